What follows belongs to an exercise in optimizing a design on an open flow for a short achievable clock period and few clock cycles per item; a production flow would make more cautious choices.
The RTL was checked by simulation tests, not by an equivalence proof against the original design.
The runs stand in the order in which they began. Some may have run side by side, so a run need not build on the results above it, and the first need not be the original design.
Some runs may be left out. An edit can pass the tests and still lose a function that they never use.
Power figures rest on the tool's default switching activity, not on a simulated workload.

$ cat run.sh
#!/bin/bash
# synth_recipe.tcl (not shown) runs the flow's synth.tcl, then flattens the netlist and writes it again
# the make line also repeats each setting of config.mk as NAME=value (left out here)
make -C /OpenROAD-flow-scripts/flow DESIGN_CONFIG=/design/flow/config.mk WORK_HOME=/design/flow/orfs CLKGATE_MAP_FILE= SYNTH_SCRIPT=/design/flow/synth_recipe.tcl finish
$ cat config.mk
export PLATFORM = sky130hd
export DESIGN_NAME = data_mem_top
export DESIGN_NICKNAME = data_mem_top
export VERILOG_FILES = /design/flow/design.v
export SDC_FILE = /design/flow/constraint.sdc
export NUM_CORES = 4
export LEC_CHECK = 0
export CAP_MARGIN = 20
export CORE_MARGIN = 2
export CORE_UTILIZATION = 40
export SLEW_MARGIN = 20
$ cat constraint.sdc
create_clock -name core_clock -period 10.0 [get_ports {clk}]
set_input_delay 2.0000 -clock core_clock [delete_from_list [all_inputs] [get_ports {clk}]]
set_output_delay 2.0000 -clock core_clock [all_outputs]
set_load 0.01 [all_outputs]
$ cat design.v
package mem_pkg;
    localparam int DATA_W = 32;
    localparam int LANE_W = 8;
    localparam int LANES  = 4;
    localparam int ADDR_W = 10;
    localparam int ROW_W  = ADDR_W - 2;
    localparam logic [1:0] SIZE_BYTE  = 2'd0;
    localparam logic [1:0] SIZE_HALF  = 2'd1;
    localparam logic [1:0] SIZE_THREE = 2'd2;
    localparam logic [1:0] SIZE_WORD  = 2'd3;
endpackage
module lsu_request (
    input  logic                                          clk,
    input  logic                                          rst_n,
    input  logic                                          req,
    input  logic                                          we,
    input  logic [1:0]                                    size,
    input  logic                                          sign,
    input  logic [mem_pkg::ADDR_W-1:0]                    addr,
    input  logic [mem_pkg::DATA_W-1:0]                    wdata,
    output logic [mem_pkg::LANES*mem_pkg::ROW_W-1:0]      bank_row,
    output logic [mem_pkg::LANES-1:0]                     bank_we,
    output logic [mem_pkg::DATA_W-1:0]                    bank_wdata,
    output logic                                          ld_valid,
    output logic [1:0]                                    ld_size,
    output logic                                          ld_sign,
    output logic [1:0]                                    ld_shift
);
    localparam int ADDR_W = mem_pkg::ADDR_W;
    localparam int ROW_W  = mem_pkg::ROW_W;
    localparam int LANES  = mem_pkg::LANES;
    localparam int LANE_W = mem_pkg::LANE_W;
    localparam int DATA_W = mem_pkg::DATA_W;
    logic [1:0]                  lane_off;
    logic [ROW_W-1:0]            base_row;
    logic [2:0]                  byte_cnt;
    logic [LANES-1:0]            be_lin;
    logic [LANES-1:0]            be_rot;
    logic [DATA_W-1:0]           wdata_rot;
    logic [LANES*ROW_W-1:0]      row_next;
    assign lane_off = addr[1:0];
    assign base_row = addr[ADDR_W-1:2];
    assign byte_cnt = {1'b0, size} + 3'd1;
    always_comb begin : lin_enables
        for (int i = 0; i < LANES; i++) begin
            be_lin[i] = (3'(i) < byte_cnt);
        end
    end
    always_comb begin : lane_rotate
        logic [1:0] src;
        src = '0;
        for (int k = 0; k < LANES; k++) begin
            src                          = 2'(k) - lane_off;
            be_rot[k]                    = be_lin[src];
            wdata_rot[k*LANE_W +: LANE_W] = wdata[src*LANE_W +: LANE_W];
            row_next[k*ROW_W +: ROW_W]   = base_row + ROW_W'(2'(k) < lane_off);
        end
    end
    always_ff @(posedge clk or negedge rst_n) begin
        if (!rst_n) begin
            bank_we  <= '0;
            ld_valid <= 1'b0;
        end else begin
            bank_we  <= (req && we) ? be_rot : '0;
            ld_valid <= req && !we;
        end
    end
    always_ff @(posedge clk) begin
        if (req) begin
            bank_row   <= row_next;
            bank_wdata <= wdata_rot;
            ld_size    <= size;
            ld_sign    <= sign;
            ld_shift   <= lane_off;
        end
    end
endmodule
module byte_bank_ram (
    input  logic                                          clk,
    input  logic                                          rst_n,
    input  logic [mem_pkg::LANES*mem_pkg::ROW_W-1:0]      bank_row,
    input  logic [mem_pkg::LANES-1:0]                     bank_we,
    input  logic [mem_pkg::DATA_W-1:0]                    bank_wdata,
    input  logic                                          ld_valid,
    input  logic [1:0]                                    ld_size,
    input  logic                                          ld_sign,
    input  logic [1:0]                                    ld_shift,
    output logic [mem_pkg::DATA_W-1:0]                    bank_rdata,
    output logic                                          ext_valid,
    output logic [1:0]                                    ext_size,
    output logic                                          ext_sign,
    output logic [1:0]                                    ext_shift
);
    localparam int ROW_W  = mem_pkg::ROW_W;
    localparam int LANES  = mem_pkg::LANES;
    localparam int LANE_W = mem_pkg::LANE_W;
    for (genvar k = 0; k < LANES; k++) begin : g_bank
        logic [LANE_W-1:0] mem [0:2**ROW_W-1];
        logic [LANE_W-1:0] rd_q;
        logic [ROW_W-1:0]  row;
        assign row = bank_row[k*ROW_W +: ROW_W];
        always_ff @(posedge clk) begin
            if (bank_we[k]) begin
                mem[row] <= bank_wdata[k*LANE_W +: LANE_W];
            end
            rd_q <= mem[row];
        end
        assign bank_rdata[k*LANE_W +: LANE_W] = rd_q;
    end
    always_ff @(posedge clk or negedge rst_n) begin
        if (!rst_n) begin
            ext_valid <= 1'b0;
        end else begin
            ext_valid <= ld_valid;
        end
    end
    always_ff @(posedge clk) begin
        ext_size  <= ld_size;
        ext_sign  <= ld_sign;
        ext_shift <= ld_shift;
    end
endmodule
module load_extend (
    input  logic                       clk,
    input  logic                       rst_n,
    input  logic [mem_pkg::DATA_W-1:0] bank_rdata,
    input  logic                       ext_valid,
    input  logic [1:0]                 ext_size,
    input  logic                       ext_sign,
    input  logic [1:0]                 ext_shift,
    output logic [mem_pkg::DATA_W-1:0] rdata,
    output logic                       rvalid
);
    localparam int DATA_W = mem_pkg::DATA_W;
    localparam int LANE_W = mem_pkg::LANE_W;
    localparam int LANES  = mem_pkg::LANES;
    logic [DATA_W-1:0] algn;
    logic [DATA_W-1:0] keep_mask;
    logic              sign_bit;
    logic [DATA_W-1:0] ext_word;
    always_comb begin : lane_unrotate
        logic [1:0] src;
        src = '0;
        for (int k = 0; k < LANES; k++) begin
            src                      = 2'(k) + ext_shift;
            algn[k*LANE_W +: LANE_W] = bank_rdata[src*LANE_W +: LANE_W];
        end
    end
    always_comb begin : size_select
        case (ext_size)
            mem_pkg::SIZE_BYTE: begin
                sign_bit  = algn[LANE_W-1];
                keep_mask = DATA_W'({LANE_W{1'b1}});
            end
            mem_pkg::SIZE_HALF: begin
                sign_bit  = algn[2*LANE_W-1];
                keep_mask = DATA_W'({(2*LANE_W){1'b1}});
            end
            mem_pkg::SIZE_THREE: begin
                sign_bit  = algn[3*LANE_W-1];
                keep_mask = DATA_W'({(3*LANE_W){1'b1}});
            end
            default: begin
                sign_bit  = 1'b0;
                keep_mask = '1;
            end
        endcase
    end
    assign ext_word = (algn & keep_mask) | ({DATA_W{ext_sign & sign_bit}} & ~keep_mask);
    always_ff @(posedge clk or negedge rst_n) begin
        if (!rst_n) begin
            rvalid <= 1'b0;
            rdata  <= '0;
        end else begin
            rvalid <= ext_valid;
            if (ext_valid) begin
                rdata <= ext_word;
            end
        end
    end
endmodule
module data_mem_top (
    input  logic                       clk,
    input  logic                       rst_n,
    input  logic                       req,
    input  logic                       we,
    input  logic [1:0]                 size,
    input  logic                       sign,
    input  logic [mem_pkg::ADDR_W-1:0] addr,
    input  logic [mem_pkg::DATA_W-1:0] wdata,
    output logic [mem_pkg::DATA_W-1:0] rdata,
    output logic                       rvalid
);
    localparam int LANES  = mem_pkg::LANES;
    localparam int ROW_W  = mem_pkg::ROW_W;
    localparam int DATA_W = mem_pkg::DATA_W;
    logic [LANES*ROW_W-1:0]      bank_row;
    logic [LANES-1:0]            bank_we;
    logic [DATA_W-1:0]           bank_wdata;
    logic                        ld_valid;
    logic [1:0]                  ld_size;
    logic                        ld_sign;
    logic [1:0]                  ld_shift;
    logic [DATA_W-1:0]           bank_rdata;
    logic                        ext_valid;
    logic [1:0]                  ext_size;
    logic                        ext_sign;
    logic [1:0]                  ext_shift;
    lsu_request i_request (
        .clk        (clk),
        .rst_n      (rst_n),
        .req        (req),
        .we         (we),
        .size       (size),
        .sign       (sign),
        .addr       (addr),
        .wdata      (wdata),
        .bank_row   (bank_row),
        .bank_we    (bank_we),
        .bank_wdata (bank_wdata),
        .ld_valid   (ld_valid),
        .ld_size    (ld_size),
        .ld_sign    (ld_sign),
        .ld_shift   (ld_shift)
    );
    byte_bank_ram i_ram (
        .clk        (clk),
        .rst_n      (rst_n),
        .bank_row   (bank_row),
        .bank_we    (bank_we),
        .bank_wdata (bank_wdata),
        .ld_valid   (ld_valid),
        .ld_size    (ld_size),
        .ld_sign    (ld_sign),
        .ld_shift   (ld_shift),
        .bank_rdata (bank_rdata),
        .ext_valid  (ext_valid),
        .ext_size   (ext_size),
        .ext_sign   (ext_sign),
        .ext_shift  (ext_shift)
    );
    load_extend i_extend (
        .clk        (clk),
        .rst_n      (rst_n),
        .bank_rdata (bank_rdata),
        .ext_valid  (ext_valid),
        .ext_size   (ext_size),
        .ext_sign   (ext_sign),
        .ext_shift  (ext_shift),
        .rdata      (rdata),
        .rvalid     (rvalid)
    );
endmodule
==> flow_metrics.py, run 1 <==
metrics = {
    "die": {
        "start_util": 0.402,
        "num_rows": 327,
        "die-area_um2": 804000,
        "io_pins": 82,
        "coreArea_um2": 794000,
        "die_w_um": 897,
        "die_height_um": 897,
    },
    "synth": {
        "synth_top_area_frac": 0.778,
        "netlist_instances": 14554,
        "ys_seq_area_frac": 0.783,
        "yosys.cell_types.count": 44,
        "synth_top_area_cell": "edfxtp_1",
        "async_flop_share": 0.00468,
        "synth_common_cells": "8261 x edfxtp_1, 2081 x mux4_2, 1072 x nor2_1",
        "yosysWarnings": 3,
        "synth_edf_count": 8261,
        "netlist_area_um2": 319000,
        "synthTopCellsByArea": "edfxtp_1 78%, mux4_2 15%, a22oi_1 2.4%, nor2_1 1.3%, a21oi_1 0.85%",
        "avgSynthCellArea_um2": 21.9,
        "synth_most_common_cell": "edfxtp_1",
        "syn_nets": 14611,
        "synth_flop_cell": "edfxtp_1",
        "ys_seq_elements": 8337,
    },
    "worst_setup_path": {
        "crit_required_ns": 10.97,
        "cpPeakStageDelay_ns": 0.97,
        "rrSetupSlack_ns": 5.22,
        "slowest_stage": "o41ai_1",
        "endpoint_kind": "register",
        "worstPathCellList": "buf_12 > buf_4 > buf_4 > mux4_2 > a22oi_1 > a21oi_1 > o41ai_1 > nand4_1",
        "cp_max_fo": 71,
        "crit_type": "reg -> reg",
        "timing.critical_path.arrival_ns": 5.74,
        "setup.worst_path.start_class": "register",
        "crit_top_cell": "buf_4",
    },
    "grt": {
        "grt-busiest-layer": "met2",
        "grt_pass1_vias": 151774,
        "grt_antenna_before_repair": 41,
        "overflow": 0,
        "use_met3": 0.0334,
        "track_usage": 0.191,
        "grt_pass1_wl_um": 1130000,
        "use_met2": 0.302,
        "grtUsageMet1": 0.278,
        "grt_max_degree": 256,
    },
    "place": {
        "place_hpwl_um": 457000,
        "gp_congestion": 0.808,
        "io_buffers": 81,
    },
    "sta": {
        "worst_slew_pin_slew_ns": 1.37,
        "setup_violations": 0,
        "period_minus_slack_ns": 4.78,
        "max_clock_freq_ghz": 0.209,
        "rsz0062_at_grt": "no",
        "skew_ns": 0.135,
        "final_max_slew_viol_count": 0,
        "final-hold-violation-count": 0,
        "post-route-period-util": 0.478,
        "worst_slew_margin_rel": 0.0900,
        "setup_tns_ns": 0,
    },
    "cts": {
        "cts_hold_buf": 0,
        "tritoncts": "done",
        "cts.path.max_buffers": 4,
        "clk_latency_ns": 1.18,
        "cts_made_buffers": 815,
        "cts.sinks": 8337,
        "cts_resized": 0,
        "cts_root_buf": "clkbuf_16",
        "clk_pin_slew_worst_paths_ns": 0.06,
        "post_cts_buffers": 0,
        "cts_max_level": 6,
    },
    "routing": {
        "drtIter0Drc": 18226,
        "vias": 151491,
        "wl_um": 791000,
        "first_pass_iters": 8,
        "vias_per_cell": 5.81,
        "drc": 0,
        "wl_per_cell_um": 30.3,
        "ant_nets": 0,
    },
    "final_layout": {
        "num-fill-cells": 65921,
        "layout-drive-gt1-share": 0.234,
        "nets": 14890,
        "area_growth_syn_to_layout_pct": 12.4,
    },
    "flow_run": {
        "drv_cap": 0,
    },
    "status": {
        "status": "finished clean",
    },
    "power_and_ir_drop": {
        "power.density_nw_per_um2": 210,
        "power_leakage_nw": 107,
        "total_power_mw": 75.2,
        "peakVddDrop_v": 0.000195,
    },
    "hold_path": {
        "hold_path.class": "reg -> reg",
    },
}
## area by class of cell
cell class | instances | area [µm²] | share of cell area
clock inverters | 445 | 4040 | 0.0113
repair buffers | 394 | 3990 | 0.0111
well taps | 10528 | 13200 | 0.0368
multi-input cells | 5280 | 65500 | 0.183
inverters | 5 | 18.8 | 0.0000524
clock buffers | 1056 | 21700 | 0.0607
flip-flops and latches | 8337 | 250000 | 0.697
diodes | 36 | 90.1 | 0.000251
## where the power goes
part / switching [mW] / internal, mW / total, mW
clock: 13.3 / 16.6 / 29.8
combinational: 3.83 / 2.02 / 5.84
sequential: 0.326 / 39.2 / 39.5
total: 17.4 / 57.8 / 75.2
## flip-flops by register name, summed over array words and instances (netlist names)
signal / count
i_ram.ext_sign: 1
i_extend.rdata: 32
i_ram.ext_valid: 1
i_request.ld_shift: 2
i_ram.ext_shift: 2
i_request.ld_sign: 1
i_request.bank_wdata: 32
i_request.bank_we: 4
i_ram.ext_size: 2
i_extend.rvalid: 1
i_ram.g_bank.rd_q: 32
i_request.ld_size: 2
i_ram.g_bank.mem: 8192
i_request.bank_row: 32
i_request.ld_valid: 1
## per-stage QoR
step | instance area (µm²) | setup WS [ns] | std cells | hold slack [ns] | utilization
floorplan | 319000 | 5.56 | 14554 | 0.323 | -
global placement | 332000 | 4.82 | 24532 | 0.331 | 0.418
detailed placement | 332000 | 5.11 | 24538 | 0.330 | 0.419
CTS | 358000 | 5.07 | 26039 | 0.342 | 0.451
global route | 358000 | 4.83 | 26064 | 0.360 | 0.451
finish | 358000 | 5.22 | 26081 | 0.340 | 0.451
## critical path: cells and delay by family, from the launching register on
| family | cells | cell delay [ns] |
|---|---|---|
| buffers and inverters | 3 | 1.99 |
| multiplexers | 1 | 0.61 |
| AO/OA/AOI/OAI | 3 | 1.31 |
| flip-flops | 1 | 0.40 |
| AND/OR/NAND/NOR | 1 | 0.15 |
## cell usage in the layout (no fill, tap or decap), types with 12 or more instances in the layout
cell             instances
mux4_2                2081
clkinv_2               123
nand2_1                106
bufinv_16               46
dfrtp_1                 38
a31oi_1                 16
nand3_1                 21
buf_4                  248
inv_6                   15
nor3_1                  12
buf_12                  56
clkinv_1               202
clkbuf_1               205
edfxtp_1              8261
nand3_2                 22
clkinv_16               19
nor2_1                1067
o41ai_1                105
nand2_2                 39
nor2b_1                 28
clkbuf_8                29
a21oi_1                539
mux2i_1                 31
clkbuf_16              822
diode_2                 36
and2_1                  14
a22oi_1               1024
inv_16                  15
nand4_1                 41
dfxtp_1                 36
o41ai_2                 23
clkdlybuf4s50_1         77
## routing by layer
metal,wire (µm),part of all wire
met1,332000,0.42
met2,376000,0.48
met3,61300,0.078
met4,21400,0.027
met5,58,0.000073
## worst paths after layout
kind,startpoint,endpoint,cells past startpoint
max,i_request.bank_row[8]$_DFFE_PP_,i_ram.g_bank[1].rd_q[0]$_DFF_P_,8
min,i_request.ld_shift[0]$_DFFE_PP_,i_ram.ext_shift[0]$_DFF_P_,0
max reg2reg,i_request.bank_row[8]$_DFFE_PP_,i_ram.g_bank[1].rd_q[0]$_DFF_P_,8
min reg2reg,i_request.ld_shift[0]$_DFFE_PP_,i_ram.ext_shift[0]$_DFF_P_,0
max in group asynchronous,rst_n,i_ram.ext_valid$_DFF_PN0_,2
min in group asynchronous,rst_n,i_extend.rdata[4]$_DFFE_PN0P_,2
## logic make-up after synthesis
logic type / synth area share
XOR/XNOR: 0.000522
flip-flops: 0.783
buffers and inverters: 0.0127
AND/OR/NAND/NOR: 0.0179
multiplexers: 0.148
adder cells (fa/ha/maj): 0.000345
AO/OA/AOI/OAI: 0.0367
Testbench counts, summed over its fixed seeds: cycles 26,466, loads 7,229.
==> run 2, diff against run 1 <==
==> design.v (replaced) <==
package mem_pkg;
    localparam int DATA_W = 32;
    localparam int LANE_W = 8;
    localparam int LANES  = 4;
    localparam int ADDR_W = 10;
    localparam int ROW_W  = ADDR_W - 2;
    localparam logic [1:0] SIZE_BYTE  = 2'd0;
    localparam logic [1:0] SIZE_HALF  = 2'd1;
    localparam logic [1:0] SIZE_THREE = 2'd2;
    localparam logic [1:0] SIZE_WORD  = 2'd3;
endpackage
module lsu_request (
    input  logic                                     clk,
    input  logic                                     rst_n,
    input  logic                                     req,
    input  logic                                     we,
    input  logic [1:0]                               size,
    input  logic                                     sign,
    input  logic [mem_pkg::ADDR_W-1:0]               addr,
    input  logic [mem_pkg::DATA_W-1:0]               wdata,
    output logic [mem_pkg::LANES*64-1:0]             lsel,
    output logic [mem_pkg::LANES*4-1:0]              hsel,
    output logic [mem_pkg::LANES-1:0]                bank_we,
    output logic [mem_pkg::DATA_W-1:0]               bank_wdata,
    output logic                                     ld_valid,
    output logic [mem_pkg::LANES*mem_pkg::LANES-1:0] bsel,
    output logic [mem_pkg::LANES*mem_pkg::LANES-1:0] fsel
);
    localparam int LANES  = mem_pkg::LANES;
    localparam int LANE_W = mem_pkg::LANE_W;
    localparam int ROW_W  = mem_pkg::ROW_W;
    logic [1:0]             lane_off;
    logic [LANES*64-1:0]    lsel_d;
    logic [LANES*4-1:0]     hsel_d;
    logic [LANES-1:0]       be_d;
    logic [mem_pkg::DATA_W-1:0] wdata_rot;
    logic [LANES*LANES-1:0] bsel_d;
    logic [LANES*LANES-1:0] fsel_d;
    assign lane_off = addr[1:0];
    always_comb begin : decode
        logic [ROW_W-1:0] row;
        logic [1:0]       src;
        for (int k = 0; k < LANES; k++) begin
            row = addr[mem_pkg::ADDR_W-1:2] + ROW_W'(2'(k) < lane_off);
            for (int i = 0; i < 64; i++) lsel_d[k*64 + i] = (row[5:0] == 6'(i));
            for (int i = 0; i < 4; i++)  hsel_d[k*4 + i]  = (row[7:6] == 2'(i));
            src = 2'(k) - lane_off;
            be_d[k] = (src <= size);
            wdata_rot[k*LANE_W +: LANE_W] = wdata[src*LANE_W +: LANE_W];
        end
        for (int j = 0; j < LANES; j++) begin
            for (int k = 0; k < LANES; k++) begin
                bsel_d[j*LANES + k] = (2'(k) == 2'(lane_off + 2'(j))) && (2'(j) <= size);
                fsel_d[j*LANES + k] = (2'(k) == 2'(lane_off + size)) && (2'(j) > size) && sign;
            end
        end
    end
    always_ff @(posedge clk or negedge rst_n) begin
        if (!rst_n) begin
            bank_we  <= '0;
            ld_valid <= 1'b0;
        end else begin
            bank_we  <= (req && we) ? be_d : '0;
            ld_valid <= req && !we;
        end
    end
    always_ff @(posedge clk) begin
        lsel       <= lsel_d;
        hsel       <= hsel_d;
        bank_wdata <= wdata_rot;
        bsel       <= bsel_d;
        fsel       <= fsel_d;
    end
endmodule
module byte_bank_ram (
    input  logic                          clk,
    input  logic [63:0]                   lsel,
    input  logic [3:0]                    hsel,
    input  logic                          wen,
    input  logic [mem_pkg::LANE_W-1:0]    wbyte,
    output logic [mem_pkg::LANE_W-1:0]    rbyte
);
    localparam int LANE_W = mem_pkg::LANE_W;
    logic [256*LANE_W-1:0] mem;
    for (genvar r = 0; r < 256; r++) begin : g_row
        always_ff @(posedge clk) begin
            if (wen && hsel[r/64] && lsel[r%64]) begin
                mem[r*LANE_W +: LANE_W] <= wbyte;
            end
        end
    end
    always_comb begin : read_mux
        logic [LANE_W-1:0] grp;
        rbyte = '0;
        for (int h = 0; h < 4; h++) begin
            grp = '0;
            for (int l = 0; l < 64; l++) begin
                grp = grp | (mem[(h*64 + l)*LANE_W +: LANE_W] & {LANE_W{lsel[l]}});
            end
            rbyte = rbyte | (grp & {LANE_W{hsel[h]}});
        end
    end
endmodule
module load_extend (
    input  logic [mem_pkg::DATA_W-1:0]               bank_rdata,
    input  logic [mem_pkg::LANES*mem_pkg::LANES-1:0] bsel,
    input  logic [mem_pkg::LANES*mem_pkg::LANES-1:0] fsel,
    output logic [mem_pkg::DATA_W-1:0]               ext_word
);
    localparam int LANES  = mem_pkg::LANES;
    localparam int LANE_W = mem_pkg::LANE_W;
    always_comb begin : assemble
        for (int j = 0; j < LANES; j++) begin
            ext_word[j*LANE_W +: LANE_W] = '0;
            for (int k = 0; k < LANES; k++) begin
                ext_word[j*LANE_W +: LANE_W] = ext_word[j*LANE_W +: LANE_W]
                    | (bank_rdata[k*LANE_W +: LANE_W] & {LANE_W{bsel[j*LANES + k]}})
                    | ({LANE_W{bank_rdata[k*LANE_W + LANE_W-1] & fsel[j*LANES + k]}});
            end
        end
    end
endmodule
module data_mem_top (
    input  logic                       clk,
    input  logic                       rst_n,
    input  logic                       req,
    input  logic                       we,
    input  logic [1:0]                 size,
    input  logic                       sign,
    input  logic [mem_pkg::ADDR_W-1:0] addr,
    input  logic [mem_pkg::DATA_W-1:0] wdata,
    output logic [mem_pkg::DATA_W-1:0] rdata,
    output logic                       rvalid
);
    localparam int LANES  = mem_pkg::LANES;
    localparam int LANE_W = mem_pkg::LANE_W;
    localparam int DATA_W = mem_pkg::DATA_W;
    logic [LANES*64-1:0]    lsel;
    logic [LANES*4-1:0]     hsel;
    logic [LANES-1:0]       bank_we;
    logic [DATA_W-1:0]      bank_wdata;
    logic                   ld_valid;
    logic [LANES*LANES-1:0] bsel;
    logic [LANES*LANES-1:0] fsel;
    logic [DATA_W-1:0]      bank_rdata;
    logic [DATA_W-1:0]      ext_word;
    lsu_request i_request (
        .clk        (clk),
        .rst_n      (rst_n),
        .req        (req),
        .we         (we),
        .size       (size),
        .sign       (sign),
        .addr       (addr),
        .wdata      (wdata),
        .lsel       (lsel),
        .hsel       (hsel),
        .bank_we    (bank_we),
        .bank_wdata (bank_wdata),
        .ld_valid   (ld_valid),
        .bsel       (bsel),
        .fsel       (fsel)
    );
    for (genvar k = 0; k < LANES; k++) begin : g_bank
        byte_bank_ram i_bank (
            .clk   (clk),
            .lsel  (lsel[k*64 +: 64]),
            .hsel  (hsel[k*4 +: 4]),
            .wen   (bank_we[k]),
            .wbyte (bank_wdata[k*LANE_W +: LANE_W]),
            .rbyte (bank_rdata[k*LANE_W +: LANE_W])
        );
    end
    load_extend i_extend (
        .bank_rdata (bank_rdata),
        .bsel       (bsel),
        .fsel       (fsel),
        .ext_word   (ext_word)
    );
    always_ff @(posedge clk or negedge rst_n) begin
        if (!rst_n) begin
            rvalid <= 1'b0;
        end else begin
            rvalid <= ld_valid;
        end
    end
    always_ff @(posedge clk) begin
        rdata <= ext_word;
    end
endmodule
==> flow/run.sh (new file) <==
#!/bin/bash
# The standard layout, run in two parts: synthesis to placement as is,
# then clock tree, routing and finish with the resizer aiming for more
# setup slack than the 10 ns clock needs (period and constraints unchanged).
set -uo pipefail
bash standard.sh synth floorplan place > make_place.log 2>&1 || exit 1
bash standard.sh SETUP_SLACK_MARGIN=6.5 finish > make_finish.log 2>&1
==> standard.sh (new file) <==
#!/bin/bash
# synth_recipe.tcl (not shown) runs the flow's synth.tcl, then flattens the netlist and writes it again
# the make line also repeats each setting of config.mk as NAME=value (left out here)
make -C /OpenROAD-flow-scripts/flow DESIGN_CONFIG=/design/flow/config.mk WORK_HOME=/design/flow/orfs CLKGATE_MAP_FILE= SYNTH_SCRIPT=/design/flow/synth_recipe.tcl "${@:-finish}"
--- a/config.mk
+++ b/config.mk
@@ -8,4 +8,7 @@
 export CAP_MARGIN = 20
 export CORE_MARGIN = 2
 export CORE_UTILIZATION = 40
+export CTS_CLUSTER_DIAMETER = 80
+export CTS_CLUSTER_SIZE = 20
+export PLACE_DENSITY = 0.45
 export SLEW_MARGIN = 20
removed: run.sh
==> run 2 against run 1 <==
Effect of this change:
- hold slack improved by 0.011 ns
- critical path depth is 6 lower
- register-to-register slack improved by 1.2 ns
- clock power down 22%
- clock skew down 0.088 ns
- area after synthesis shrank 2.9%
- sequential power is 3% higher
- largest cell class unchanged
- highest routed layer unchanged
- setup slack improved by 0.88 ns
- total power shrank 11%
- non-clock buffer count grew 380
==> flow_metrics.py, run 2 <==
metrics = {
    "status": {
        "status": "finished clean",
    },
    "worst_setup_path": {
        "endpoint_kind": "output pin",
        "setup.worst_path.start_class": "register",
        "crit_type": "reg -> out",
        "timing.critical_path.arrival_ns": 1.89,
        "crit_required_ns": 8.00,
        "cp_max_fo": 1,
    },
    "final_layout": {
        "layout-drive-gt1-share": 0.132,
        "top_regs": "g_bank.i_bank.mem x8192, i_request.lsel x256",
        "final_util": 0.449,
        "register_area_um2": 254000,
        "nets": 16777,
        "mostFrequentLayoutCells": "8192 x edfxtp_1, 1540 x a22oi_1, 1280 x a22o_1",
        "final_common_cell": "edfxtp_1",
        "multiInputGateArea_um2": 54600,
        "largest_reg_flops": 8192,
        "num-fill-cells": 66211,
        "area_growth_syn_to_layout_pct": 12.0,
        "regMostFlops": "g_bank.i_bank.mem",
    },
    "synth": {
        "avgSynthCellArea_um2": 18.5,
        "synth_compound_area_frac": 0.116,
        "yosysWarnings": 4,
        "synth_comb_area_leader": "compound AO/OA/AOI/OAI gates",
        "synth_top_area_frac": 0.795,
        "synthXorXnorAreaFrac": 0.000651,
        "ys_seq_area_frac": 0.819,
        "synth_most_common_cell": "edfxtp_1",
        "async_flop_share": 0.000701,
        "synth.area.mux_share": 0.00233,
        "synth_flop_cell": "edfxtp_1",
        "netlist_area_um2": 310000,
        "ys_seq_elements": 8562,
        "synth_common_cells": "8192 x edfxtp_1, 1576 x a22oi_1, 1292 x a22o_1",
        "synth-simple-area-share": 0.0453,
        "yosys.cell_types.count": 47,
        "netlist_instances": 16715,
        "synth_fa_ha_area_frac": 0.000897,
        "syn_nets": 16785,
        "synth_edf_count": 8192,
        "synth_top_area_cell": "edfxtp_1",
        "synthTopCellsByArea": "edfxtp_1 79%, a22oi_1 3.8%, a22o_1 3.7%, a221oi_1 3.6%, dfxtp_1 2.4%",
    },
    "cts": {
        "cts_made_buffers": 529,
        "clk_pin_slew_worst_paths_ns": 0.07,
        "tritoncts": "done",
        "cts.sinks": 8562,
        "cts.path.max_buffers": 4,
        "clk_latency_ns": 1.15,
        "cts_root_buf": "clkbuf_16",
        "cts_max_level": 6,
    },
    "sta": {
        "period_minus_slack_ns": 3.89,
        "worst_slew_pin_slew_ns": 1.38,
        "max_clock_freq_ghz": 0.257,
        "post-route-period-util": 0.389,
        "skew_ns": 0.0470,
        "hold-worst-slack_ns": 0.351,
        "timing.final.ws_setup_ns": 6.11,
        "worst_slew_margin_rel": 0.0815,
        "setup_tns_ns": 0,
        "final-hold-violation-count": 0,
        "setup_violations": 0,
        "final_max_slew_viol_count": 0,
        "rsz0062_at_grt": "yes",
    },
    "place": {
        "place_hpwl_um": 722000,
        "gp_congestion": 0.855,
        "io_buffers": 81,
        "post-place-ws_ns": 4.49,
    },
    "power_and_ir_drop": {
        "peakVddDrop_v": 0.000194,
        "power_leakage_nw": 110,
        "power.density_nw_per_um2": 194,
    },
    "grt": {
        "grt_antenna_before_repair": 96,
        "overflow": 0,
        "track_usage": 0.281,
        "grt_pass1_vias": 168505,
        "grt_max_degree": 196,
        "grt_pass1_wl_um": 1530000,
    },
    "die": {
        "start_util": 0.401,
        "die-area_um2": 781000,
        "io_pins": 82,
        "coreArea_um2": 772000,
        "die_height_um": 884,
        "die_w_um": 884,
        "num_rows": 323,
    },
    "routing": {
        "drc": 0,
        "wl_per_cell_um": 41.8,
        "drtIter0Drc": 26246,
        "first_pass_iters": 8,
        "vias_per_cell": 6.46,
        "vias": 176455,
        "wl_um": 1140000,
        "ant_nets": 0,
    },
    "flow_run": {
        "drv_cap": 0,
    },
    "hold_path": {
        "hold_path.class": "reg -> reg",
    },
}
[run 2: cell count changes after synthesis, moves of 69 or more]
cell / previous run / this run
a22o_1: 0 / 1292
a21oi_1: 539 / 7
clkbuf_1: 593 / 1180
edfxtp_1: 8261 / 8192
dfxtp_1: 37 / 364
nor2_1: 1072 / 302
and3_1: 5 / 1032
nand3_1: 43 / 314
a22oi_1: 1024 / 1576
buf_2: 189 / 14
nand4_1: 41 / 509
mux4_2: 2081 / 32
or4_1: 0 / 126
a221oi_1: 0 / 1278
[run 2: cell families after synthesis]
group / Yosys count
XOR/XNOR: 23
flip-flops: 8562
AO/OA/AOI/OAI: 4306
multiplexers: 32
adder cells (fa/ha/maj): 21
AND/OR/NAND/NOR: 2441
buffers and inverters: 1330
[run 2: final timing paths]
kind                                             endpoint  slack (ns)  depth (start not counted)                          from
setup reg to reg                        rdata[21]$_DFF_P_        6.38                         12   i_request.lsel[252]$_DFF_P_
hold / removal                           rvalid$_DFF_PN0_        0.35                          0  i_request.ld_valid$_DFF_PN0_
hold reg to reg                          rvalid$_DFF_PN0_        0.35                          0  i_request.ld_valid$_DFF_PN0_
max in group asynchronous  i_request.bank_we[1]$_DFF_PN0_        7.68                          1                         rst_n
min in group asynchronous    i_request.ld_valid$_DFF_PN0_        1.47                          1                         rst_n
setup / recovery                                   rvalid        6.11                          2              rvalid$_DFF_PN0_
[run 2: repair_timing]
| item | 4_1_cts | 5_1_grt |
|---|---|---|
| endpoints found under the hold margin | 0 | 0 |
| setup buffers | 86 | 46 |
| hold buffers | 0 | 0 |
| gates cloned | 7 | 9 |
| pin swaps | 123 | 126 |
| gates resized for setup | 870 | 480 |
| setup endpoints to repair | 212 | 201 |
[run 2: per-stage QoR]
| step | power [mW] | instances | instance area [µm²] |
|---|---|---|---|
| after floorplan | 42.6 | 16715 | 310000 |
| after global placement | 44.5 | 26262 | 323000 |
| after detailed placement | 44.5 | 26264 | 323000 |
| after CTS | 67.3 | 27182 | 344000 |
| after global routing | 68.7 | 27270 | 347000 |
| final | 67.1 | 27295 | 347000 |
[run 2: final cells by class]
| cell class | count | share of cell area |
|---|---|---|
| Antenna cell | 57 | 0.000412 |
| Clock buffer | 669 | 0.0410 |
| Timing Repair Buffer | 774 | 0.0254 |
| Clock inverter | 156 | 0.00492 |
| Tap cell | 10237 | 0.0370 |
| Multi-Input combinational cell | 6823 | 0.158 |
| Inverter | 17 | 0.000195 |
| Sequential cell | 8562 | 0.734 |
[run 2: worst max-delay path, cell delays in order, from the launching register on]
cell	delay, ns
dfrtp_1	0.40
buf_12	0.16
buf_6	0.15
[run 2: power breakdown]
part / switching (mW) / leakage, nW / internal (mW)
clock network: 12.3 / 7.74 / 10.8
logic: 2.67 / 25.1 / 0.798
registers: 0.514 / 76.8 / 40.0
total: 15.4 / 110 / 51.7
[run 2: metal layers]
metal	share of wire	GRT usage
met2	0.46	0.446
met3	0.079	0.0375
met5	0.000057	0
met1	0.43	0.411
met4	0.032	0.0762
Testbench counts for the RTL of run 2, summed over its fixed seeds: cycles 19,237, loads 7,229.
==> run 3, diff against run 2 <==
--- a/design.v
+++ b/design.v
@@ -18,8 +18,7 @@
     input  logic                                     sign,
     input  logic [mem_pkg::ADDR_W-1:0]               addr,
     input  logic [mem_pkg::DATA_W-1:0]               wdata,
-    output logic [mem_pkg::LANES*64-1:0]             lsel,
-    output logic [mem_pkg::LANES*4-1:0]              hsel,
+    output logic [mem_pkg::LANES*256-1:0]            rsel,
     output logic [mem_pkg::LANES-1:0]                bank_we,
     output logic [mem_pkg::DATA_W-1:0]               bank_wdata,
     output logic                                     ld_valid,
@@ -30,20 +29,20 @@
     localparam int LANE_W = mem_pkg::LANE_W;
     localparam int ROW_W  = mem_pkg::ROW_W;
     logic [1:0]             lane_off;
-    logic [LANES*64-1:0]    lsel_d;
-    logic [LANES*4-1:0]     hsel_d;
+    logic [255:0]           row_hot;
+    logic [LANES*256-1:0]   rsel_d;
     logic [LANES-1:0]       be_d;
     logic [mem_pkg::DATA_W-1:0] wdata_rot;
     logic [LANES*LANES-1:0] bsel_d;
     logic [LANES*LANES-1:0] fsel_d;
     assign lane_off = addr[1:0];
     always_comb begin : decode
-        logic [ROW_W-1:0] row;
-        logic [1:0]       src;
+        logic [1:0] src;
+        for (int r = 0; r < 256; r++) row_hot[r] = (addr[mem_pkg::ADDR_W-1:2] == ROW_W'(r));
         for (int k = 0; k < LANES; k++) begin
-            row = addr[mem_pkg::ADDR_W-1:2] + ROW_W'(2'(k) < lane_off);
-            for (int i = 0; i < 64; i++) lsel_d[k*64 + i] = (row[5:0] == 6'(i));
-            for (int i = 0; i < 4; i++)  hsel_d[k*4 + i]  = (row[7:6] == 2'(i));
+            for (int r = 0; r < 256; r++) begin
+                rsel_d[k*256 + r] = (2'(k) < lane_off) ? row_hot[(r + 255) % 256] : row_hot[r];
+            end
             src = 2'(k) - lane_off;
             be_d[k] = (src <= size);
             wdata_rot[k*LANE_W +: LANE_W] = wdata[src*LANE_W +: LANE_W];
@@ -65,8 +64,7 @@
         end
     end
     always_ff @(posedge clk) begin
-        lsel       <= lsel_d;
-        hsel       <= hsel_d;
+        rsel       <= rsel_d;
         bank_wdata <= wdata_rot;
         bsel       <= bsel_d;
         fsel       <= fsel_d;
@@ -74,8 +72,7 @@
 endmodule
 module byte_bank_ram (
     input  logic                          clk,
-    input  logic [63:0]                   lsel,
-    input  logic [3:0]                    hsel,
+    input  logic [255:0]                  rsel,
     input  logic                          wen,
     input  logic [mem_pkg::LANE_W-1:0]    wbyte,
     output logic [mem_pkg::LANE_W-1:0]    rbyte
@@ -84,20 +81,15 @@
     logic [256*LANE_W-1:0] mem;
     for (genvar r = 0; r < 256; r++) begin : g_row
         always_ff @(posedge clk) begin
-            if (wen && hsel[r/64] && lsel[r%64]) begin
+            if (wen && rsel[r]) begin
                 mem[r*LANE_W +: LANE_W] <= wbyte;
             end
         end
     end
     always_comb begin : read_mux
-        logic [LANE_W-1:0] grp;
         rbyte = '0;
-        for (int h = 0; h < 4; h++) begin
-            grp = '0;
-            for (int l = 0; l < 64; l++) begin
-                grp = grp | (mem[(h*64 + l)*LANE_W +: LANE_W] & {LANE_W{lsel[l]}});
-            end
-            rbyte = rbyte | (grp & {LANE_W{hsel[h]}});
+        for (int r = 0; r < 256; r++) begin
+            rbyte = rbyte | (mem[r*LANE_W +: LANE_W] & {LANE_W{rsel[r]}});
         end
     end
 endmodule
@@ -135,8 +127,7 @@
     localparam int LANES  = mem_pkg::LANES;
     localparam int LANE_W = mem_pkg::LANE_W;
     localparam int DATA_W = mem_pkg::DATA_W;
-    logic [LANES*64-1:0]    lsel;
-    logic [LANES*4-1:0]     hsel;
+    logic [LANES*256-1:0]   rsel;
     logic [LANES-1:0]       bank_we;
     logic [DATA_W-1:0]      bank_wdata;
     logic                   ld_valid;
@@ -153,8 +144,7 @@
         .sign       (sign),
         .addr       (addr),
         .wdata      (wdata),
-        .lsel       (lsel),
-        .hsel       (hsel),
+        .rsel       (rsel),
         .bank_we    (bank_we),
         .bank_wdata (bank_wdata),
         .ld_valid   (ld_valid),
@@ -164,8 +154,7 @@
     for (genvar k = 0; k < LANES; k++) begin : g_bank
         byte_bank_ram i_bank (
             .clk   (clk),
-            .lsel  (lsel[k*64 +: 64]),
-            .hsel  (hsel[k*4 +: 4]),
+            .rsel  (rsel[k*256 +: 256]),
             .wen   (bank_we[k]),
             .wbyte (bank_wdata[k*LANE_W +: LANE_W]),
             .rbyte (bank_rdata[k*LANE_W +: LANE_W])
==> flow/run.sh (replaced) <==
#!/bin/bash
# The standard layout, run in parts:
#  1. synthesis to placement as is;
#  2. each output register and its port buffer moved next to the port,
#     then the placement legalized again;
#  3. clock tree (H-tree wire unit of 50 um), routing and finish, with the
#     resizer aiming for more setup slack than the 10 ns clock needs
#     (period and constraints unchanged).
set -uo pipefail
CTS="-sink_clustering_enable -repair_clock_nets -sink_clustering_size 20 -sink_clustering_max_diameter 80 -wire_unit 50"
bash standard.sh "CTS_ARGS=$CTS" synth floorplan place > make_place.log 2>&1 || exit 1
RES=orfs/results/${FLOW_PLATFORM}/data_mem_top/base
PLACE_ODB=$RES/3_place.odb openroad -no_init -exit flow/move_out.tcl > move_out.log 2>&1 || exit 1
bash standard.sh "CTS_ARGS=$CTS" SETUP_SLACK_MARGIN=6.5 finish > make_finish.log 2>&1
==> flow/move_out.tcl (new file) <==
# Pull each output port's buffer next to its pin, and the register that
# drives that buffer next to the buffer; then legalize the placement.
set odb $::env(PLACE_ODB)
read_db $odb
set block [ord::get_db_block]
set core [$block getCoreArea]
set cx0 [$core xMin]; set cy0 [$core yMin]; set cx1 [$core xMax]; set cy1 [$core yMax]

proc clamp {v lo hi} { expr {$v < $lo ? $lo : ($v > $hi ? $hi : $v)} }

proc driver_inst {net} {
  foreach it [$net getITerms] {
    if {[$it isOutputSignal]} { return [$it getInst] }
  }
  return ""
}

set moved 0
foreach bt [$block getBTerms] {
  if {[$bt getIoType] != "OUTPUT"} { continue }
  set net [$bt getNet]
  set buf [driver_inst $net]
  if {$buf == ""} { continue }
  set bb [$bt getBBox]
  set px [expr {([$bb xMin] + [$bb xMax]) / 2}]
  set py [expr {([$bb yMin] + [$bb yMax]) / 2}]
  set bx [clamp $px $cx0 [expr {$cx1 - 20000}]]
  set by [clamp $py $cy0 [expr {$cy1 - 3000}]]
  $buf setLocation $bx $by
  # the register behind the buffer
  foreach it [$buf getITerms] {
    if {[$it isInputSignal]} {
      set n2 [$it getNet]
      if {$n2 == "NULL"} { continue }
      set ff [driver_inst $n2]
      if {$ff != "" && [[$ff getMaster] isSequential]} {
        # one step further into the core than the buffer
        set fx [clamp [expr {$bx + ($px <= $cx0 ? 6000 : ($px >= $cx1 ? -6000 : 0))}] $cx0 [expr {$cx1 - 20000}]]
        set fy [clamp [expr {$by + ($py <= $cy0 ? 6000 : ($py >= $cy1 ? -6000 : 0))}] $cy0 [expr {$cy1 - 3000}]]
        $ff setLocation $fx $fy
        puts "moved [$ff getName] and [$buf getName] to pin [$bt getName]"
        incr moved
      }
    }
  }
}
puts "moved $moved registers"
detailed_placement
check_placement -verbose
write_db $odb
--- a/config.mk
+++ b/config.mk
@@ -7,8 +7,8 @@
 export LEC_CHECK = 0
 export CAP_MARGIN = 20
 export CORE_MARGIN = 2
-export CORE_UTILIZATION = 40
+export CORE_UTILIZATION = 50
 export CTS_CLUSTER_DIAMETER = 80
 export CTS_CLUSTER_SIZE = 20
-export PLACE_DENSITY = 0.45
+export PLACE_DENSITY = 0.55
 export SLEW_MARGIN = 20
==> run 3 against run 2 <==
Effect of this change:
- total power grew 4.1%
- area after synthesis grew 7.1%
- synthesized cell count grew 12%
- hold slack gained 0.0094 ns
- clock power grew 3%
- combinational power shrank 26%
- via count grew 8.1%
- global-route usage grew 8.5 points
- clock skew grew 0.024 ns
- critical path type is now reg -> reg
==> flow_metrics.py, run 3 <==
metrics = {
    "sta": {
        "final_max_slew_viol_count": 0,
        "rsz0062_at_grt": "yes",
        "timing.final.ws_setup_ns": 6.32,
        "final-hold-violation-count": 0,
        "max_clock_freq_ghz": 0.272,
        "worst_slew_pin_slew_ns": 1.23,
        "period_minus_slack_ns": 3.68,
        "skew_ns": 0.0715,
        "worst_slew_margin_rel": 0.177,
        "post-route-period-util": 0.368,
        "setup_tns_ns": 0,
        "hold-worst-slack_ns": 0.361,
        "setup_violations": 0,
    },
    "place": {
        "gp_congestion": 1.07,
        "io_buffers": 81,
        "place_hpwl_um": 918000,
        "dp.cells": 26824,
        "post-place-ws_ns": 4.36,
    },
    "routing": {
        "wl_met3_um": 148000,
        "top_layer": "met5",
        "wl_um": 1250000,
        "vias_per_cell": 6.87,
        "wl_per_cell_um": 45.0,
        "wl_met2_um": 529000,
        "drt-met1-wl_um": 487000,
        "ant_nets": 0,
        "drtIter0Drc": 31413,
        "drc": 0,
        "first_pass_iters": 7,
        "vias": 190680,
    },
    "die": {
        "coreArea_um2": 662000,
        "start_util": 0.501,
        "io_pins": 82,
        "num_rows": 299,
        "die_w_um": 818,
        "die_height_um": 818,
        "die-area_um2": 670000,
    },
    "worst_setup_path": {
        "cp_max_fo": 9,
        "crit_type": "reg -> reg",
        "cpPeakStageDelay_ns": 0.65,
        "worstPathCellList": "a221oi_1 > nand4_1 > nor4_4 > and4_1 > buf_6 > o22ai_1 > a2111o_1",
        "timing.critical_path.arrival_ns": 4.58,
        "r2r_cells": 7,
        "slowest_stage": "dfxtp_1",
        "crit_required_ns": 10.90,
        "setup.worst_path.start_class": "register",
        "endpoint_kind": "register",
    },
    "status": {
        "status": "finished clean",
    },
    "grt": {
        "grt_antenna_before_repair": 142,
        "track_usage": 0.366,
        "grt_pass1_vias": 177875,
        "grt_max_degree": 190,
        "grt_pass1_wl_um": 1640000,
        "overflow": 0,
    },
    "synth": {
        "synth_common_cells": "8192 x edfxtp_1, 2031 x a22o_1, 2002 x a221oi_1",
        "ys_seq_area_frac": 0.809,
        "avgSynthCellArea_um2": 17.7,
        "ys_seq_elements": 9314,
        "netlist_area_um2": 332000,
        "synthTopCellsByArea": "edfxtp_1 74%, dfxtp_1 6.7%, a22o_1 5.4%, a221oi_1 5.3%, and2_1 1.9%",
        "netlist_instances": 18778,
        "synth_top_area_frac": 0.742,
        "async_flop_share": 0.000644,
        "yosys.cell_types.count": 43,
        "yosysWarnings": 4,
        "syn_nets": 18842,
        "synth_most_common_cell": "edfxtp_1",
        "synth_edf_count": 8192,
        "synth_flop_cell": "edfxtp_1",
        "synth_top_area_cell": "edfxtp_1",
    },
    "power_and_ir_drop": {
        "peakVddDrop_v": 0.000165,
        "power_leakage_nw": 115,
        "power.density_nw_per_um2": 193,
    },
    "cts": {
        "cts_made_buffers": 569,
        "clk_pin_slew_worst_paths_ns": 0.08,
        "cts_max_level": 6,
        "cts.sinks": 9314,
        "cts_root_buf": "clkbuf_16",
        "cts.path.max_buffers": 5,
        "clk_latency_ns": 1.07,
        "tritoncts": "done",
        "cts_hold_buf": 0,
    },
    "final_layout": {
        "nets": 18784,
        "register_area_um2": 269000,
        "multiInputGateArea_um2": 58800,
        "num-fill-cells": 51745,
        "regMostFlops": "g_bank.i_bank.mem",
        "final_common_cell": "edfxtp_1",
        "largest_reg_flops": 8192,
        "layout-drive-gt1-share": 0.108,
        "mostFrequentLayoutCells": "8192 x edfxtp_1, 2027 x a22o_1, 1908 x a221oi_1",
        "area_growth_syn_to_layout_pct": 9.35,
        "layout.cells.non_filler": 27758,
        "top_regs": "g_bank.i_bank.mem x8192, i_request.rsel x1024",
    },
    "hold_path": {
        "whs_path_depth": 0,
        "hold_path.class": "reg -> reg",
    },
    "flow_run": {
        "drv_cap": 0,
    },
}
[run 3: changes by cell type after synthesis, moves of 122 or more]
cell,delta
and2_1,+1022
nand3_1,-312
a22o_1,+739
buf_2,+150
nand2_1,+922
o21ai_0,+758
inv_1,+270
a221oi_1,+724
nor4_1,+122
a22oi_1,-1556
and3_1,-1028
dfxtp_1,+752
nor2_1,-251
[run 3: final timing paths]
| kind | startpoint | end | slack, ns |
|---|---|---|---|
| worst min-delay path | i_request.ld_valid$_DFF_PN0_ | rvalid$_DFF_PN0_ | 0.36 |
| min in group asynchronous | rst_n | i_request.bank_we[1]$_DFF_PN0_ | 1.20 |
| max in group asynchronous | rst_n | i_request.bank_we[3]$_DFF_PN0_ | 8.54 |
| worst max register to register | i_request.rsel[174]$_DFF_P_ | rdata[25]$_DFF_P_ | 6.32 |
| worst max-delay path | i_request.rsel[174]$_DFF_P_ | rdata[25]$_DFF_P_ | 6.32 |
| worst min register to register | i_request.ld_valid$_DFF_PN0_ | rvalid$_DFF_PN0_ | 0.36 |
[run 3: per-stage QoR]
stage	area [µm²]	util	power [mW]
2_1_floorplan	332000	-	45.2
3_3_place_gp	343000	0.519	46.6
3_5_place_dp	343000	0.519	46.7
4_1_cts	362000	0.547	69.8
5_1_grt	363000	0.548	71.3
6_report	363000	0.548	69.9
[run 3: report_power, final]
| group | leakage [nW] | switching, mW | internal, mW |
|---|---|---|---|
| Clock | 7.91 | 12.8 | 11.1 |
| Sequential | 82.8 | 0.398 | 43.0 |
| Combinational | 24.7 | 2.09 | 0.467 |
| Total | 115 | 15.3 | 54.6 |
[run 3: metal layers]
layer  up-vias  global-route usage
met1    101563               0.512
met4        32               0.204
met2     10944               0.520
met3      1721               0.102
met5         -                   0
li1      76420                   -
[run 3: what timing repair did]
| item | 4_1_cts | 5_1_grt |
|---|---|---|
| hold endpoints to repair | 0 | 0 |
| setup buffers | 45 | 6 |
| gates resized for setup | 590 | 204 |
| pin swaps | 96 | 67 |
| endpoints found under the setup margin | 1248 | 530 |
| cloned | 1 | 1 |
[run 3: critical path, delay by kind of cell, from the launching register on]
kind,cells,cell delay (ns)
buffers and inverters,1,0.29
AOI/OAI and AO/OA,3,1.15
and+or+nand+nor,3,1.38
DFF,1,0.65
[run 3: cell type report]
class | instances | area share
clock buffers | 736 | 0.0425
clock inverters | 85 | 0.00226
multi-input cells | 7822 | 0.162
well taps | 8729 | 0.0301
diodes | 59 | 0.000407
repair buffers | 726 | 0.0178
flip-flops and latches | 9314 | 0.742
inverters | 287 | 0.00305
[run 3: kinds of logic (layout without fill, tap and decap cells)]
| family | Yosys count | count (layout) | synth area share |
|---|---|---|---|
| other cells | 0 | 59 | 0 |
| fa+ha+maj | 15 | 15 | 0.000611 |
| compound gates | 4946 | 4946 | 0.123 |
| mux | 32 | 32 | 0.00217 |
| flops | 9314 | 9314 | 0.809 |
| simple gates | 2829 | 2829 | 0.0454 |
| buf+inv | 1642 | 1834 | 0.0196 |
Testbench counts for the RTL of run 3, summed over its fixed seeds: cycles 19,237, loads 7,229.
==> run 4, diff against run 3 <==
--- a/config.mk
+++ b/config.mk
@@ -11,4 +11,4 @@
 export CTS_CLUSTER_DIAMETER = 80
 export CTS_CLUSTER_SIZE = 20
 export PLACE_DENSITY = 0.55
-export SLEW_MARGIN = 20
+export SLEW_MARGIN = 35
==> run 4 against run 3 <==
Effect of this change:
- first-iteration DRC count is 1.9% lower
- total power down 0.34%
- sequential share of layout area is 0.065 points higher
- critical path type is now in -> reg
- highest routed layer unchanged
==> flow_metrics.py, run 4 <==
metrics = {
    "synth": {
        "synth_most_common_cell": "edfxtp_1",
        "ys_seq_elements": 9314,
        "avgSynthCellArea_um2": 17.7,
        "synth_top_area_frac": 0.742,
        "netlist_instances": 18778,
        "synth_common_cells": "8192 x edfxtp_1, 2031 x a22o_1, 2002 x a221oi_1",
        "async_flop_share": 0.000644,
        "synth_top_area_cell": "edfxtp_1",
        "yosys.cell_types.count": 43,
        "syn_nets": 18842,
        "yosysWarnings": 4,
        "synth_edf_count": 8192,
        "netlist_area_um2": 332000,
        "synthTopCellsByArea": "edfxtp_1 74%, dfxtp_1 6.7%, a22o_1 5.4%, a221oi_1 5.3%, and2_1 1.9%",
        "synth_flop_cell": "edfxtp_1",
        "ys_seq_area_frac": 0.809,
    },
    "final_layout": {
        "area_growth_syn_to_layout_pct": 9.26,
        "layout-drive-gt1-share": 0.108,
        "final_common_cell": "edfxtp_1",
        "num-fill-cells": 51723,
        "mostFrequentLayoutCells": "8192 x edfxtp_1, 2031 x a22o_1, 1930 x a221oi_1",
        "regMostFlops": "g_bank.i_bank.mem",
        "nets": 18794,
        "top_regs": "g_bank.i_bank.mem x8192, i_request.rsel x1024",
        "largest_reg_flops": 8192,
    },
    "worst_setup_path": {
        "timing.critical_path.arrival_ns": 4.72,
        "crit_type": "in -> reg",
        "crit_required_ns": 10.91,
        "endpoint_kind": "register",
        "cp_max_fo": 7,
        "r2r-end": "rdata[29]$_DFF_P_",
        "setup.worst_path.start_class": "input port",
        "timing.rr.start": "i_request.rsel[556]$_DFF_P_",
        "r2r_cells": 7,
        "rrSetupSlack_ns": 6.26,
    },
    "hold_path": {
        "min_from": "i_request.ld_valid$_DFF_PN0_",
        "min_to": "rvalid$_DFF_PN0_",
        "hold_path.class": "reg -> reg",
        "whs_path_depth": 0,
    },
    "die": {
        "coreArea_um2": 662000,
        "die_w_um": 818,
        "start_util": 0.501,
        "num_rows": 299,
        "die_height_um": 818,
        "io_pins": 82,
        "die-area_um2": 670000,
    },
    "cts": {
        "clk_latency_ns": 1.13,
        "cts_made_buffers": 568,
        "cts_hold_buf": 0,
        "cts.sinks": 9314,
        "cts.path.max_buffers": 5,
        "tritoncts": "done",
        "clk_pin_slew_worst_paths_ns": 0.08,
        "cts_max_level": 6,
        "cts_root_buf": "clkbuf_16",
    },
    "grt": {
        "track_usage": 0.365,
        "grt_max_degree": 190,
        "grt_pass1_vias": 177623,
        "grt_antenna_before_repair": 140,
        "overflow": 0,
        "grt_pass1_wl_um": 1640000,
    },
    "sta": {
        "period_minus_slack_ns": 3.81,
        "setup_tns_ns": 0,
        "hold-worst-slack_ns": 0.355,
        "worst_slew_pin_slew_ns": 1.15,
        "skew_ns": 0.0893,
        "setup_violations": 0,
        "rsz0062_at_grt": "yes",
        "worst_slew_margin_rel": 0.236,
        "post-route-period-util": 0.381,
        "final-hold-violation-count": 0,
        "final_max_slew_viol_count": 0,
        "max_clock_freq_ghz": 0.263,
    },
    "routing": {
        "ant_nets": 0,
        "drtIter0Drc": 30819,
        "vias": 190395,
        "first_pass_iters": 6,
        "wl_um": 1250000,
        "drc": 0,
        "wl_per_cell_um": 44.9,
        "vias_per_cell": 6.86,
    },
    "place": {
        "gp_congestion": 1.07,
        "place_hpwl_um": 918000,
        "io_buffers": 81,
    },
    "power_and_ir_drop": {
        "total_power_mw": 69.6,
        "peakVddDrop_v": 0.000159,
        "power_leakage_nw": 115,
        "power.density_nw_per_um2": 192,
    },
    "flow_run": {
        "drv_cap": 0,
    },
    "status": {
        "status": "finished clean",
    },
}
[run 4: cell counts after synthesis]
Identical to the previous run, type by type.
[run 4: logic make-up (layout without fill, tap and decap cells)]
logic type | Yosys count | in the layout | synth area share
other | 0 | 51 | 0
adders and majority gates | 15 | 15 | 0.000611
muxes | 32 | 32 | 0.00217
buffers and inverters | 1642 | 1834 | 0.0196
and+or+nand+nor | 2829 | 2829 | 0.0454
AOI/OAI and AO/OA | 4946 | 4946 | 0.123
DFF | 9314 | 9314 | 0.809
[run 4: worst max-delay path, stage by stage]
cell and delay, ns:
clkdlybuf4s15_2 0.43, nand2b_2 0.44, nor2_4 0.21, buf_4 0.20, buf_4 0.28, nand2_1 0.24
inv_1 0.22, nand2_1 0.16, o21ai_1 0.49
[run 4: worst max path at each step]
| stage | start | end | slack (ns) | cells past startpoint |
|---|---|---|---|---|
| 2_1_floorplan | addr[1] | i_request.bank_we[2]$_DFF_PN0_ | 4.66 | 14 |
| 3_3_place_gp | addr[5] | i_request.rsel[283]$_DFF_P_ | 4.02 | 5 |
| 3_5_place_dp | addr[4] | i_request.rsel[5]$_DFF_P_ | 4.34 | 7 |
| 4_1_cts | addr[9] | i_request.rsel[129]$_DFF_P_ | 6.33 | 8 |
| 5_1_grt | rvalid$_DFF_PN0_ | rvalid | 6.36 | 1 |
| 6_report | addr[3] | i_request.rsel[37]$_DFF_P_ | 6.19 | 9 |
[run 4: final cells by class]
| cell class | count | area [µm²] | share of cell area |
|---|---|---|---|
| inverters | 287 | 1110 | 0.00307 |
| repair buffers | 737 | 6670 | 0.0184 |
| clock buffers | 729 | 15200 | 0.0419 |
| flip-flops and latches | 9314 | 269000 | 0.742 |
| multi-input cells | 7822 | 58500 | 0.162 |
| diodes | 51 | 128 | 0.000352 |
| clock inverters | 81 | 796 | 0.00220 |
| well taps | 8729 | 10900 | 0.0301 |
[run 4: power breakdown]
part | internal, mW | leakage, nW | total (mW) | switching [mW]
Sequential | 43.0 | 82.9 | 43.4 | 0.353
Combinational | 0.492 | 24.7 | 2.63 | 2.13
Clock | 10.9 | 7.76 | 23.6 | 12.7
Total | 54.4 | 115 | 69.6 | 15.2
[run 4: per-layer routing]
metal  share of wire  global-route usage
met3            0.12               0.105
met1            0.39               0.509
met4           0.067               0.193
met5         0.00021                   0
met2            0.42               0.523
[run 4: repair_timing]
action / 4_1_cts / 5_1_grt
resized for setup: 453 / 114
pin swaps: 84 / 35
setup buffers: 39 / 6
endpoints found under the setup margin: 1344 / 549
[run 4: per-stage QoR]
| step | utilization | setup slack (ns) | instance area (µm²) | instances |
|---|---|---|---|---|
| detailed placement | 0.519 | 4.34 | 344000 | 26830 |
| global placement | 0.519 | 4.02 | 343000 | 26819 |
| CTS | 0.546 | 6.33 | 361000 | 27679 |
| finish | 0.548 | 6.19 | 362000 | 27750 |
| global route | 0.547 | 6.36 | 362000 | 27704 |
| floorplan | - | 4.66 | 332000 | 18778 |
==> run 5, diff against run 4 <==
--- a/config.mk
+++ b/config.mk
@@ -11,4 +11,4 @@
 export CTS_CLUSTER_DIAMETER = 80
 export CTS_CLUSTER_SIZE = 20
 export PLACE_DENSITY = 0.55
-export SLEW_MARGIN = 35
+export SLEW_MARGIN = 60
==> run 5 against run 4 <==
Effect of this change:
- still clean
- total power rose by 0.18%
- clock skew down 0.012 ns
- sequential share of layout area is 0.45 points lower
- clock power is essentially flat
- global-route usage increased by 0.066 points
- critical path type unchanged
- critical endpoint is now i_request.rsel[164]$_DFF_P_
==> flow_metrics.py, run 5 <==
metrics = {
    "routing": {
        "wl_per_cell_um": 44.8,
        "drtIter0Drc": 31716,
        "wl_um": 1250000,
        "ant_nets": 0,
        "drc": 0,
        "first_pass_iters": 7,
        "vias": 191459,
        "vias_per_cell": 6.87,
    },
    "cts": {
        "tritoncts": "done",
        "clk_latency_ns": 1.07,
        "cts.sinks": 9314,
        "clk_pin_slew_worst_paths_ns": 0.08,
        "cts_max_level": 6,
        "cts_hold_buf": 0,
        "cts.path.max_buffers": 5,
        "cts_made_buffers": 564,
        "cts_root_buf": "clkbuf_16",
    },
    "final_layout": {
        "top_regs": "g_bank.i_bank.mem x8192, i_request.rsel x1024",
        "area_growth_syn_to_layout_pct": 10.2,
        "layout-drive-gt1-share": 0.131,
        "mostFrequentLayoutCells": "8192 x edfxtp_1, 2031 x a22o_1, 1949 x a221oi_1",
        "regMostFlops": "g_bank.i_bank.mem",
        "nets": 18936,
        "largest_reg_flops": 8192,
        "final_common_cell": "edfxtp_1",
    },
    "synth": {
        "yosysWarnings": 4,
        "syn_nets": 18842,
        "yosys.cell_types.count": 43,
        "async_flop_share": 0.000644,
        "synth_flop_cell": "edfxtp_1",
        "synth_common_cells": "8192 x edfxtp_1, 2031 x a22o_1, 2002 x a221oi_1",
        "synth_top_area_frac": 0.742,
        "netlist_area_um2": 332000,
        "synth_top_area_cell": "edfxtp_1",
        "avgSynthCellArea_um2": 17.7,
        "synth_edf_count": 8192,
        "ys_seq_area_frac": 0.809,
        "synthTopCellsByArea": "edfxtp_1 74%, dfxtp_1 6.7%, a22o_1 5.4%, a221oi_1 5.3%, and2_1 1.9%",
        "synth_most_common_cell": "edfxtp_1",
        "netlist_instances": 18778,
        "ys_seq_elements": 9314,
    },
    "die": {
        "io_pins": 82,
        "start_util": 0.501,
        "coreArea_um2": 662000,
        "die_w_um": 818,
        "die_height_um": 818,
        "num_rows": 299,
        "die-area_um2": 670000,
    },
    "sta": {
        "worst_slew_pin_slew_ns": 0.675,
        "skew_ns": 0.0775,
        "worst_slew_margin_rel": 0.545,
        "period_minus_slack_ns": 3.71,
        "max_clock_freq_ghz": 0.269,
        "setup_tns_ns": 0,
        "final-hold-violation-count": 0,
        "hold-worst-slack_ns": 0.359,
        "post-route-period-util": 0.371,
        "final_max_slew_viol_count": 0,
        "setup_violations": 0,
        "rsz0062_at_grt": "yes",
    },
    "power_and_ir_drop": {
        "power.density_nw_per_um2": 191,
        "power_leakage_nw": 117,
        "peakVddDrop_v": 0.000146,
    },
    "worst_setup_path": {
        "endpoint_kind": "register",
        "timing.critical_path.arrival_ns": 4.57,
        "rrSetupSlack_ns": 6.39,
        "crit_type": "in -> reg",
        "setup.worst_path.start_class": "input port",
        "cp_max_fo": 16,
        "crit_required_ns": 10.86,
    },
    "hold_path": {
        "hold_path.class": "reg -> reg",
    },
    "grt": {
        "grt_antenna_before_repair": 133,
        "grt_pass1_vias": 178327,
        "grt_max_degree": 91,
        "grt_pass1_wl_um": 1640000,
        "overflow": 0,
        "track_usage": 0.366,
    },
    "place": {
        "gp_congestion": 1.07,
        "io_buffers": 81,
        "place_hpwl_um": 932000,
    },
    "status": {
        "status": "finished clean",
    },
    "flow_run": {
        "drv_cap": 0,
    },
}
==> run 5: cell counts after synthesis <==
No cell type changed its count.
==> run 5: cell type report <==
cell class,instances,area [µm²]
Timing Repair Buffer,883,9340
Tap cell,8729,10900
Clock inverter,81,668
Multi-Input combinational cell,7822,58400
Antenna cell,49,123
Sequential cell,9314,270000
Fill cell,51275,296000
Clock buffer,710,15200
Inverter,287,1100
==> run 5: final timing paths <==
path / start / to / cells after the start
max: addr[3] / i_request.rsel[164]$_DFF_P_ / 6
min: i_request.ld_valid$_DFF_PN0_ / rvalid$_DFF_PN0_ / 0
max reg2reg: i_request.rsel[87]$_DFF_P_ / rdata[12]$_DFF_P_ / 8
min reg2reg: i_request.ld_valid$_DFF_PN0_ / rvalid$_DFF_PN0_ / 0
max in group asynchronous: rst_n / i_request.bank_we[3]$_DFF_PN0_ / 1
min in group asynchronous: rst_n / i_request.bank_we[1]$_DFF_PN0_ / 1
==> run 5: per-layer routing <==
| layer | wire length (µm) | track usage |
|---|---|---|
| met5 | 169 | 0 |
| met4 | 85300 | 0.203 |
| met3 | 146000 | 0.0993 |
| met2 | 528000 | 0.520 |
| met1 | 489000 | 0.514 |
==> run 5: cell families after synthesis <==
| kind of cell | count (synthesis) | share of synthesized area |
|---|---|---|
| mux | 32 | 0.00217 |
| fa+ha+maj | 15 | 0.000611 |
| flops | 9314 | 0.809 |
| buf+inv | 1642 | 0.0196 |
| simple gates | 2829 | 0.0454 |
| compound gates | 4946 | 0.123 |
==> run 5: critical path: stages <==
cell     delay [ns]
buf_2          0.38
nand2_1        0.37
nor3_4         0.21
buf_4          0.43
nand2_1        0.44
o21ai_0        0.67
==> run 5: power by group <==
group	switching [mW]	internal (mW)
registers	0.249	43.0
logic	2.28	0.673
clock network	12.7	10.9
==> run 5: through the flow <==
step	utilization	worst slack [ns]	total power [mW]	cell area, µm²	std cells
global route	0.552	6.41	71.2	365000	27830
floorplan	-	4.66	45.2	332000	18778
finish	0.552	6.29	69.7	365000	27875
detailed placement	0.525	5.08	46.9	347000	26968
global placement	0.519	4.02	46.6	343000	26819
CTS	0.550	6.39	69.7	364000	27774
==> run 5: repair_timing <==
action                                  CTS  global route
setup buffers                            15            12
endpoints found under the hold margin     0             0
endpoints found under the setup margin   98            93
gates resized for setup                 251            70
pin swaps                                50            28
==> run 6, diff against run 5 <==
--- a/flow/run.sh
+++ b/flow/run.sh
@@ -11,4 +11,4 @@
 bash standard.sh "CTS_ARGS=$CTS" synth floorplan place > make_place.log 2>&1 || exit 1
 RES=orfs/results/${FLOW_PLATFORM}/data_mem_top/base
 PLACE_ODB=$RES/3_place.odb openroad -no_init -exit flow/move_out.tcl > move_out.log 2>&1 || exit 1
-bash standard.sh "CTS_ARGS=$CTS" SETUP_SLACK_MARGIN=6.5 finish > make_finish.log 2>&1
+bash standard.sh "CTS_ARGS=$CTS" SETUP_SLACK_MARGIN=7.0 finish > make_finish.log 2>&1
==> run 6 against run 5 <==
Effect of this change:
- total power up 0.22%
- combinational power up 5%
- register-to-register slack better by 0.14 ns
- synthesized cell count unchanged
- critical endpoint is now rvalid
==> flow_metrics.py, run 6 <==
metrics = {
    "status": {
        "status": "finished clean",
    },
    "worst_setup_path": {
        "cp-startpoint": "rvalid$_DFF_PN0_",
        "slowest_stage": "dfrtp_1",
        "cp_num_cells": 1,
        "crit_type": "reg -> out",
        "critPathBufInv": 1,
        "endpoint_kind": "output pin",
        "crit_required_ns": 8.00,
        "worstPathCellList": "buf_2",
        "r2r-end": "rdata[21]$_DFF_P_",
        "timing.rr.start": "i_request.rsel[29]$_DFF_P_",
        "rrSetupSlack_ns": 6.53,
        "crit_path_end": "rvalid",
        "timing.critical_path.arrival_ns": 1.60,
        "cpPeakStageDelay_ns": 0.37,
        "cp_max_fo": 1,
        "setup.worst_path.start_class": "register",
        "cp_top_family": "flip-flops",
        "r2r_cells": 9,
    },
    "place": {
        "gp_congestion": 1.07,
        "dp.cells": 26968,
        "place_hpwl_um": 932000,
        "io_buffers": 81,
    },
    "grt": {
        "overflow": 0,
        "grt_pass1_vias": 178902,
        "grt_max_degree": 91,
        "track_usage": 0.368,
        "grt_pass1_wl_um": 1650000,
        "grt_antenna_before_repair": 120,
    },
    "routing": {
        "vias": 191308,
        "wl_per_cell_um": 45.0,
        "drc": 0,
        "drtIter0Drc": 31170,
        "vias_per_cell": 6.85,
        "wl_um": 1260000,
        "ant_nets": 0,
        "first_pass_iters": 7,
    },
    "hold_path": {
        "hold_path.class": "reg -> reg",
        "min_from": "i_request.ld_valid$_DFF_PN0_",
    },
    "cts": {
        "cts.path.max_buffers": 5,
        "clk_latency_ns": 1.12,
        "tritoncts": "done",
        "cts_max_level": 6,
        "cts.sinks": 9314,
        "cts_made_buffers": 564,
        "cts_root_buf": "clkbuf_16",
        "clk_pin_slew_worst_paths_ns": 0.08,
    },
    "synth": {
        "synthTopCellsByArea": "edfxtp_1 74%, dfxtp_1 6.7%, a22o_1 5.4%, a221oi_1 5.3%, and2_1 1.9%",
        "avgSynthCellArea_um2": 17.7,
        "yosys.cell_types.count": 43,
        "yosysWarnings": 4,
        "synth_most_common_cell": "edfxtp_1",
        "ys_seq_elements": 9314,
        "synth_top_area_frac": 0.742,
        "synth_edf_count": 8192,
        "ys_seq_area_frac": 0.809,
        "netlist_area_um2": 332000,
        "netlist_instances": 18778,
        "async_flop_share": 0.000644,
        "synth_common_cells": "8192 x edfxtp_1, 2031 x a22o_1, 2002 x a221oi_1",
        "synth_flop_cell": "edfxtp_1",
        "syn_nets": 18842,
        "synth_top_area_cell": "edfxtp_1",
    },
    "power_and_ir_drop": {
        "power.density_nw_per_um2": 189,
        "power_leakage_nw": 118,
        "peakVddDrop_v": 0.000149,
    },
    "sta": {
        "setup_violations": 0,
        "rsz0062_at_grt": "yes",
        "max_clock_freq_ghz": 0.278,
        "final-hold-violation-count": 0,
        "setup_tns_ns": 0,
        "skew_ns": 0.0780,
        "worst_slew_pin_slew_ns": 0.674,
        "final_max_slew_viol_count": 0,
        "period_minus_slack_ns": 3.60,
        "post-route-period-util": 0.360,
        "worst_slew_margin_rel": 0.551,
    },
    "final_layout": {
        "area_growth_syn_to_layout_pct": 11.3,
        "layout.cells.non_filler": 27940,
        "mostFrequentLayoutCells": "8192 x edfxtp_1, 2013 x a22o_1, 1741 x a221oi_1",
        "final_common_cell": "edfxtp_1",
        "regMostFlops": "g_bank.i_bank.mem",
        "layout-drive-gt1-share": 0.153,
        "nets": 18996,
        "top_regs": "g_bank.i_bank.mem x8192, i_request.rsel x1024",
        "largest_reg_flops": 8192,
    },
    "die": {
        "io_pins": 82,
        "die-area_um2": 670000,
        "start_util": 0.501,
        "die_w_um": 818,
        "num_rows": 299,
        "die_height_um": 818,
        "coreArea_um2": 662000,
    },
    "flow_run": {
        "drv_cap": 0,
    },
}
-- run 6: cell counts after synthesis --
Identical to the previous run, type by type.
-- run 6: layout make-up --
type / count / area (µm²)
multi-input cells: 7822 / 60500
diodes: 54 / 135
repair buffers: 943 / 10800
clock inverters: 81 / 668
flip-flops and latches: 9314 / 270000
well taps: 8729 / 10900
inverters: 287 / 1110
fillers: 50940 / 293000
clock buffers: 710 / 15200
-- run 6: timing repair --
item,in CTS,in global routing
pin swaps,211,78
setup buffers,60,16
gates cloned,6,6
resized for setup,784,161
hold buffers,0,0
endpoints found under the setup margin,814,232
-- run 6: logic make-up after synthesis --
kind of cell | count (synthesis) | synth area share
buffers and inverters | 1642 | 0.0196
and+or+nand+nor | 2829 | 0.0454
muxes | 32 | 0.00217
AOI/OAI and AO/OA | 4946 | 0.123
adders and majority gates | 15 | 0.000611
DFF | 9314 | 0.809
-- run 6: worst min-delay path by stage --
stage                             endpoint  depth (start not counted)  slack (ns)
final                     rvalid$_DFF_PN0_                          0        0.36
after global routing      rvalid$_DFF_PN0_                          0        0.38
after CTS                 rvalid$_DFF_PN0_                          0        0.37
after detailed placement  rvalid$_DFF_PN0_                          0        0.34
after global placement    rvalid$_DFF_PN0_                          0        0.33
after floorplan           rvalid$_DFF_PN0_                          0        0.33
-- run 6: power breakdown --
part / switching [mW] / total (mW) / internal (mW)
Combinational: 2.33 / 3.09 / 0.764
Clock: 12.7 / 23.6 / 10.9
Sequential: 0.252 / 43.2 / 43.0
Total: 15.3 / 69.9 / 54.6
-- run 6: per-stage QoR --
stage / power [mW] / setup WS [ns] / hold slack [ns] / area, µm² / utilization
6_report: 69.9 / 6.40 / 0.359 / 369000 / 0.558
5_1_grt: 71.3 / 6.37 / 0.384 / 369000 / 0.557
4_1_cts: 69.8 / 6.39 / 0.366 / 367000 / 0.555
3_5_place_dp: 46.9 / 5.08 / 0.337 / 347000 / 0.525
3_3_place_gp: 46.6 / 4.02 / 0.334 / 343000 / 0.519
2_1_floorplan: 45.2 / 4.66 / 0.331 / 332000 / -
-- run 6: per-layer routing --
metal,wire length [µm],vias to the layer above,global-route usage
li1,-,76880,-
met1,488000,101700,0.513
met2,528000,10885,0.521
met3,151000,1807,0.105
met4,89000,36,0.206
met5,393,-,0

separate check: timing with driven ports:
No port has a modelled driver above. Below, the same layouts with a new extraction and two added sets of constraints.
Step 1 (the two cells are an assumption about what drives the block):
set clk [get_ports {clk}]
set_driving_cell -lib_cell sky130_fd_sc_hd__clkbuf_16 $clk
set_driving_cell -lib_cell sky130_fd_sc_hd__buf_2 [delete_from_list [all_inputs] $clk]
Step 2 times the ports against the registers' clock, not the clock port: input delays grow and output delays shrink by t, the midpoint of the rising clock arrivals with the driver on.
Slacks: ideal ports / drivers / drivers and shift; pairs: ideal ports / drivers.
run | t, ns | slack for setup (ns) | hold WS [ns] | worst register clock-pin slew, ns | pins driven straight from the clock port
run 1 | 1.262 | 5.225 / 5.225 / 5.225 | 0.340 / 0.340 / 0.340 | 0.07 / 0.07 | 1
run 2 | 1.280 | 6.107 / 5.953 / 5.147 | 0.351 / 0.351 / 0.351 | 0.09 / 0.09 | 1
run 3 | 1.174 | 6.322 / 6.317 / 5.289 | 0.361 / 0.361 / 0.361 | 0.09 / 0.09 | 1
run 4 | 1.200 | 6.193 / 6.232 / 5.033 | 0.355 / 0.355 / 0.355 | 0.09 / 0.09 | 1
run 5 | 1.179 | 6.289 / 6.304 / 5.214 | 0.359 / 0.359 / 0.359 | 0.10 / 0.10 | 1
run 6 | 1.192 | 6.397 / 6.291 / 5.606 | 0.359 / 0.359 / 0.359 | 0.10 / 0.10 | 1
After both steps every run listed still meets setup and hold. The setup slack of run 4, which loses most, moves by +0.039 ns with the drivers and by -1.160 ns with both steps.
